Background: an optimization exercise with open tools, aiming at small area, a short achievable clock period and few clock cycles per item. Do not read the settings as production practice.
In this exercise RTL edits were held to simulation tests only and were not proved equivalent to the original.
Runs are listed by start time; runs that overlapped did not see each other's results, and the first one shown may already differ from the original design.
Some runs may be left out. An edit can pass the tests and still lose a function that they never use.
Power figures rest on the tool's default switching activity, not on a simulated workload.

`design.v`:
```
`default_nettype none
package heap_pkg;
  typedef logic [16-1:0] heap_addr_t;   
  typedef logic [7-1:0] hdr_idx_t;   
  typedef enum logic {
    FIRST_FIT = 1'b0,
    BEST_FIT  = 1'b1
  } alloc_strategy_e;
  typedef enum logic [3:0] {
    ST_INIT_HEAD,
    ST_INIT_BLOCK,
    ST_IDLE,
    ST_ALLOC_WALK,
    ST_ALLOC_FIT,
    ST_WR_NEW,
    ST_FREE_WALK,
    ST_FREE_LINK,
    ST_WR_LINK,
    ST_RSP
  } walker_state_e;
  typedef struct packed {
    heap_addr_t size;
    heap_addr_t next;   
  } block_header_t;
  typedef struct packed {
    logic       is_alloc;
    heap_addr_t operand;   
  } heap_req_t;
  typedef struct packed {
    logic       is_alloc;
    logic       ok;
    heap_addr_t ptr;
  } heap_rsp_t;
  typedef struct packed {
    logic          en;
    hdr_idx_t      idx;
    block_header_t hdr;
  } hdr_wr_t;
endpackage
`default_nettype wire
`timescale 1ns/1ps
`default_nettype none
module heap_req_intake (
  input  wire logic                clk_i,
  input  wire logic                rst_ni,
  input  wire logic                req_valid_i,
  input  wire heap_pkg::heap_req_t req_i,
  output logic                     req_ready_o,
  output logic                     push_o,
  output heap_pkg::heap_req_t      push_req_o,
  input  wire logic                credit_i
);
  localparam int CRED_W = $clog2(4 + 1);
  localparam heap_pkg::heap_addr_t GRAIN_M1 = heap_pkg::heap_addr_t'(8 - 1);
  localparam heap_pkg::heap_addr_t MIN_SZ = heap_pkg::heap_addr_t'(16);
  logic [CRED_W-1:0]    credit_q, credit_d;
  logic                 push_q, push_d;
  logic                 ready_q;
  heap_pkg::heap_addr_t size_rnd;
  heap_pkg::heap_req_t  req_norm;
  heap_pkg::heap_req_t  push_req_q;
  assign size_rnd = (req_i.operand + GRAIN_M1) & ~GRAIN_M1;   
  always_comb begin
    req_norm = req_i;   
    if (req_i.is_alloc) begin
      req_norm.operand = (size_rnd < MIN_SZ) ? MIN_SZ : size_rnd;
    end
  end
  assign push_d   = req_valid_i && ready_q;
  assign credit_d = credit_q - {{(CRED_W-1){1'b0}}, push_q} + {{(CRED_W-1){1'b0}}, credit_i};
  always_ff @(posedge clk_i) begin
    if (!rst_ni) begin
      credit_q <= 4;
      push_q   <= 1'b0;
      ready_q  <= 1'b0;
    end else begin
      credit_q <= credit_d;
      push_q   <= push_d;
      ready_q  <= credit_d > {{(CRED_W-1){1'b0}}, push_d};
    end
  end
  always_ff @(posedge clk_i) begin
    if (push_d) push_req_q <= req_norm;
  end
  assign req_ready_o = ready_q;
  assign push_o      = push_q;
  assign push_req_o  = push_req_q;
endmodule
`default_nettype wire
`timescale 1ns/1ps
`default_nettype none
module heap_req_fifo (
  input  wire logic                clk_i,
  input  wire logic                rst_ni,
  input  wire logic                push_i,
  input  wire heap_pkg::heap_req_t push_req_i,
  output logic                     head_valid_o,
  output heap_pkg::heap_req_t      head_req_o,
  input  wire logic                pop_i,
  output logic                     credit_o
);
  localparam int DEPTH = 4;
  localparam int PTR_W = $clog2(DEPTH);
  localparam int CNT_W = $clog2(DEPTH + 1);
  logic [16:0] mem_q [0:DEPTH-1];   
  logic [PTR_W-1:0]    wr_ptr_q, rd_ptr_q;
  logic [CNT_W-1:0]    count_q;
  logic                credit_q;
  logic                do_pop;
  function automatic logic [PTR_W-1:0] ptr_inc(input logic [PTR_W-1:0] p);
    if (p == DEPTH - 1) ptr_inc = '0;
    else ptr_inc = p + 1'b1;
  endfunction
  assign do_pop = pop_i && head_valid_o;
  always_ff @(posedge clk_i) begin
    if (!rst_ni) begin
      wr_ptr_q <= '0;
      rd_ptr_q <= '0;
      count_q  <= '0;
      credit_q <= 1'b0;
    end else begin
      if (push_i) wr_ptr_q <= ptr_inc(wr_ptr_q);   
      if (do_pop) rd_ptr_q <= ptr_inc(rd_ptr_q);
      case ({push_i, do_pop})
        2'b10:   count_q <= count_q + 1'b1;
        2'b01:   count_q <= count_q - 1'b1;
        default: count_q <= count_q;
      endcase
      credit_q <= do_pop;   
    end
  end
  always_ff @(posedge clk_i) begin
    if (push_i) mem_q[wr_ptr_q] <= push_req_i;
  end
  assign head_valid_o = (count_q != '0);
  assign head_req_o   = mem_q[rd_ptr_q];
  assign credit_o     = credit_q;
endmodule
`default_nettype wire
`timescale 1ns/1ps
`default_nettype none
module heap_header_ram (
  input  wire logic                    clk_i,
  input  wire heap_pkg::hdr_idx_t      rd_idx_i,
  output heap_pkg::block_header_t      rd_hdr_o,
  input  wire heap_pkg::hdr_wr_t       hdr_wr_i
);
  localparam int ENTRIES = 1024 / 8;
  logic [2*16-1:0] mem_q [0:ENTRIES-1];   
  heap_pkg::block_header_t rd_hdr_q;
  always_ff @(posedge clk_i) begin
    if (hdr_wr_i.en) begin
      mem_q[hdr_wr_i.idx] <= hdr_wr_i.hdr;
    end
  end
  always_ff @(posedge clk_i) begin
    rd_hdr_q <= mem_q[rd_idx_i];   
  end
  assign rd_hdr_o = rd_hdr_q;
endmodule
`default_nettype wire
`timescale 1ns/1ps
`default_nettype none
module heap_free_list_walker (
  input  wire logic                      clk_i,
  input  wire logic                      rst_ni,
  input  wire heap_pkg::alloc_strategy_e strategy_i,
  input  wire logic                      head_valid_i,
  input  wire heap_pkg::heap_req_t       head_req_i,
  output logic                           pop_o,
  output heap_pkg::hdr_idx_t             rd_idx_o,
  input  wire heap_pkg::block_header_t   rd_hdr_i,
  output heap_pkg::hdr_wr_t              hdr_wr_o,
  output logic                           rsp_valid_o,
  output heap_pkg::heap_rsp_t            rsp_o,
  input  wire logic                      rsp_ready_i
);
  localparam heap_pkg::heap_addr_t HDR_SZ = heap_pkg::heap_addr_t'(8);
  localparam heap_pkg::heap_addr_t MIN_SZ = heap_pkg::heap_addr_t'(16);
  localparam heap_pkg::heap_addr_t BASE = heap_pkg::heap_addr_t'(8);
  localparam heap_pkg::heap_addr_t INIT_SZ =
    heap_pkg::heap_addr_t'(1024 - 8 - 8);
  heap_pkg::walker_state_e state_q, state_d;
  heap_pkg::heap_req_t     req_q, req_d;
  heap_pkg::heap_rsp_t     rsp_q, rsp_d;
  heap_pkg::heap_addr_t    cur_addr_q, cur_addr_d;   
  heap_pkg::heap_addr_t    prev_addr_q, prev_addr_d;
  heap_pkg::block_header_t prev_hdr_q, prev_hdr_d;
  heap_pkg::heap_addr_t    fit_addr_q, fit_addr_d;
  heap_pkg::block_header_t fit_hdr_q, fit_hdr_d;
  heap_pkg::heap_addr_t    best_diff_q, best_diff_d;
  logic                    found_q, found_d;
  heap_pkg::heap_addr_t    link_addr_q, link_addr_d;   
  heap_pkg::block_header_t link_hdr_q, link_hdr_d;
  heap_pkg::heap_addr_t    link_next_q, link_next_d;
  heap_pkg::heap_addr_t    rd_addr;
  heap_pkg::heap_addr_t    cur_diff;
  logic                    cur_fits, cur_take;
  logic [16:0]   split_need;
  logic                    do_split;
  heap_pkg::heap_addr_t    blk_addr, new_addr;
  function automatic heap_pkg::hdr_idx_t addr2idx(input heap_pkg::heap_addr_t a);
    addr2idx = a[7+2:3];   
  endfunction
  assign cur_fits = rd_hdr_i.size >= req_q.operand;
  assign cur_diff = rd_hdr_i.size - req_q.operand;
  assign cur_take = cur_fits && (strategy_i == heap_pkg::FIRST_FIT || !found_q ||
                                 cur_diff < best_diff_q);
  assign split_need = {1'b0, req_q.operand} + {1'b0, HDR_SZ} + {1'b0, MIN_SZ};
  assign do_split   = {1'b0, fit_hdr_q.size} >= split_need;
  assign new_addr   = fit_addr_q + HDR_SZ + req_q.operand;
  assign blk_addr   = req_q.operand - HDR_SZ;
  always_comb begin
    state_d     = state_q;
    req_d       = req_q;
    rsp_d       = rsp_q;
    cur_addr_d  = cur_addr_q;
    prev_addr_d = prev_addr_q;
    prev_hdr_d  = prev_hdr_q;
    fit_addr_d  = fit_addr_q;
    fit_hdr_d   = fit_hdr_q;
    best_diff_d = best_diff_q;
    found_d     = found_q;
    link_addr_d = link_addr_q;
    link_hdr_d  = link_hdr_q;
    link_next_d = link_next_q;
    pop_o       = 1'b0;
    rd_addr     = '0;
    hdr_wr_o    = '0;
    rsp_valid_o = 1'b0;
    unique case (state_q)
      heap_pkg::ST_INIT_HEAD: begin
        hdr_wr_o.en       = 1'b1;   
        hdr_wr_o.idx      = addr2idx('0);
        hdr_wr_o.hdr.next = BASE;
        state_d           = heap_pkg::ST_INIT_BLOCK;
      end
      heap_pkg::ST_INIT_BLOCK: begin
        hdr_wr_o.en       = 1'b1;   
        hdr_wr_o.idx      = addr2idx(BASE);
        hdr_wr_o.hdr.size = INIT_SZ;
        state_d           = heap_pkg::ST_IDLE;
      end
      heap_pkg::ST_IDLE: begin
        if (head_valid_i) begin
          pop_o      = 1'b1;
          req_d      = head_req_i;
          cur_addr_d = '0;
          found_d    = 1'b0;
          rd_addr    = '0;   
          state_d    = head_req_i.is_alloc ? heap_pkg::ST_ALLOC_WALK : heap_pkg::ST_FREE_WALK;
        end
      end
      heap_pkg::ST_ALLOC_WALK: begin
        if (cur_take) begin
          fit_addr_d  = cur_addr_q;
          fit_hdr_d   = rd_hdr_i;
          link_addr_d = prev_addr_q;
          link_hdr_d  = prev_hdr_q;
          best_diff_d = cur_diff;
          found_d     = 1'b1;
        end
        if ((strategy_i == heap_pkg::FIRST_FIT && cur_fits) || rd_hdr_i.next == '0) begin
          if (found_q || cur_take) begin
            state_d = heap_pkg::ST_ALLOC_FIT;
          end else begin
            rsp_d.is_alloc = 1'b1;   
            rsp_d.ok       = 1'b0;
            rsp_d.ptr      = '0;
            state_d        = heap_pkg::ST_RSP;
          end
        end else begin
          prev_addr_d = cur_addr_q;
          prev_hdr_d  = rd_hdr_i;
          cur_addr_d  = rd_hdr_i.next;
          rd_addr     = rd_hdr_i.next;
        end
      end
      heap_pkg::ST_ALLOC_FIT: begin
        rsp_d.is_alloc = 1'b1;
        rsp_d.ok       = 1'b1;
        rsp_d.ptr      = fit_addr_q + HDR_SZ;
        if (do_split) begin
          hdr_wr_o.en       = 1'b1;   
          hdr_wr_o.idx      = addr2idx(fit_addr_q);
          hdr_wr_o.hdr.size = req_q.operand;
          link_next_d       = new_addr;
          state_d           = heap_pkg::ST_WR_NEW;
        end else begin
          link_next_d = fit_hdr_q.next;   
          state_d     = heap_pkg::ST_WR_LINK;
        end
      end
      heap_pkg::ST_WR_NEW: begin
        hdr_wr_o.en       = 1'b1;   
        hdr_wr_o.idx      = addr2idx(new_addr);
        hdr_wr_o.hdr.size = fit_hdr_q.size - req_q.operand - HDR_SZ;
        hdr_wr_o.hdr.next = fit_hdr_q.next;
        state_d           = heap_pkg::ST_WR_LINK;
      end
      heap_pkg::ST_FREE_WALK: begin
        if (rd_hdr_i.next != '0 && rd_hdr_i.next < blk_addr) begin
          cur_addr_d = rd_hdr_i.next;
          rd_addr    = rd_hdr_i.next;
        end else begin
          link_addr_d = cur_addr_q;   
          link_hdr_d  = rd_hdr_i;
          link_next_d = blk_addr;
          rd_addr     = blk_addr;   
          state_d     = heap_pkg::ST_FREE_LINK;
        end
      end
      heap_pkg::ST_FREE_LINK: begin
        hdr_wr_o.en       = 1'b1;
        hdr_wr_o.idx      = addr2idx(blk_addr);
        hdr_wr_o.hdr.size = rd_hdr_i.size;
        hdr_wr_o.hdr.next = link_hdr_q.next;
        rsp_d.is_alloc    = 1'b0;
        rsp_d.ok          = 1'b1;
        rsp_d.ptr         = '0;
        state_d           = heap_pkg::ST_WR_LINK;
      end
      heap_pkg::ST_WR_LINK: begin
        hdr_wr_o.en       = 1'b1;
        hdr_wr_o.idx      = addr2idx(link_addr_q);
        hdr_wr_o.hdr.size = link_hdr_q.size;
        hdr_wr_o.hdr.next = link_next_q;
        state_d           = heap_pkg::ST_RSP;
      end
      heap_pkg::ST_RSP: begin
        rsp_valid_o = 1'b1;   
        if (rsp_ready_i) state_d = heap_pkg::ST_IDLE;
      end
      default: state_d = heap_pkg::ST_IDLE;
    endcase
  end
  always_ff @(posedge clk_i) begin
    if (!rst_ni) begin
      state_q <= heap_pkg::ST_INIT_HEAD;
    end else begin
      state_q <= state_d;
    end
  end
  always_ff @(posedge clk_i) begin
    req_q       <= req_d;
    rsp_q       <= rsp_d;
    cur_addr_q  <= cur_addr_d;
    prev_addr_q <= prev_addr_d;
    prev_hdr_q  <= prev_hdr_d;
    fit_addr_q  <= fit_addr_d;
    fit_hdr_q   <= fit_hdr_d;
    best_diff_q <= best_diff_d;
    found_q     <= found_d;
    link_addr_q <= link_addr_d;
    link_hdr_q  <= link_hdr_d;
    link_next_q <= link_next_d;
  end
  assign rd_idx_o = addr2idx(rd_addr);
  assign rsp_o    = rsp_q;
endmodule
`default_nettype wire
`timescale 1ns/1ps
`default_nettype none
module heap_alloc_top (
  input  wire logic                      clk_i,
  input  wire logic                      rst_ni,
  input  wire heap_pkg::alloc_strategy_e strategy_i,
  input  wire logic                      req_valid_i,
  input  wire heap_pkg::heap_req_t       req_i,
  output logic                           req_ready_o,
  output logic                           rsp_valid_o,
  output heap_pkg::heap_rsp_t            rsp_o,
  input  wire logic                      rsp_ready_i
);
  logic                    push;
  heap_pkg::heap_req_t     push_req;
  logic                    credit;
  logic                    head_valid;
  heap_pkg::heap_req_t     head_req;
  logic                    pop;
  heap_pkg::hdr_idx_t      rd_idx;
  heap_pkg::block_header_t rd_hdr;
  heap_pkg::hdr_wr_t       hdr_wr;
  heap_req_intake heap_req_intake_i (
    .clk_i       (clk_i),
    .rst_ni      (rst_ni),
    .req_valid_i (req_valid_i),
    .req_i       (req_i),
    .req_ready_o (req_ready_o),
    .push_o      (push),
    .push_req_o  (push_req),
    .credit_i    (credit)
  );
  heap_req_fifo heap_req_fifo_i (
    .clk_i        (clk_i),
    .rst_ni       (rst_ni),
    .push_i       (push),
    .push_req_i   (push_req),
    .head_valid_o (head_valid),
    .head_req_o   (head_req),
    .pop_i        (pop),
    .credit_o     (credit)
  );
  heap_free_list_walker heap_free_list_walker_i (
    .clk_i        (clk_i),
    .rst_ni       (rst_ni),
    .strategy_i   (strategy_i),
    .head_valid_i (head_valid),
    .head_req_i   (head_req),
    .pop_o        (pop),
    .rd_idx_o     (rd_idx),
    .rd_hdr_i     (rd_hdr),
    .hdr_wr_o     (hdr_wr),
    .rsp_valid_o  (rsp_valid_o),
    .rsp_o        (rsp_o),
    .rsp_ready_i  (rsp_ready_i)
  );
  heap_header_ram heap_header_ram_i (
    .clk_i    (clk_i),
    .rd_idx_i (rd_idx),
    .rd_hdr_o (rd_hdr),
    .hdr_wr_i (hdr_wr)
  );
endmodule
`default_nettype wire
```
`run.sh`:
```
#!/bin/bash
# synth_recipe.tcl (not shown) runs the flow's synth.tcl, then flattens the netlist and writes it again
# the make line also repeats each setting of config.mk as NAME=value (left out here)
make -C /OpenROAD-flow-scripts/flow DESIGN_CONFIG=/design/flow/config.mk WORK_HOME=/design/flow/orfs CLKGATE_MAP_FILE= SYNTH_SCRIPT=/design/flow/synth_recipe.tcl finish
```
`config.mk`:
```
export PLATFORM = sky130hd
export DESIGN_NAME = heap_alloc_top
export DESIGN_NICKNAME = heap_alloc_top
export VERILOG_FILES = /design/flow/design.v
export SDC_FILE = /design/flow/constraint.sdc
export NUM_CORES = 4
export LEC_CHECK = 0
export CAP_MARGIN = 20
export CORE_MARGIN = 2
export CORE_UTILIZATION = 40
export SLEW_MARGIN = 20
```
`constraint.sdc`:
```
create_clock -name core_clock -period 10.0 [get_ports {clk_i}]
set_input_delay 2.0000 -clock core_clock [delete_from_list [all_inputs] [get_ports {clk_i}]]
set_output_delay 2.0000 -clock core_clock [all_outputs]
set_load 0.01 [all_outputs]
```
==> impl_metrics.yaml, run 1 <==
placed_design:
  dp_slack_ns: 1.91
  portBuffers: 41
  place.detailed.hpwl_um: 316000
  dpl_cell_area_um2: 183000
  gp_congestion: 0.933
critical_path:
  crit_slowest_cell: "o21ai_0"
  start_kind: "flop"
  reg2regPathDepth: 19
  cp_cell_sequence: "or4_1 -> nor2_1 -> nand2_1 -> nor4_1 -> xnor2_1 -> ha_1 -> a211o_1 -> a21oi_1 -> o211ai_1 -> a21oi_2 -> a21oi_2 -> o21ai_4 -> or2_4 -> buf_4 -> o22ai_1 -> nor2_1 -> o221ai_1 -> o21ai_0 -> and4_1"
  worstSetupEndpoint: "heap_header_ram_i.rd_hdr_q[4]$_DFF_P_"
  arrival_ns: 9.36
  cp-end-kind: "flop"
  cp.required_ns: 10.92
  r2r_end: "heap_header_ram_i.rd_hdr_q[4]$_DFF_P_"
  rr_startpoint: "heap_free_list_walker_i.req_q[7]$_DFFE_PP_"
  r2r_slack_ns: 1.56
  cp_max_fo: 25
  worst_path_largest_cell_delay_ns: 1.07
  criticalPathCategory: "flop to flop"
  startpoint: "heap_free_list_walker_i.req_q[7]$_DFFE_PP_"
global_route:
  grt_max_degree: 113
  antenna_found_initial: 47
  globalRouteOverflowTotal: 0
  grt_pass1_wl_um: 724000
  track_usage: 0.235
  grt_pass1_vias: 91095
power_and_ir_drop:
  fin_total_pwr_uw: 46700
  p_per_area_nw_per_um2: 237
  sw_frac_of_total: 0.287
  pwr-share-seq: 0.475
  internal_power_uw: 33300
  ir_worst_vdd_mv: 0.191
  clkPwrFrac: 0.341
  p_leak_uw: 0.0595
  p_comb_frac: 0.184
  p_sw_uw: 13400
die:
  initial_utilization: 0.401
  num_rows: 241
  io_pins: 42
  dieArea_um2: 437000
  die_w_um: 661
  core_area_um2: 430000
  dieHeight_um: 661
drt:
  dr.pass1.iters: 9
  viasPerCell: 6.08
  ant_nets: 0
  num_vias: 93450
  drc: 0
  drt_iter0_markers: 14403
  wl_per_cell_um: 33.8
  wirelength_um: 520000
layout:
  nets: 9435
  areaGrowthSynthToFinish_pct: 14.0
  final_area_um2: 197000
  multi_input_area_um2: 38700
  seq_area_um2: 133000
  layout-drive-gt1-share: 0.219
  nFillCells: 35715
clock_network:
  cts_setup_buffers: 0
  cts-resized-gates: 0
  clk_latency_ns: 1.02
  cts.sinks: 4441
  cts_hold_buffers: 0
  clock-root-buffer: "clkbuf_16"
  cts_buffers: 442
  cts_tree: "built"
  cts.clk_slew.worst_paths_ns: 0.07
  htree_levels: 5
  clockBufferDepth: 4
sta:
  rsz0062_at_grt: "false"
  tightestPinTransition_ns: 1.22
  relSlewSlack: 0.187
  setup_tns_ns: 0
  fmax_mhz: 118
  clock_skew_ns: 0.0939
  final_hold_viol_count: 0
  setup_viol: 0
  fin_crit_ns: 8.44
  slew_viol_final: 0
  finalWorstSetupSlack_ns: 1.56
  min_period_over_period: 0.844
synth:
  yosysWarnings: 4
  synth_edf_count: 4390
  seq_area_frac_synth: 0.769
  netlist_instances: 8897
  syn_area_per_cell_um2: 19.4
  ys_seq_elements: 4441
  yosysUniqueCellTypes: 82
  ys.flop_type: "edfxtp_1"
  async_reset_ff_frac: 0
  mappedNetlistArea_um2: 173000
outcome:
  status: "timing/DRC/antenna clean"
hold_path:
  holdPathStages: 0
  hold_path_class: "flop to flop"
run:
  cap_viol_max_count: 0
[how the worst min path moves through the flow]
stage / from / endpoint / slack [ns]
6_report: heap_free_list_walker_i.cur_addr_q[15]$_SDFFCE_PP0P_ / heap_free_list_walker_i.fit_addr_q[15]$_DFFE_PP_ / 0.36
5_1_grt: heap_free_list_walker_i.cur_addr_q[15]$_SDFFCE_PP0P_ / heap_free_list_walker_i.fit_addr_q[15]$_DFFE_PP_ / 0.36
4_1_cts: heap_free_list_walker_i.cur_addr_q[15]$_SDFFCE_PP0P_ / heap_free_list_walker_i.fit_addr_q[15]$_DFFE_PP_ / 0.36
3_5_place_dp: heap_free_list_walker_i.cur_addr_q[15]$_SDFFCE_PP0P_ / heap_free_list_walker_i.fit_addr_q[15]$_DFFE_PP_ / 0.41
3_3_place_gp: heap_free_list_walker_i.cur_addr_q[10]$_SDFFCE_PP0P_ / heap_free_list_walker_i.fit_addr_q[10]$_DFFE_PP_ / 0.40
2_1_floorplan: heap_free_list_walker_i.cur_addr_q[0]$_SDFFCE_PP0P_ / heap_free_list_walker_i.fit_addr_q[0]$_DFFE_PP_ / 0.40
[cells in the mapped netlist, types with 33 or more instances]
library cell	count	share of area
a211oi_1	43	0.0019
a21oi_1	103	0.0030
a221oi_1	37	0.0019
a31oi_1	61	0.0022
a32oi_1	92	0.0047
and3_1	50	0.0018
buf_1	51	0.0011
buf_2	99	0.0029
buf_4	59	0.0026
clkbuf_1	224	0.0049
dfxtp_1	51	0.0059
edfxtp_1	4390	0.76
ha_1	114	0.0083
inv_1	123	0.0027
mux2_2	40	0.0026
mux2i_1	145	0.0084
mux4_2	818	0.11
nand2_1	805	0.017
nand3_1	107	0.0031
nand4_1	50	0.0018
nor2_1	304	0.0066
nor3_1	33	0.00096
o21ai_0	195	0.0057
o22ai_1	384	0.014
o41ai_1	44	0.0022
xnor2_1	58	0.0029
[cell usage in the layout, fill, tap and decap left out, drive strengths merged, types with 20 or more instances in the layout]
master / synthesis / routed
nand2b: 20 / 20
and2: 28 / 28
a21boi: 22 / 22
a211oi: 43 / 43
a32oi: 92 / 92
mux4: 818 / 818
nand2: 806 / 806
a221oi: 38 / 38
mux2: 40 / 40
clkdlybuf4s50: 0 / 41
and4b: 21 / 21
a31oi: 61 / 61
o22ai: 384 / 384
mux2i: 145 / 145
dfxtp: 51 / 51
clkinv: 1 / 205
ha: 114 / 114
edfxtp: 4390 / 4390
nand4: 50 / 50
nor3: 33 / 33
clkbuf: 225 / 562
and3: 50 / 50
nor2b: 31 / 31
inv: 123 / 132
xnor2: 58 / 58
a22oi: 29 / 29
bufinv: 0 / 23
a21oi: 106 / 106
o41ai: 44 / 44
nor4: 28 / 28
nor2: 304 / 304
o21ai: 198 / 198
a221o: 26 / 26
buf: 252 / 387
nand3: 107 / 107
[power by group through the flow]
stage,logic (uW),clock network [uW],registers [uW]
detailed placement,8440,0,22600
global placement,8200,0,22500
global route,8910,16800,22200
finish,8570,15900,22200
floorplan,4700,0,22500
CTS,8460,16100,22200
[logic make-up (layout without fill, tap and decap cells)]
family | Yosys count | count (layout) | synth area share
flip-flops | 4441 | 4441 | 0.769
AND/OR/NAND/NOR | 1510 | 1510 | 0.0383
adder cells (fa/ha/maj) | 120 | 120 | 0.00895
other | 0 | 13 | 0
multiplexers | 1003 | 1003 | 0.118
buffers and inverters | 601 | 1363 | 0.0175
XOR/XNOR | 72 | 72 | 0.00365
AO/OA/AOI/OAI | 1150 | 1150 | 0.0448
[metrics by stage]
stage,hold slack [ns],util,cells
after global routing,0.364,0.457,15374
after floorplan,0.400,-,8897
after global placement,0.403,0.424,14532
after CTS,0.356,0.457,15365
final,0.364,0.457,15382
after detailed placement,0.407,0.425,14555
[final cells by class]
cell class	count	share of cell area
sequential	4441	0.675
timing repair buffer	429	0.0196
antenna	13	0.000165
tap	5710	0.0363
inverter	124	0.00236
multi-input combinational	3855	0.197
clock buffer	561	0.0595
clock inverter	249	0.0105
[metal layers]
metal | track usage | vias up | wire (um) | part of all wire
met4 | 0.0842 | 16 | 21200 | 0.041
li1 | - | 37335 | - | -
met5 | 0 | - | 105 | 0.00020
met3 | 0.0559 | 916 | 59200 | 0.11
met2 | 0.363 | 5780 | 239000 | 0.46
met1 | 0.326 | 49403 | 201000 | 0.39
[sequential cells by signal, summed over array words and instances (netlist names), 17 cells and up, named ones only]
name and flops:
heap_free_list_walker_i.fit_hdr_q 32, heap_free_list_walker_i.link_hdr_q 32, heap_free_list_walker_i.prev_hdr_q 32, heap_free_list_walker_i.rsp_q 18
heap_req_intake_i.push_req_q 17, heap_req_fifo_i.mem_q 68, heap_header_ram_i.rd_hdr_q 32, heap_header_ram_i.mem_q 4096
[worst max-delay path, delay by kind of cell, from the launching register on]
family | cells | cell delay, ns
compound gates | 9 | 4.18
simple gates | 7 | 2.42
buf+inv | 1 | 0.67
flops | 1 | 0.54
fa+ha+maj | 1 | 0.30
xor+xnor | 1 | 0.21
Testbench counts, summed over its fixed seeds: cycles 70,352, ops 4,800.
==> run 2: changes to the inputs <==
==> design.v (replaced) <==
`default_nettype none
package heap_pkg;
  typedef logic [16-1:0] heap_addr_t;   
  typedef logic [7-1:0] hdr_idx_t;   
  typedef enum logic {
    FIRST_FIT = 1'b0,
    BEST_FIT  = 1'b1
  } alloc_strategy_e;
  typedef enum logic [3:0] {
    ST_INIT_HEAD,
    ST_INIT_BLOCK,
    ST_IDLE,
    ST_ALLOC_WALK,
    ST_ALLOC_FIT,
    ST_WR_NEW,
    ST_FREE_WALK,
    ST_FREE_LINK,
    ST_WR_LINK,
    ST_RSP
  } walker_state_e;
  typedef struct packed {
    heap_addr_t size;
    heap_addr_t next;   
  } block_header_t;
  typedef struct packed {
    logic       is_alloc;
    heap_addr_t operand;   
  } heap_req_t;
  typedef struct packed {
    logic       is_alloc;
    logic       ok;
    heap_addr_t ptr;
  } heap_rsp_t;
  typedef struct packed {
    logic          en;
    hdr_idx_t      idx;
    block_header_t hdr;
  } hdr_wr_t;
endpackage
`default_nettype wire
`timescale 1ns/1ps
`default_nettype none
module heap_alloc_top (
  input  wire logic                      clk_i,
  input  wire logic                      rst_ni,
  input  wire heap_pkg::alloc_strategy_e strategy_i,
  input  wire logic                      req_valid_i,
  input  wire heap_pkg::heap_req_t       req_i,
  output logic                           req_ready_o,
  output logic                           rsp_valid_o,
  output heap_pkg::heap_rsp_t            rsp_o,
  input  wire logic                      rsp_ready_i
);
  logic [15:0] size_rnd;
  logic        in_big;
  logic [6:0]  in_val;
  assign size_rnd = (req_i.operand + 16'd7) & 16'hfff8;
  always_comb begin
    if (req_i.is_alloc) begin
      if (size_rnd < 16'd16) begin
        in_big = 1'b0;
        in_val = 7'd2;
      end else begin
        in_big = (size_rnd[15:10] != 6'd0) || (size_rnd[9:3] == 7'd127);   
        in_val = size_rnd[9:3];
      end
    end else begin
      in_big = 1'b0;
      in_val = req_i.operand[9:3] - 7'd1;   
    end
  end
  logic       hd_v_q, hd_alloc_q, hd_best_q, hd_big_q;
  logic [6:0] hd_val_q;
  logic [6:0] t_q;   
  logic       tl_v_q, tl_alloc_q, tl_best_q, tl_big_q;
  logic [6:0] tl_val_q;
  logic       take, done, adv;
  assign req_ready_o = !tl_v_q;
  assign take        = req_valid_i && !tl_v_q;
  logic       pd_alloc_q;   
  logic       pd_free_q;    
  logic [6:0] pd_x_q;       
  logic [6:0] pd_k_q;       
  logic [127:0] blk_q, free_q;
  logic [255:0] be;   
  assign be = {128'hffffffff_ffffffff_ffffffff_ffffffff, blk_q};
  logic [7:0]   pd_n;
  logic [127:0] dec_x, dec_n;
  logic [127:0] blk_d, free_d;
  assign pd_n = {1'b0, pd_x_q} + {1'b0, pd_k_q};
  always_comb begin
    dec_x = '0;
    dec_n = '0;
    dec_x[pd_x_q] = 1'b1;
    dec_n[pd_n[6:0]] = pd_alloc_q && !pd_n[7];
  end
  always_comb begin
    for (int i = 0; i < 128; i++) begin
      if (i == 1) begin
        blk_d[i]  = 1'b1;
        free_d[i] = (free_q[i] && !(pd_alloc_q && dec_x[i+1])) || (pd_free_q && dec_x[i]);
      end else if (i >= 4 && i <= 125) begin
        blk_d[i]  = blk_q[i] || (dec_n[i] && !(be[i] || be[i+1] || be[i+2]));
        free_d[i] = (free_q[i] && !(pd_alloc_q && dec_x[i+1])) || (pd_free_q && dec_x[i]) ||
                    (dec_n[i] && !(be[i] || be[i+1] || be[i+2]));
      end else begin
        blk_d[i]  = 1'b0;
        free_d[i] = 1'b0;
      end
    end
  end
  always_ff @(posedge clk_i) begin
    if (!rst_ni) begin
      blk_q  <= 128'h2;
      free_q <= 128'h2;
    end else begin
      blk_q  <= blk_d;
      free_q <= free_d;
    end
  end
  logic [255:0] l1, l2, l4, l8, l16, l32, l64;
  logic [255:0] w0, w1, w2, w3, w4, w5, w6, w7;
  assign l1  = {1'b1, be[255:1]};
  assign l2  = l1 | {1'b1, l1[255:1]};
  assign l4  = l2 | {{2{1'b1}}, l2[255:2]};
  assign l8  = l4 | {{4{1'b1}}, l4[255:4]};
  assign l16 = l8 | {{8{1'b1}}, l8[255:8]};
  assign l32 = l16 | {{16{1'b1}}, l16[255:16]};
  assign l64 = l32 | {{32{1'b1}}, l32[255:32]};
  assign w0 = '0;
  assign w1 = {256{t_q[0]}} & l1;
  assign w2 = w1 | ({256{t_q[1]}} & (l2  | {{2{1'b1}}, w1[255:2]}));
  assign w3 = w2 | ({256{t_q[2]}} & (l4  | {{4{1'b1}}, w2[255:4]}));
  assign w4 = w3 | ({256{t_q[3]}} & (l8  | {{8{1'b1}}, w3[255:8]}));
  assign w5 = w4 | ({256{t_q[4]}} & (l16 | {{16{1'b1}}, w4[255:16]}));
  assign w6 = w5 | ({256{t_q[5]}} & (l32 | {{32{1'b1}}, w5[255:32]}));
  assign w7 = w6 | ({256{t_q[6]}} & (l64 | {{64{1'b1}}, w6[255:64]}));
  logic [127:0] fit, cand;
  always_comb begin
    fit  = '0;
    cand = '0;
    for (int i = 0; i < 127; i++) begin
      fit[i+1]  = free_d[i] && !w7[i];
      cand[i+1] = free_d[i] && !w7[i] && (!hd_best_q || w7[i+1]);
    end
  end
  logic       any_fit, any_cand;
  logic [6:0] f1_idx;   
  assign any_fit = |fit;
  heap_lowest_slot lowest_i (
    .v_i   (cand),
    .any_o (any_cand),
    .idx_o (f1_idx)
  );
  logic alloc_ok;
  assign alloc_ok = hd_alloc_q && !hd_big_q && any_cand;
  assign done = !hd_alloc_q || hd_big_q || !any_fit || any_cand;
  assign adv  = hd_v_q && done && (!rsp_valid_o || rsp_ready_i);
  always_ff @(posedge clk_i) begin
    if (!rst_ni) begin
      pd_alloc_q <= 1'b0;
      pd_free_q  <= 1'b0;
    end else begin
      pd_alloc_q <= adv && alloc_ok;
      pd_free_q  <= adv && !hd_alloc_q;
    end
  end
  always_ff @(posedge clk_i) begin
    pd_x_q <= hd_alloc_q ? f1_idx : hd_val_q;
    pd_k_q <= hd_val_q;
  end
  logic       hd_load;
  logic       ld_alloc, ld_best, ld_big;
  logic [6:0] ld_val;
  assign hd_load  = !hd_v_q || adv;
  assign ld_alloc = tl_v_q ? tl_alloc_q : req_i.is_alloc;
  assign ld_best  = tl_v_q ? tl_best_q : (strategy_i == heap_pkg::BEST_FIT);
  assign ld_big   = tl_v_q ? tl_big_q : in_big;
  assign ld_val   = tl_v_q ? tl_val_q : in_val;
  always_ff @(posedge clk_i) begin
    if (!rst_ni) begin
      hd_v_q <= 1'b0;
      tl_v_q <= 1'b0;
    end else begin
      if (hd_load) begin
        hd_v_q <= tl_v_q || take;
        tl_v_q <= 1'b0;
      end else if (take) begin
        tl_v_q <= 1'b1;
      end
    end
  end
  always_ff @(posedge clk_i) begin
    if (hd_load) begin
      hd_alloc_q <= ld_alloc;
      hd_best_q  <= ld_best;
      hd_big_q   <= ld_big;
      hd_val_q   <= ld_val;
      t_q        <= ld_val;
    end else if (!done) begin
      t_q <= t_q + 7'd1;   
    end
    if (take) begin   
      tl_alloc_q <= req_i.is_alloc;
      tl_best_q  <= (strategy_i == heap_pkg::BEST_FIT);
      tl_big_q   <= in_big;
      tl_val_q   <= in_val;
    end
  end
  logic                rs_v_q;
  heap_pkg::heap_rsp_t rs_q;
  always_ff @(posedge clk_i) begin
    if (!rst_ni) begin
      rs_v_q <= 1'b0;
    end else if (adv) begin
      rs_v_q <= 1'b1;
    end else if (rsp_ready_i) begin
      rs_v_q <= 1'b0;
    end
  end
  always_ff @(posedge clk_i) begin
    if (adv) begin
      rs_q.is_alloc <= hd_alloc_q;
      rs_q.ok       <= !hd_alloc_q || alloc_ok;
      rs_q.ptr      <= alloc_ok ? {6'd0, f1_idx, 3'd0} : 16'd0;
    end
  end
  assign rsp_valid_o = rs_v_q;
  assign rsp_o       = rs_q;
endmodule
module heap_lowest_slot (
  input  wire logic [127:0] v_i,
  output logic              any_o,
  output logic [6:0]        idx_o
);
  logic [63:0] a1; logic [63:0] i1;         
  logic [31:0] a2; logic [63:0] i2;         
  logic [15:0] a3; logic [47:0] i3;         
  logic [7:0]  a4; logic [31:0] i4;         
  logic [3:0]  a5; logic [19:0] i5;         
  logic [1:0]  a6; logic [11:0] i6;         
  always_comb begin
    for (int n = 0; n < 64; n++) begin
      a1[n] = v_i[2*n] | v_i[2*n+1];
      i1[n] = !v_i[2*n];
    end
    for (int n = 0; n < 32; n++) begin
      a2[n] = a1[2*n] | a1[2*n+1];
      i2[2*n +: 2] = a1[2*n] ? {1'b0, i1[2*n]} : {1'b1, i1[2*n+1]};
    end
    for (int n = 0; n < 16; n++) begin
      a3[n] = a2[2*n] | a2[2*n+1];
      i3[3*n +: 3] = a2[2*n] ? {1'b0, i2[2*(2*n) +: 2]} : {1'b1, i2[2*(2*n+1) +: 2]};
    end
    for (int n = 0; n < 8; n++) begin
      a4[n] = a3[2*n] | a3[2*n+1];
      i4[4*n +: 4] = a3[2*n] ? {1'b0, i3[3*(2*n) +: 3]} : {1'b1, i3[3*(2*n+1) +: 3]};
    end
    for (int n = 0; n < 4; n++) begin
      a5[n] = a4[2*n] | a4[2*n+1];
      i5[5*n +: 5] = a4[2*n] ? {1'b0, i4[4*(2*n) +: 4]} : {1'b1, i4[4*(2*n+1) +: 4]};
    end
    for (int n = 0; n < 2; n++) begin
      a6[n] = a5[2*n] | a5[2*n+1];
      i6[6*n +: 6] = a5[2*n] ? {1'b0, i5[5*(2*n) +: 5]} : {1'b1, i5[5*(2*n+1) +: 5]};
    end
    any_o = a6[0] | a6[1];
    idx_o = a6[0] ? {1'b0, i6[5:0]} : {1'b1, i6[11:6]};
  end
endmodule
`default_nettype wire
==> run 2 against run 1 <==
  * Still clean
  * Die area is 81% lower
  * Synthesized cell count is 48% lower
  * Cell count is 64% lower
  * Sequential power is 94% lower
  * Final area is 82% lower
  * Critical path type unchanged
  * Highest routed layer unchanged
==> impl_metrics.yaml, run 2 <==
outcome:
  status: "timing/DRC/antenna clean"
layout:
  mostFrequentLayoutCells: "nor2_1, o21ai_0, a21oi_1"
  final_area_um2: 35100
  instances_no_fill: 5606
  layout-drive-gt1-share: 0.112
  largest_reg_flops: 123
  final_common_cell: "nor2_1"
  reg.largest.list: "free_q x123, blk_q x122, rs_q x9"
  nets: 4552
  fin_util: 0.444
  largest-register: "free_q"
  areaGrowthSynthToFinish_pct: 9.81
drt:
  drc: 0
  ant_nets: 0
  viasPerCell: 7.88
  num_vias: 44198
  wl_per_cell_um: 41.5
  drt_iter0_markers: 8017
  dr.pass1.iters: 6
  wirelength_um: 232000
clock_network:
  htree_levels: 2
  cts_tree: "built"
  cts.sinks: 300
  clock-root-buffer: "clkbuf_16"
  cts_setup_buffers: 0
  clockBufferDepth: 3
  cts.clk_slew.worst_paths_ns: 0.06
  cts-resized-gates: 0
  cts_hold_buffers: 0
  cts_buffers: 35
  clk_latency_ns: 0.56
global_route:
  grt_pass1_wl_um: 315000
  track_usage: 0.542
  globalRouteOverflowTotal: 0
  grt_pass1_vias: 38544
  grt_max_degree: 147
  antenna_found_initial: 18
power_and_ir_drop:
  ir_worst_vdd_mv: 0.158
  p_per_area_nw_per_um2: 163
  p_leak_uw: 0.0131
sta:
  relSlewSlack: 0.111
  min_period_over_period: 0.791
  clock_skew_ns: 0.0243
  tightestPinTransition_ns: 1.33
  setup_tns_ns: 0
  setup_viol: 0
  slew_viol_final: 0
  rsz0062_at_grt: "false"
  final_hold_viol_count: 0
  whs_ns: 0.456
  fmax_mhz: 126
  fin_crit_ns: 7.91
die:
  num_rows: 103
  core_area_um2: 79100
  io_pins: 42
  dieArea_um2: 82300
  initial_utilization: 0.404
  dieHeight_um: 287
  die_w_um: 287
critical_path:
  cp_max_fo: 17
  cp_cell_sequence: "ha_1 -> fa_1 -> inv_1 -> ha_1 -> xor2_1 -> nand2_1 -> nor2_1 -> nand2_1 -> o41ai_1 -> a21boi_1 -> o221ai_1 -> nor4b_1 -> o211ai_1 -> a211oi_1 -> o311ai_0 -> o21a_1 -> nor2_1"
  cp.required_ns: 10.30
  cp-end-kind: "flop"
  worst_path_largest_cell_delay_ns: 0.77
  arrival_ns: 8.22
  start_kind: "flop"
  criticalPathCategory: "flop to flop"
  crit_slowest_cell: "xor2_1"
synth:
  mappedNetlistArea_um2: 32000
  synthTopCellsByCount: "nor2_1, o21ai_0, a21oi_1, clkbuf_1, nand2_1"
  async_reset_ff_frac: 0
  syn_area_per_cell_um2: 6.93
  ys.flop_type: "dfxtp_1"
  synth_most_common_cell: "nor2_1"
  netlist_instances: 4619
  synth_area_leaders: "dfxtp_1, o21ai_0, nor2_1, a21oi_1, o211ai_1"
  yosysUniqueCellTypes: 118
  ys_seq_elements: 300
  synth_top_area_share: 0.165
  synth_edf_count: 36
  synth_top_area_cell: "dfxtp_1"
  seq_area_frac_synth: 0.199
  yosysWarnings: 2
run:
  cap_viol_max_count: 0
hold_path:
  hold_path_class: "flop to flop"
placed_design:
  portBuffers: 32
  gp_congestion: 1.13
  place.detailed.hpwl_um: 180000
  dp.cells: 5523
  dpl_cell_area_um2: 33900
==> run 2: cell types whose count changed after synthesis, sizes merged, moves of 135 or more <==
cell and delta:
buf -135, mux2i -143, a21oi +262, mux4 -818, dfxtp +213, o21ai +301
nand2 -508, nor2 +207, nor4 +162, edfxtp -4354, o211ai +174, o22ai -349
==> run 2: kinds of logic (layout without fill, tap and decap cells) <==
group | Yosys count | after routing | synth area share
flip-flops | 300 | 300 | 0.199
multiplexers | 20 | 20 | 0.00778
adder cells (fa/ha/maj) | 18 | 18 | 0.00727
other | 1 | 29 | 0.000117
AND/OR/NAND/NOR | 1696 | 1696 | 0.277
XOR/XNOR | 17 | 17 | 0.00551
buffers and inverters | 489 | 398 | 0.0622
AO/OA/AOI/OAI | 2078 | 2078 | 0.441
==> run 2: worst paths after layout <==
kind,startpoint,to,slack [ns],depth (start not counted)
hold / removal,hd_val_q[5]$_DFFE_PP_,pd_k_q[5]$_DFF_P_,0.46,0
hold reg to reg,hd_val_q[5]$_DFFE_PP_,pd_k_q[5]$_DFF_P_,0.46,0
setup reg to reg,pd_x_q[0]$_DFF_P_,rs_q[6]$_SDFFCE_PN0P_,2.09,17
setup / recovery,pd_x_q[0]$_DFF_P_,rs_q[6]$_SDFFCE_PN0P_,2.09,17
==> run 2: cell type report <==
class | count | area, um^2
fill | 8337 | 44000
timing repair buffer | 267 | 2150
clock buffer | 50 | 1000
clock inverter | 11 | 116
inverter | 70 | 275
sequential | 300 | 6370
tap | 1050 | 1310
multi-input combinational | 3838 | 23900
antenna | 20 | 50.0
==> run 2: per-stage QoR <==
stage          total power (uW)  setup WS, ns
2_1_floorplan              2920          4.62
3_3_place_gp               4160          2.69
3_5_place_dp               4150          2.63
4_1_cts                    5460          2.60
5_1_grt                    5740          2.01
6_report                   5740          2.09
==> run 2: metal layers <==
layer	track usage	vias up	share of wire
met5	0.00930	-	0.00057
met4	0.439	10	0.11
met3	0.259	1042	0.16
met2	0.707	4164	0.37
met1	0.667	20876	0.37
li1	-	18106	-
==> run 2: critical path, delay by kind of cell (launching register included) <==
kind                       cells  cell delay [ns]
AOI/OAI and AO/OA              7             3.32
and+or+nand+nor                5             1.68
adders and majority gates      3             1.09
xor gates and xnor gates       1             0.77
DFF                            1             0.70
buffers and inverters          1             0.08
==> run 2: power breakdown <==
| part | internal, uW | switching (uW) |
|---|---|---|
| sequential | 1250 | 68.8 |
| combinational | 638 | 2440 |
| clock | 751 | 584 |
| total | 2640 | 3090 |
Testbench counts for the RTL of run 2, summed over its fixed seeds: cycles 4,966, ops 4,800.
==> run 3: changes to the inputs <==
--- a/design.v
+++ b/design.v
@@ -69,30 +69,41 @@
       in_val = req_i.operand[9:3] - 7'd1;   
     end
   end
-  logic       hd_v_q, hd_alloc_q, hd_best_q, hd_big_q;
-  logic [6:0] hd_val_q;
-  logic [6:0] t_q;   
-  logic       tl_v_q, tl_alloc_q, tl_best_q, tl_big_q;
+  logic       tl_v_q, tl_alloc_q, tl_best_q, tl_big_q;   
   logic [6:0] tl_val_q;
-  logic       take, done, adv;
+  logic       ws_v_q, ws_alloc_q, ws_best_q, ws_big_q;   
+  logic [6:0] ws_val_q;
+  logic       ex_v_q, ex_alloc_q, ex_best_q, ex_big_q;   
+  logic [6:0] ex_val_q;
+  logic [6:0] ex_t_q;   
+  logic       ex_w_q;   
+  logic       take, adv;
   assign req_ready_o = !tl_v_q;
   assign take        = req_valid_i && !tl_v_q;
   logic       pd_alloc_q;   
   logic       pd_free_q;    
   logic [6:0] pd_x_q;       
-  logic [6:0] pd_k_q;       
+  logic [7:0] pd_n_q;       
   logic [127:0] blk_q, free_q;
   logic [255:0] be;   
   assign be = {128'hffffffff_ffffffff_ffffffff_ffffffff, blk_q};
-  logic [7:0]   pd_n;
   logic [127:0] dec_x, dec_n;
   logic [127:0] blk_d, free_d;
-  assign pd_n = {1'b0, pd_x_q} + {1'b0, pd_k_q};
-  always_comb begin
-    dec_x = '0;
-    dec_n = '0;
-    dec_x[pd_x_q] = 1'b1;
-    dec_n[pd_n[6:0]] = pd_alloc_q && !pd_n[7];
+  logic [7:0]  x_lo, n_lo;
+  logic [15:0] x_hi, n_hi;
+  always_comb begin
+    for (int v = 0; v < 8; v++) begin
+      x_lo[v] = (pd_x_q[2:0] == 3'(v));
+      n_lo[v] = (pd_n_q[2:0] == 3'(v));
+    end
+    for (int v = 0; v < 16; v++) begin
+      x_hi[v] = (pd_x_q[6:3] == 4'(v));
+      n_hi[v] = (pd_n_q[7:3] == 5'(v)) && pd_alloc_q;
+    end
+    for (int i = 0; i < 128; i++) begin
+      dec_x[i] = x_hi[i/8] && x_lo[i%8];
+      dec_n[i] = n_hi[i/8] && n_lo[i%8];
+    end
   end
   always_comb begin
     for (int i = 0; i < 128; i++) begin
@@ -118,9 +129,16 @@
       free_q <= free_d;
     end
   end
+  logic       win_ex;
+  logic [6:0] t_w;
+  assign win_ex = ex_v_q && ex_alloc_q && !ex_big_q && !ex_w_q;
+  assign t_w    = win_ex ? ex_t_q : ws_val_q;
+  logic [255:0] bw;   
   logic [255:0] l1, l2, l4, l8, l16, l32, l64;
   logic [255:0] w0, w1, w2, w3, w4, w5, w6, w7;
-  assign l1  = {1'b1, be[255:1]};
+  logic [127:0] win_q;
+  assign bw  = {128'hffffffff_ffffffff_ffffffff_ffffffff, blk_d};
+  assign l1  = {1'b1, bw[255:1]};
   assign l2  = l1 | {1'b1, l1[255:1]};
   assign l4  = l2 | {{2{1'b1}}, l2[255:2]};
   assign l8  = l4 | {{4{1'b1}}, l4[255:4]};
@@ -128,20 +146,23 @@
   assign l32 = l16 | {{16{1'b1}}, l16[255:16]};
   assign l64 = l32 | {{32{1'b1}}, l32[255:32]};
   assign w0 = '0;
-  assign w1 = {256{t_q[0]}} & l1;
-  assign w2 = w1 | ({256{t_q[1]}} & (l2  | {{2{1'b1}}, w1[255:2]}));
-  assign w3 = w2 | ({256{t_q[2]}} & (l4  | {{4{1'b1}}, w2[255:4]}));
-  assign w4 = w3 | ({256{t_q[3]}} & (l8  | {{8{1'b1}}, w3[255:8]}));
-  assign w5 = w4 | ({256{t_q[4]}} & (l16 | {{16{1'b1}}, w4[255:16]}));
-  assign w6 = w5 | ({256{t_q[5]}} & (l32 | {{32{1'b1}}, w5[255:32]}));
-  assign w7 = w6 | ({256{t_q[6]}} & (l64 | {{64{1'b1}}, w6[255:64]}));
+  assign w1 = {256{t_w[0]}} & l1;
+  assign w2 = w1 | ({256{t_w[1]}} & (l2  | {{2{1'b1}}, w1[255:2]}));
+  assign w3 = w2 | ({256{t_w[2]}} & (l4  | {{4{1'b1}}, w2[255:4]}));
+  assign w4 = w3 | ({256{t_w[3]}} & (l8  | {{8{1'b1}}, w3[255:8]}));
+  assign w5 = w4 | ({256{t_w[4]}} & (l16 | {{16{1'b1}}, w4[255:16]}));
+  assign w6 = w5 | ({256{t_w[5]}} & (l32 | {{32{1'b1}}, w5[255:32]}));
+  assign w7 = w6 | ({256{t_w[6]}} & (l64 | {{64{1'b1}}, w6[255:64]}));
+  always_ff @(posedge clk_i) begin
+    win_q <= w7[127:0];
+  end
   logic [127:0] fit, cand;
   always_comb begin
     fit  = '0;
     cand = '0;
     for (int i = 0; i < 127; i++) begin
-      fit[i+1]  = free_d[i] && !w7[i];
-      cand[i+1] = free_d[i] && !w7[i] && (!hd_best_q || w7[i+1]);
+      fit[i+1]  = free_d[i] && !win_q[i];
+      cand[i+1] = free_d[i] && !win_q[i] && (!ex_best_q || win_q[i+1]);
     end
   end
   logic       any_fit, any_cand;
@@ -152,38 +173,59 @@
     .any_o (any_cand),
     .idx_o (f1_idx)
   );
-  logic alloc_ok;
-  assign alloc_ok = hd_alloc_q && !hd_big_q && any_cand;
-  assign done = !hd_alloc_q || hd_big_q || !any_fit || any_cand;
-  assign adv  = hd_v_q && done && (!rsp_valid_o || rsp_ready_i);
+  logic alloc_ok, can_exec, done, ex_out, ws_out;
+  assign alloc_ok = ex_alloc_q && !ex_big_q && any_cand;
+  assign can_exec = ex_v_q && !win_ex;
+  assign done     = !ex_alloc_q || ex_big_q || !ex_best_q || !any_fit || any_cand;
+  assign adv      = can_exec && done && (!rsp_valid_o || rsp_ready_i);
+  assign ex_out   = !ex_v_q || adv;   
+  assign ws_out   = !ws_v_q || ex_out;
+  logic [6:0] ns_g, ns_p;
+  logic [7:0] ns_c;
+  logic [7:0] n_sum;
+  always_comb begin
+    ns_g = f1_idx & ex_val_q;
+    ns_p = f1_idx ^ ex_val_q;
+    ns_c[0] = 1'b0;
+    for (int b = 0; b < 7; b++) begin
+      logic run;   
+      ns_c[b+1] = ns_g[b];
+      run = ns_p[b];
+      for (int a = b - 1; a >= 0; a--) begin
+        ns_c[b+1] = ns_c[b+1] | (run & ns_g[a]);
+        run = run & ns_p[a];
+      end
+    end
+    n_sum = {ns_c[7], ns_p ^ ns_c[6:0]};
+  end
   always_ff @(posedge clk_i) begin
     if (!rst_ni) begin
       pd_alloc_q <= 1'b0;
       pd_free_q  <= 1'b0;
     end else begin
       pd_alloc_q <= adv && alloc_ok;
-      pd_free_q  <= adv && !hd_alloc_q;
-    end
-  end
-  always_ff @(posedge clk_i) begin
-    pd_x_q <= hd_alloc_q ? f1_idx : hd_val_q;
-    pd_k_q <= hd_val_q;
-  end
-  logic       hd_load;
-  logic       ld_alloc, ld_best, ld_big;
-  logic [6:0] ld_val;
-  assign hd_load  = !hd_v_q || adv;
-  assign ld_alloc = tl_v_q ? tl_alloc_q : req_i.is_alloc;
-  assign ld_best  = tl_v_q ? tl_best_q : (strategy_i == heap_pkg::BEST_FIT);
-  assign ld_big   = tl_v_q ? tl_big_q : in_big;
-  assign ld_val   = tl_v_q ? tl_val_q : in_val;
+      pd_free_q  <= adv && !ex_alloc_q;
+    end
+  end
+  always_ff @(posedge clk_i) begin
+    pd_x_q <= ex_alloc_q ? f1_idx : ex_val_q;
+    pd_n_q <= n_sum;
+  end
   always_ff @(posedge clk_i) begin
     if (!rst_ni) begin
-      hd_v_q <= 1'b0;
       tl_v_q <= 1'b0;
+      ws_v_q <= 1'b0;
+      ex_v_q <= 1'b0;
+      ex_w_q <= 1'b0;
     end else begin
-      if (hd_load) begin
-        hd_v_q <= tl_v_q || take;
+      if (ex_out) begin
+        ex_v_q <= ws_v_q;
+        ex_w_q <= ws_v_q;
+      end else begin
+        ex_w_q <= win_ex;   
+      end
+      if (ws_out) begin
+        ws_v_q <= tl_v_q || take;
         tl_v_q <= 1'b0;
       end else if (take) begin
         tl_v_q <= 1'b1;
@@ -191,14 +233,20 @@
     end
   end
   always_ff @(posedge clk_i) begin
-    if (hd_load) begin
-      hd_alloc_q <= ld_alloc;
-      hd_best_q  <= ld_best;
-      hd_big_q   <= ld_big;
-      hd_val_q   <= ld_val;
-      t_q        <= ld_val;
-    end else if (!done) begin
-      t_q <= t_q + 7'd1;   
+    if (ex_out) begin
+      ex_alloc_q <= ws_alloc_q;
+      ex_best_q  <= ws_best_q;
+      ex_big_q   <= ws_big_q;
+      ex_val_q   <= ws_val_q;
+      ex_t_q     <= ws_val_q;
+    end else if (can_exec && !done) begin
+      ex_t_q <= ex_t_q + 7'd1;   
+    end
+    if (ws_out) begin
+      ws_alloc_q <= tl_v_q ? tl_alloc_q : req_i.is_alloc;
+      ws_best_q  <= tl_v_q ? tl_best_q : (strategy_i == heap_pkg::BEST_FIT);
+      ws_big_q   <= tl_v_q ? tl_big_q : in_big;
+      ws_val_q   <= tl_v_q ? tl_val_q : in_val;
     end
     if (take) begin   
       tl_alloc_q <= req_i.is_alloc;
@@ -220,8 +268,8 @@
   end
   always_ff @(posedge clk_i) begin
     if (adv) begin
-      rs_q.is_alloc <= hd_alloc_q;
-      rs_q.ok       <= !hd_alloc_q || alloc_ok;
+      rs_q.is_alloc <= ex_alloc_q;
+      rs_q.ok       <= !ex_alloc_q || alloc_ok;
       rs_q.ptr      <= alloc_ok ? {6'd0, f1_idx, 3'd0} : 16'd0;
     end
   end
--- a/config.mk
+++ b/config.mk
@@ -8,4 +8,5 @@
 export CAP_MARGIN = 20
 export CORE_MARGIN = 2
 export CORE_UTILIZATION = 40
+export SETUP_SLACK_MARGIN = 5
 export SLEW_MARGIN = 20
==> run 3 against run 2 <==
  * Critical path type unchanged
  * Still clean on timing, DRC and antenna
  * First-iteration DRC count is 7.9% higher
  * Clock skew is 0.0080 ns higher
  * Critical endpoint is now win_q[14]$_DFF_P_
  * Fmax is 54% higher
  * Sequential power is 62% higher
  * Routed wire length is 7.1% higher
  * Critical path depth is 5 lower
  * Register-to-register slack better by 2.8 ns
  * Final area is 17% higher
  * Combinational power is 18% lower
  * Largest power group unchanged
  * Power is 21% higher
  * Synthesized cell count is 5.0% higher
  * Setup slack better by 2.8 ns
==> impl_metrics.yaml, run 3 <==
die:
  dieHeight_um: 297
  core_area_um2: 85000
  die_w_um: 297
  dieArea_um2: 88100
  initial_utilization: 0.403
  io_pins: 42
  num_rows: 107
sta:
  slew_viol_final: 0
  min_period_over_period: 0.514
  final_hold_viol_count: 0
  fin_crit_ns: 5.14
  relSlewSlack: 0.0827
  fmax_mhz: 194
  setup_viol: 0
  rsz0062_at_grt: "true"
  finalWorstSetupSlack_ns: 4.86
  tightestPinTransition_ns: 1.38
  setup_tns_ns: 0
  clock_skew_ns: 0.0323
  whs_ns: 0.417
power_and_ir_drop:
  internal_power_uw: 3920
  clkPwrFrac: 0.323
  p_per_area_nw_per_um2: 168
  pwr-share-seq: 0.310
  sw_frac_of_total: 0.434
  p_leak_uw: 0.0161
  ir_worst_vdd_mv: 0.160
  p_comb_frac: 0.367
  p_sw_uw: 3000
layout:
  largest_reg_flops: 125
  layout-drive-gt1-share: 0.150
  mostFrequentLayoutCells: "nor2_1, nand2_1, dfxtp_1"
  largest-register: "win_q"
  final_common_cell: "nor2_1"
  multi_input_area_um2: 25000
  reg.largest.list: "win_q x125, free_q x123, blk_q x122"
  fin_util: 0.483
  nFillCells: 8724
  areaGrowthSynthToFinish_pct: 19.7
  nets: 4911
  seq_area_um2: 9280
synth:
  synth_top_area_cell: "dfxtp_1"
  ys_seq_elements: 438
  netlist_instances: 4852
  seq_area_frac_synth: 0.269
  ys.flop_type: "dfxtp_1"
  mappedNetlistArea_um2: 34300
  syn_area_per_cell_um2: 7.07
  synth_edf_count: 46
  async_reset_ff_frac: 0
  synthTopCellsByCount: "nor2_1, nand2_1, dfxtp_1, o21ai_0, a21oi_1"
  yosysUniqueCellTypes: 107
  synth_area_leaders: "dfxtp_1, nor2_1, nand2_1, o21ai_0, a21oi_1"
  yosysWarnings: 2
  synth_most_common_cell: "nor2_1"
  synth_top_area_share: 0.229
placed_design:
  place.detailed.hpwl_um: 186000
  gp_congestion: 1.18
  dp_slack_ns: 3.04
  portBuffers: 32
drt:
  num_vias: 46588
  ant_nets: 0
  drc: 0
  dr.pass1.iters: 10
  viasPerCell: 7.65
  wirelength_um: 249000
  wl_per_cell_um: 40.9
  drt_iter0_markers: 8649
critical_path:
  crit_family: "simple AND/OR/NAND/NOR gates"
  cp_cell_sequence: "buf_8 -> and3b_1 -> buf_4 -> a41oi_1 -> nand2_1 -> nor3_1 -> nor2b_1 -> nor2b_2 -> a31oi_1 -> nor4_1 -> o211ai_1 -> a221o_1"
  crit_slowest_cell: "a41oi_1"
  start_kind: "flop"
  cp-end-kind: "flop"
  rr_startpoint: "pd_n_q[0]$_DFF_P_"
  cp_max_fo: 26
  startpoint: "pd_n_q[0]$_DFF_P_"
  criticalPathCategory: "flop to flop"
  cp.required_ns: 10.54
  worst_path_largest_cell_delay_ns: 0.88
  reg2regPathDepth: 12
  path_buf_inv: 2
  r2r_slack_ns: 4.86
  arrival_ns: 5.68
  r2r_end: "win_q[14]$_DFF_P_"
hold_path:
  holdPathStages: 0
  hold_path_class: "flop to flop"
  hold_start: "ws_big_q$_DFFE_PP_"
  worstHoldEndpoint: "ex_big_q$_DFFE_PP_"
outcome:
  status: "timing/DRC/antenna clean"
global_route:
  antenna_found_initial: 32
  grt_pass1_wl_um: 332000
  grt_pass1_vias: 41198
  globalRouteOverflowTotal: 0
  track_usage: 0.529
  grt_max_degree: 83
clock_network:
  cts_hold_buffers: 0
  htree_levels: 2
  clk_latency_ns: 0.67
  cts_tree: "built"
  clock-root-buffer: "clkbuf_16"
  cts.clk_slew.worst_paths_ns: 0.06
  cts.sinks: 438
  cts_buffers: 56
  clockBufferDepth: 3
run:
  cap_viol_max_count: 0
## run 3: changes by cell type after synthesis, moves of 59 or more
cell | before | now
nand2_1 | 297 | 501
clkbuf_1 | 302 | 242
a21oi_1 | 367 | 294
o22ai_1 | 35 | 94
nand3_1 | 101 | 160
o211ai_1 | 185 | 65
o21ai_0 | 471 | 375
nor2_1 | 510 | 596
a211oi_1 | 131 | 38
a41oi_1 | 29 | 88
a31oi_1 | 140 | 225
dfxtp_1 | 264 | 392
nor4_1 | 144 | 66
o31ai_1 | 103 | 35
## run 3: layer usage
layer	vias up	global-route usage	part of all wire
met5	-	0.0157	0.0020
met2	4467	0.715	0.37
met3	1158	0.241	0.17
met1	22286	0.660	0.36
li1	18647	-	-
met4	30	0.369	0.094
## run 3: what timing repair did
item | in CTS | in global routing
gates resized for setup | 236 | 188
cloned | 4 | 7
setup endpoints to repair | 127 | 72
setup buffers | 51 | 62
pin swaps | 27 | 50
## run 3: logic make-up (layout without fill, tap and decap cells)
family / count (synthesis) / in the layout / share of synthesized area
flops: 438 / 438 / 0.269
xor+xnor: 17 / 17 / 0.00434
buf+inv: 453 / 512 / 0.0533
other cells: 1 / 28 / 0.000109
mux: 37 / 37 / 0.0121
fa+ha+maj: 11 / 11 / 0.00423
compound gates: 1682 / 1682 / 0.324
simple gates: 2213 / 2217 / 0.333
## run 3: worst max path at each step
stage | endpoint | cells after the start
3_5_place_dp | pd_n_q[4]$_DFF_P_ | 15
5_1_grt | pd_n_q[7]$_DFF_P_ | 21
2_1_floorplan | pd_n_q[7]$_DFF_P_ | 21
6_report | win_q[14]$_DFF_P_ | 12
4_1_cts | pd_n_q[7]$_DFF_P_ | 18
3_3_place_gp | pd_n_q[4]$_DFF_P_ | 15
## run 3: area by class of cell
type / instances / area share
repair buffers: 304 / 0.0711
well taps: 1144 / 0.0349
multi-input cells: 3973 / 0.609
flip-flops and latches: 438 / 0.226
diodes: 19 / 0.00116
inverters: 105 / 0.00978
clock buffers: 68 / 0.0372
clock inverters: 35 / 0.0109
## run 3: worst reg2reg max path, cell delays in order, from the launching register on
cell	delay [ns]
dfxtp_4	0.52
buf_8	0.27
and3b_1	0.24
buf_4	0.20
a41oi_1	0.88
nand2_1	0.27
nor3_1	0.44
nor2b_1	0.40
nor2b_2	0.65
a31oi_1	0.17
nor4_1	0.30
o211ai_1	0.30
a221o_1	0.39
## run 3: power by group through the flow
| stage | logic (uW) | clock network, uW | registers, uW |
|---|---|---|---|
| 2_1_floorplan | 1050 | 0 | 1970 |
| 3_3_place_gp | 1880 | 0 | 2130 |
| 3_5_place_dp | 1880 | 0 | 2140 |
| 4_1_cts | 2010 | 2220 | 2110 |
| 5_1_grt | 2450 | 2290 | 2120 |
| 6_report | 2530 | 2240 | 2140 |
## run 3: through the flow
stage               instances  total power, uW  area, um^2
finish                   6086             6910       41100
global route             6069             6860       41000
CTS                      5998             6340       39500
detailed placement       5840             4010       36100
global placement         5837             4020       36000
floorplan                4860             3020       34300
Testbench counts for the RTL of run 3, summed over its fixed seeds: cycles 5,116, ops 4,800.
==> run 4: changes to the inputs <==
--- a/design.v
+++ b/design.v
@@ -109,10 +109,10 @@
     for (int i = 0; i < 128; i++) begin
       if (i == 1) begin
         blk_d[i]  = 1'b1;
-        free_d[i] = (free_q[i] && !(pd_alloc_q && dec_x[i+1])) || (pd_free_q && dec_x[i]);
+        free_d[i] = (free_q[i] && !(pd_alloc_q && dec_x[i])) || (pd_free_q && dec_x[i]);
       end else if (i >= 4 && i <= 125) begin
         blk_d[i]  = blk_q[i] || (dec_n[i] && !(be[i] || be[i+1] || be[i+2]));
-        free_d[i] = (free_q[i] && !(pd_alloc_q && dec_x[i+1])) || (pd_free_q && dec_x[i]) ||
+        free_d[i] = (free_q[i] && !(pd_alloc_q && dec_x[i])) || (pd_free_q && dec_x[i]) ||
                     (dec_n[i] && !(be[i] || be[i+1] || be[i+2]));
       end else begin
         blk_d[i]  = 1'b0;
@@ -161,17 +161,17 @@
     fit  = '0;
     cand = '0;
     for (int i = 0; i < 127; i++) begin
-      fit[i+1]  = free_d[i] && !win_q[i];
-      cand[i+1] = free_d[i] && !win_q[i] && (!ex_best_q || win_q[i+1]);
+      fit[i]  = free_d[i] && !win_q[i];
+      cand[i] = free_d[i] && !win_q[i] && (!ex_best_q || win_q[i+1]);
     end
   end
   logic       any_fit, any_cand;
-  logic [6:0] f1_idx;   
+  logic [6:0] f_idx;   
   assign any_fit = |fit;
   heap_lowest_slot lowest_i (
     .v_i   (cand),
     .any_o (any_cand),
-    .idx_o (f1_idx)
+    .idx_o (f_idx)
   );
   logic alloc_ok, can_exec, done, ex_out, ws_out;
   assign alloc_ok = ex_alloc_q && !ex_big_q && any_cand;
@@ -184,9 +184,9 @@
   logic [7:0] ns_c;
   logic [7:0] n_sum;
   always_comb begin
-    ns_g = f1_idx & ex_val_q;
-    ns_p = f1_idx ^ ex_val_q;
-    ns_c[0] = 1'b0;
+    ns_g = f_idx & ex_val_q;
+    ns_p = f_idx ^ ex_val_q;
+    ns_c[0] = 1'b1;
     for (int b = 0; b < 7; b++) begin
       logic run;   
       ns_c[b+1] = ns_g[b];
@@ -195,6 +195,7 @@
         ns_c[b+1] = ns_c[b+1] | (run & ns_g[a]);
         run = run & ns_p[a];
       end
+      ns_c[b+1] = ns_c[b+1] | run;   
     end
     n_sum = {ns_c[7], ns_p ^ ns_c[6:0]};
   end
@@ -208,7 +209,7 @@
     end
   end
   always_ff @(posedge clk_i) begin
-    pd_x_q <= ex_alloc_q ? f1_idx : ex_val_q;
+    pd_x_q <= ex_alloc_q ? f_idx : ex_val_q;
     pd_n_q <= n_sum;
   end
   always_ff @(posedge clk_i) begin
@@ -270,7 +271,7 @@
     if (adv) begin
       rs_q.is_alloc <= ex_alloc_q;
       rs_q.ok       <= !ex_alloc_q || alloc_ok;
-      rs_q.ptr      <= alloc_ok ? {6'd0, f1_idx, 3'd0} : 16'd0;
+      rs_q.ptr      <= alloc_ok ? {6'd0, f_idx + 7'd1, 3'd0} : 16'd0;
     end
   end
   assign rsp_valid_o = rs_v_q;
==> run 4 against run 3 <==
  * Still clean on timing, DRC and antenna
  * Global-route usage decreased by 10 points
  * Die area down 4.7%
  * Clock-buffer cell count up 8
  * Hold slack improved by 0.0091 ns
  * Core utilization decreased by 0.52 points
  * Routed wire length down 24%
  * Via count decreased by 13%
  * First-iteration DRC count is 25% lower
  * Critical path type unchanged
  * Highest routed layer unchanged
==> impl_metrics.yaml, run 4 <==
outcome:
  status: "timing/DRC/antenna clean"
clock_network:
  cts_hold_buffers: 0
  clockBufferDepth: 3
  clock-root-buffer: "clkbuf_16"
  htree_levels: 2
  cts.sinks: 438
  clk_latency_ns: 0.64
  cts_tree: "built"
  cts.clk_slew.worst_paths_ns: 0.07
  cts_buffers: 53
critical_path:
  criticalPathCategory: "flop to flop"
  cp.required_ns: 10.53
  cp_max_fo: 47
  r2r_slack_ns: 4.85
  reg2regPathDepth: 19
  start_kind: "flop"
  cp-end-kind: "flop"
  r2r_end: "pd_n_q[6]$_DFF_P_"
  arrival_ns: 5.68
  rr_startpoint: "pd_n_q[0]$_DFF_P_"
synth:
  synth_area_leaders: "dfxtp_1, o21ai_0, nor2_1, nand2_1, a21oi_1"
  synthTopCellsByCount: "nor2_1, nand2_1, o21ai_0, dfxtp_1, a21oi_1"
  yosysWarnings: 2
  synth_edf_count: 46
  ys_seq_elements: 438
  ys.flop_type: "dfxtp_1"
  syn_area_per_cell_um2: 7.24
  netlist_instances: 4515
  synth_most_common_cell: "nor2_1"
  seq_area_frac_synth: 0.283
  synth_top_area_share: 0.240
  yosysUniqueCellTypes: 105
  mappedNetlistArea_um2: 32700
  async_reset_ff_frac: 0
  synth_top_area_cell: "dfxtp_1"
hold_path:
  holdPathStages: 0
  hold_start: "ws_big_q$_DFFE_PP_"
  worstHoldEndpoint: "ex_big_q$_DFFE_PP_"
  hold_path_class: "flop to flop"
die:
  dieHeight_um: 290
  core_area_um2: 80700
  initial_utilization: 0.405
  die_w_um: 290
  dieArea_um2: 84000
  io_pins: 42
  num_rows: 104
drt:
  num_vias: 40707
  wl_per_cell_um: 33.2
  dr.pass1.iters: 6
  viasPerCell: 7.17
  ant_nets: 0
  drc: 0
  wirelength_um: 188000
  drt_iter0_markers: 6518
layout:
  mostFrequentLayoutCells: "nor2_1, nand2_1, dfxtp_1"
  reg.largest.list: "win_q x125, free_q x123, blk_q x122"
  layout-drive-gt1-share: 0.139
  final_common_cell: "nor2_1"
  nFillCells: 8258
  areaGrowthSynthToFinish_pct: 18.0
  largest_reg_flops: 125
  final_area_um2: 38600
  largest-register: "win_q"
  nets: 4598
global_route:
  antenna_found_initial: 15
  grt_max_degree: 127
  grt_pass1_vias: 35829
  globalRouteOverflowTotal: 0
  track_usage: 0.426
  grt_pass1_wl_um: 259000
placed_design:
  place.detailed.hpwl_um: 140000
  portBuffers: 32
  dpl_cell_area_um2: 34600
  gp_congestion: 1.09
run:
  cap_viol_max_count: 0
sta:
  final_hold_viol_count: 0
  fin_crit_ns: 5.15
  slew_viol_final: 0
  rsz0062_at_grt: "true"
  relSlewSlack: 0.269
  tightestPinTransition_ns: 1.08
  setup_tns_ns: 0
  min_period_over_period: 0.515
  clock_skew_ns: 0.0454
  setup_viol: 0
  fmax_mhz: 194
power_and_ir_drop:
  p_leak_uw: 0.0156
  p_per_area_nw_per_um2: 151
  ir_worst_vdd_mv: 0.155
## run 4: cell count changes after synthesis, sizes merged, moves of 20 or more
| cell | change |
|---|---|
| a22oi | +43 |
| nor2 | -96 |
| nor2b | -20 |
| o22ai | -74 |
| and2 | -27 |
| nor3b | -22 |
| nand2 | -24 |
| nand3 | -37 |
| a221oi | +52 |
| nor3 | -64 |
| a21o | +20 |
## run 4: critical path, stage by stage, from the launching register on
cell and delay [ns]:
dfxtp_2 0.34, buf_8 0.31, and3b_2 0.37, buf_6 0.28, nand4_1 0.32, a31oi_2 0.37
nor2_1 0.17, a31o_2 0.25, a211o_1 0.27, a211oi_2 0.33, a2bb2oi_1 0.25, o2111a_2 0.29
ha_1 0.27, o21a_1 0.13, o21a_1 0.18, o21a_1 0.20, o21a_1 0.20, o21ai_1 0.13
nand2b_1 0.10, xor2_1 0.17
## run 4: report_power, final
| part | switching (uW) | internal, uW | leakage (uW) |
|---|---|---|---|
| Sequential | 222 | 1880 | 0.00367 |
| Clock | 857 | 1210 | 0.000907 |
| Combinational | 1160 | 505 | 0.0110 |
## run 4: what timing repair did
action,4_1_cts,5_1_grt
endpoints found under the hold margin,0,0
setup buffers,53,47
gates resized for setup,146,113
setup endpoints to repair,106,79
cloned,4,4
pin swaps,39,38
## run 4: final cells by class
class	instances	area, um^2	share of cell area
diodes	9	22.5	0.000584
clock buffers	76	1630	0.0422
clock inverters	22	220	0.00571
inverters	105	399	0.0104
multi-input cells	3657	22900	0.594
flip-flops and latches	438	9270	0.240
well taps	1060	1330	0.0344
repair buffers	307	2810	0.0729
## run 4: cell families after synthesis
kind of cell / Yosys count / share of synthesized area
other cells: 1 / 0.000115
xor+xnor: 16 / 0.00429
simple gates: 1915 / 0.303
flops: 438 / 0.283
mux: 36 / 0.0124
fa+ha+maj: 14 / 0.00536
buf+inv: 429 / 0.0529
compound gates: 1666 / 0.339
## run 4: how the worst max path moves through the flow
stage | start | end | slack [ns] | cells after the start
after floorplan | pd_x_q[3]$_DFF_P_ | pd_n_q[7]$_DFF_P_ | 5.05 | 19
after detailed placement | pd_x_q[2]$_DFF_P_ | pd_n_q[7]$_DFF_P_ | 3.37 | 18
final | pd_n_q[0]$_DFF_P_ | pd_n_q[6]$_DFF_P_ | 4.85 | 19
after global routing | pd_x_q[5]$_DFF_P_ | pd_n_q[6]$_DFF_P_ | 4.80 | 18
after CTS | pd_x_q[6]$_DFF_P_ | pd_n_q[7]$_DFF_P_ | 4.84 | 18
after global placement | pd_x_q[2]$_DFF_P_ | pd_n_q[7]$_DFF_P_ | 3.50 | 18
## run 4: metal layers
| metal | vias up | GRT usage | part of all wire |
|---|---|---|---|
| li1 | 17445 | - | - |
| met1 | 19600 | 0.568 | 0.39 |
| met2 | 3027 | 0.615 | 0.40 |
| met3 | 625 | 0.120 | 0.13 |
| met4 | 10 | 0.238 | 0.070 |
| met5 | - | 0 | 0.00035 |
## run 4: metrics by stage
stage                     hold WS (ns)   util  total power, uW  std cells  worst slack (ns)
final                            0.426  0.478             5840       5674              4.85
after global routing             0.429  0.478             5910       5666              4.80
after CTS                        0.430  0.466             5600       5614              4.84
after detailed placement         0.414  0.429             3460       5459              3.37
after global placement           0.405  0.428             3460       5459              3.50
after floorplan                  0.400      -             2830       4523              5.05
Testbench counts for the RTL of run 4, summed over its fixed seeds: cycles 5,116, ops 4,800.
==> run 5: changes to the inputs <==
--- a/config.mk
+++ b/config.mk
@@ -5,6 +5,7 @@
 export SDC_FILE = /design/flow/constraint.sdc
 export NUM_CORES = 4
 export LEC_CHECK = 0
+export ABC_AREA = 1
 export CAP_MARGIN = 20
 export CORE_MARGIN = 2
 export CORE_UTILIZATION = 40
==> run 5 against run 4 <==
  * Still clean
  * Area after synthesis up 1.1%
  * Cell count up 19%
  * Die area up 1.1%
  * Clock skew up 0.0072 ns
  * Non-clock buffer count down 221
  * Critical path type unchanged
  * Largest power group is now clock
  * Highest routed layer unchanged
==> impl_metrics.yaml, run 5 <==
outcome:
  status: "timing/DRC/antenna clean"
placed_design:
  place.detailed.hpwl_um: 120000
  portBuffers: 32
  dpl_cell_area_um2: 34100
  gp_congestion: 1.05
synth:
  syn_area_per_cell_um2: 5.79
  async_reset_ff_frac: 0
  synth_area_leaders: "dfxtp_1, nand2_1, nand3_1, nor2_1, inv_1"
  yosysWarnings: 2
  seq_area_frac_synth: 0.279
  synth_edf_count: 46
  synthTopCellsByCount: "nand2_1, nor2_1, nand3_1, inv_1, dfxtp_1"
  synth_most_common_cell: "nand2_1"
  ys.flop_type: "dfxtp_1"
  yosysUniqueCellTypes: 60
  ys_seq_elements: 438
  netlist_instances: 5707
  synth_top_area_cell: "dfxtp_1"
  mappedNetlistArea_um2: 33000
  synth_top_area_share: 0.238
sta:
  setup_tns_ns: 0
  min_period_over_period: 0.472
  tightestPinTransition_ns: 1.05
  slew_viol_final: 0
  setup_viol: 0
  clock_skew_ns: 0.0526
  fin_crit_ns: 4.72
  final_hold_viol_count: 0
  fmax_mhz: 212
  relSlewSlack: 0.298
  rsz0062_at_grt: "false"
drt:
  ant_nets: 0
  wl_per_cell_um: 22.6
  drc: 0
  drt_iter0_markers: 4105
  wirelength_um: 153000
  num_vias: 37817
  dr.pass1.iters: 8
  viasPerCell: 5.60
global_route:
  grt_pass1_vias: 34345
  antenna_found_initial: 10
  grt_pass1_wl_um: 223000
  track_usage: 0.349
  globalRouteOverflowTotal: 0
  grt_max_degree: 84
clock_network:
  clockBufferDepth: 3
  cts.clk_slew.worst_paths_ns: 0.06
  cts.sinks: 438
  cts_buffers: 55
  cts_tree: "built"
  htree_levels: 2
  clock-root-buffer: "clkbuf_16"
  cts_hold_buffers: 0
  clk_latency_ns: 0.67
layout:
  layout-drive-gt1-share: 0.0505
  final_common_cell: "nand2_1"
  largest_reg_flops: 125
  reg.largest.list: "win_q x125, free_q x123, blk_q x122"
  final_area_um2: 36100
  areaGrowthSynthToFinish_pct: 9.34
  nFillCells: 8924
  mostFrequentLayoutCells: "nand2_1, nand3_1, nor2_1"
  nets: 5672
  largest-register: "win_q"
die:
  die_w_um: 291
  dieHeight_um: 291
  core_area_um2: 81800
  initial_utilization: 0.403
  dieArea_um2: 84900
  io_pins: 42
  num_rows: 105
power_and_ir_drop:
  ir_worst_vdd_mv: 0.156
  p_per_area_nw_per_um2: 155
  p_leak_uw: 0.0219
critical_path:
  arrival_ns: 5.28
  start_kind: "flop"
  cp.required_ns: 10.56
  criticalPathCategory: "flop to flop"
  cp-end-kind: "flop"
  cp_max_fo: 8
run:
  cap_viol_max_count: 0
hold_path:
  hold_path_class: "flop to flop"
-- run 5: cell count changes after synthesis, moves of 81 or more --
| cell | delta |
|---|---|
| o21ai_0 | -208 |
| clkbuf_1 | -136 |
| inv_1 | +612 |
| nor2_1 | +245 |
| nand2_1 | +1254 |
| nand3_1 | +619 |
| a21boi_0 | +114 |
| a31oi_1 | -128 |
| a22oi_1 | -81 |
| nand4_1 | -107 |
-- run 5: path summary, 6_finish.rpt --
| kind | from | cells after the start | end | slack [ns] |
|---|---|---|---|---|
| max | pd_alloc_q$_SDFF_PN0_ | 25 | pd_n_q[7]$_DFF_P_ | 5.28 |
| min | ws_best_q$_DFFE_PP_ | 0 | ex_best_q$_DFFE_PP_ | 0.43 |
| max reg2reg | pd_alloc_q$_SDFF_PN0_ | 25 | pd_n_q[7]$_DFF_P_ | 5.28 |
| min reg2reg | ws_best_q$_DFFE_PP_ | 0 | ex_best_q$_DFFE_PP_ | 0.43 |
-- run 5: where the power goes --
group / switching, uW / internal [uW]
Combinational: 1080 / 290
Sequential: 171 / 1920
Clock: 912 / 1210
-- run 5: per-stage QoR --
stage	util	worst slack, ns	hold WS, ns	instances	total power, uW
finish	0.441	5.28	0.427	6755	5580
global route	0.441	5.03	0.431	6751	5730
CTS	0.440	5.02	0.431	6749	5520
detailed placement	0.416	5.00	0.408	6647	3420
global placement	0.416	5.01	0.408	6647	3420
floorplan	-	6.23	0.400	5715	2790
-- run 5: cells by family (layout without fill, tap and decap cells) --
kind of cell,after synthesis,count (layout),synth area share
compound gates,775,775,0.141
other cells,1,13,0.000114
buf+inv,953,919,0.116
simple gates,3505,3505,0.453
flops,438,438,0.279
fa+ha+maj,14,14,0.00530
xor+xnor,21,21,0.00557
-- run 5: critical path: stages (launching register included) --
cell      delay (ns)
dfxtp_4         0.35
inv_2           0.06
nor2_4          0.10
nand2_1         0.26
nor2_2          0.60
nand3_1         0.35
nand3_1         0.32
nand3_1         0.16
nand2_2         0.14
nor2_4          0.06
a21oi_1         0.13
o21a_1          0.18
nand2_1         0.06
nand2_1         0.05
nand2_1         0.18
nor2_4          0.28
ha_1            0.31
a21oi_1         0.13
nand2_1         0.09
a21o_1          0.17
nand2_1         0.06
inv_1           0.05
o21a_1          0.16
nor2_1          0.08
o21bai_1        0.10
a21o_1          0.16
-- run 5: timing repair --
action,4_1_cts,5_1_grt
endpoints found under the setup margin,2,58
hold endpoints to repair,0,0
setup buffers,0,2
resized for setup,1,26
pin swaps,0,1
-- run 5: layout make-up --
cell class	count	area, um^2	share of cell area
well taps	1070	1340	0.0371
diodes	4	10.0	0.000277
clock buffers	70	1510	0.0419
multi-input cells	4324	20100	0.557
clock inverters	32	383	0.0106
inverters	731	2770	0.0766
flip-flops and latches	438	9240	0.256
repair buffers	86	753	0.0209
-- run 5: metal layers --
| metal | GRT usage | wire [um] | vias up |
|---|---|---|---|
| li1 | - | - | 18239 |
| met1 | 0.462 | 63100 | 17229 |
| met2 | 0.534 | 64500 | 1945 |
| met3 | 0.0567 | 14300 | 396 |
| met4 | 0.211 | 10600 | 8 |
| met5 | 0 | 54 | - |
==> run 6: changes to the inputs <==
--- a/design.v
+++ b/design.v
@@ -84,10 +84,26 @@
   logic       pd_free_q;    
   logic [6:0] pd_x_q;       
   logic [7:0] pd_n_q;       
-  logic [127:0] blk_q, free_q;
+  logic [83:0] code_q;   
+  logic [41:0] fr_q;
+  logic [127:0] blk_q, free_q;   
   logic [255:0] be;   
+  always_comb begin
+    blk_q  = '0;
+    free_q = '0;
+    blk_q[1]  = 1'b1;
+    free_q[1] = fr_q[0];
+    for (int m = 1; m <= 41; m++) begin
+      for (int r = 0; r < 3; r++) begin
+        if (3*m + r >= 4) begin
+          blk_q[3*m+r]  = (code_q[2*m +: 2] == 2'(r + 1));
+          free_q[3*m+r] = (code_q[2*m +: 2] == 2'(r + 1)) && fr_q[m];
+        end
+      end
+    end
+  end
   assign be = {128'hffffffff_ffffffff_ffffffff_ffffffff, blk_q};
-  logic [127:0] dec_x, dec_n;
+  logic [127:0] dec_x, dec_n, new_n;
   logic [127:0] blk_d, free_d;
   logic [7:0]  x_lo, n_lo;
   logic [15:0] x_hi, n_hi;
@@ -108,13 +124,16 @@
   always_comb begin
     for (int i = 0; i < 128; i++) begin
       if (i == 1) begin
+        new_n[i]  = 1'b0;
         blk_d[i]  = 1'b1;
         free_d[i] = (free_q[i] && !(pd_alloc_q && dec_x[i])) || (pd_free_q && dec_x[i]);
       end else if (i >= 4 && i <= 125) begin
-        blk_d[i]  = blk_q[i] || (dec_n[i] && !(be[i] || be[i+1] || be[i+2]));
+        new_n[i]  = dec_n[i] && !(be[i] || be[i+1] || be[i+2]);
+        blk_d[i]  = blk_q[i] || new_n[i];
         free_d[i] = (free_q[i] && !(pd_alloc_q && dec_x[i])) || (pd_free_q && dec_x[i]) ||
-                    (dec_n[i] && !(be[i] || be[i+1] || be[i+2]));
+                    new_n[i];
       end else begin
+        new_n[i]  = 1'b0;
         blk_d[i]  = 1'b0;
         free_d[i] = 1'b0;
       end
@@ -122,11 +141,25 @@
   end
   always_ff @(posedge clk_i) begin
     if (!rst_ni) begin
-      blk_q  <= 128'h2;
-      free_q <= 128'h2;
+      code_q <= '0;
+      fr_q <= 42'd1;
     end else begin
-      blk_q  <= blk_d;
-      free_q <= free_d;
+      fr_q[0] <= free_d[1];
+      for (int m = 1; m <= 41; m++) begin
+        logic       nn;
+        logic [1:0] nc;
+        nn = 1'b0;
+        nc = code_q[2*m +: 2];
+        for (int r = 0; r < 3; r++) begin
+          if (new_n[3*m+r]) begin
+            nn = 1'b1;
+            nc = 2'(r + 1);
+          end
+        end
+        code_q[2*m +: 2] <= nc;
+        fr_q[m]   <= (fr_q[m] && !(pd_alloc_q && (dec_x[3*m] || dec_x[3*m+1] || dec_x[3*m+2]))) ||
+                     (pd_free_q && (dec_x[3*m] || dec_x[3*m+1] || dec_x[3*m+2])) || nn;
+      end
     end
   end
   logic       win_ex;
==> run 6 against run 5 <==
  * Via count is 10% higher
  * Clock-buffer cell count fell by 18
  * Sequential power fell by 24%
  * Still clean
  * Highest routed layer unchanged
  * Critical path depth down 9
  * Combinational power up about 20%
  * Synthesized cell count up 7.3%
  * Fmax is 8.3% lower
==> impl_metrics.yaml, run 6 <==
synth:
  netlist_instances: 6123
  mappedNetlistArea_um2: 32200
  yosysWarnings: 2
  synth_area_leaders: "nand2_1, dfxtp_1, nand3_1, nor2_1, inv_1"
  synth_edf_count: 46
  synth_most_common_cell: "nand2_1"
  yosysUniqueCellTypes: 55
  ys_seq_elements: 317
  synth_top_area_cell: "nand2_1"
  seq_area_frac_synth: 0.212
  synth_top_area_share: 0.259
  ys.flop_type: "dfxtp_1"
  async_reset_ff_frac: 0
  synthTopCellsByCount: "nand2_1, nor2_1, inv_1, nand3_1, dfxtp_1"
  syn_area_per_cell_um2: 5.25
layout:
  final_common_cell: "nand2_1"
  fin_util: 0.443
  reg.largest.list: "win_q x125, code_q x82, fr_q x42"
  nFillCells: 9135
  areaGrowthSynthToFinish_pct: 9.23
  seq_area_um2: 6820
  largest_reg_flops: 125
  nets: 6094
  final_area_um2: 35100
  largest-register: "win_q"
  multi_input_area_um2: 21800
  layout-drive-gt1-share: 0.0468
  mostFrequentLayoutCells: "nand2_1, nor2_1, inv_1"
clock_network:
  cts_tree: "built"
  htree_levels: 2
  cts_buffers: 42
  cts.clk_slew.worst_paths_ns: 0.06
  clk_latency_ns: 0.60
  cts_hold_buffers: 0
  clockBufferDepth: 3
  cts.sinks: 317
  clock-root-buffer: "clkbuf_16"
hold_path:
  holdPathStages: 0
  hold_start: "ws_best_q$_DFFE_PP_"
  hold_path_class: "flop to flop"
drt:
  ant_nets: 0
  wirelength_um: 184000
  wl_per_cell_um: 25.8
  viasPerCell: 5.83
  num_vias: 41656
  drc: 0
  dr.pass1.iters: 6
  drt_iter0_markers: 5198
critical_path:
  criticalPathCategory: "flop to flop"
  r2r_end: "win_q[25]$_DFF_P_"
  r2r_slack_ns: 4.85
  cp.required_ns: 10.44
  start_kind: "flop"
  arrival_ns: 5.59
  cp-end-kind: "flop"
  rr_startpoint: "pd_n_q[2]$_DFF_P_"
  cp_max_fo: 17
  worstSetupEndpoint: "win_q[25]$_DFF_P_"
  startpoint: "pd_n_q[2]$_DFF_P_"
  reg2regPathDepth: 16
sta:
  relSlewSlack: 0.247
  clock_skew_ns: 0.0204
  fmax_mhz: 194
  final_hold_viol_count: 0
  rsz0062_at_grt: "true"
  setup_tns_ns: 0
  setup_viol: 0
  slew_viol_final: 0
  fin_crit_ns: 5.15
  tightestPinTransition_ns: 1.12
  whs_ns: 0.436
  min_period_over_period: 0.515
placed_design:
  gp_congestion: 1.06
  place.detailed.hpwl_um: 144000
  dpl_cell_area_um2: 33300
  portBuffers: 32
power_and_ir_drop:
  fin_total_pwr_uw: 4800
  p_leak_uw: 0.0216
  ir_worst_vdd_mv: 0.125
  p_per_area_nw_per_um2: 137
global_route:
  antenna_found_initial: 5
  track_usage: 0.430
  grt_pass1_vias: 37462
  grt_pass1_wl_um: 257000
  grt_max_degree: 96
  globalRouteOverflowTotal: 0
die:
  num_rows: 103
  initial_utilization: 0.406
  die_w_um: 288
  io_pins: 42
  dieHeight_um: 288
  core_area_um2: 79300
  dieArea_um2: 82700
run:
  cap_viol_max_count: 0
outcome:
  status: "timing/DRC/antenna clean"
==> run 6: cell type report <==
type                       instances  share of cell area
clock buffer                      52              0.0321
multi-input combinational       4828               0.622
antenna                            1           0.0000712
tap                             1050              0.0374
clock inverter                    22             0.00616
inverter                         773              0.0831
timing repair buffer              96              0.0256
sequential                       317               0.194
==> run 6: worst min path at each step <==
stage                      endpoint  slack [ns]
2_1_floorplan  ex_alloc_q$_DFFE_PP_        0.40
3_3_place_gp    ex_best_q$_DFFE_PP_        0.41
3_5_place_dp    ex_best_q$_DFFE_PP_        0.43
4_1_cts         ex_best_q$_DFFE_PP_        0.45
5_1_grt         ex_best_q$_DFFE_PP_        0.46
6_report        ex_best_q$_DFFE_PP_        0.44
==> run 6: logic make-up after synthesis <==
family,after synthesis,share of synthesized area
other,1,0.000117
adder cells (fa/ha/maj),14,0.00545
buffers and inverters,986,0.120
XOR/XNOR,21,0.00572
flip-flops,317,0.212
AND/OR/NAND/NOR,4051,0.523
AO/OA/AOI/OAI,733,0.135
==> run 6: worst max-delay path: stages (launching register included) <==
cell,delay [ns]
dfxtp_1,0.50
inv_1,0.24
nand3_2,0.10
buf_4,0.45
nor2_1,0.13
nand2_1,0.12
nand2_1,0.24
nor2_1,0.20
inv_1,0.19
nor2_1,0.44
nand2_1,0.35
nor3_1,0.72
nand4_1,0.26
nand2_1,0.18
nand3_1,0.09
o21ai_0,0.63
nand3_1,0.13
==> run 6: power by group <==
group          internal [uW]  switching (uW)
sequential              1430             153
clock                    861             705
combinational            324            1320
==> run 6: through the flow <==
| step | cells | setup slack (ns) |
|---|---|---|
| final | 7139 | 4.85 |
| after global routing | 7138 | 4.97 |
| after CTS | 7124 | 5.01 |
| after detailed placement | 7049 | 4.75 |
| after global placement | 7049 | 4.83 |
| after floorplan | 6131 | 6.21 |
==> run 6: per-layer routing <==
layer / vias to the layer above / global-route usage / part of all wire
met3: 516 / 0.149 / 0.13
met1: 19309 / 0.569 / 0.41
met5: - / 0 / 0.00030
li1: 19367 / - / -
met2: 2456 / 0.602 / 0.39
met4: 8 / 0.244 / 0.068
==> run 6: repair_timing <==
item	CTS	global route
resized for setup	13	61
endpoints found under the setup margin	7	49
pin swaps	0	8
setup buffers	1	13
gates cloned	0	0
Testbench counts for the RTL of run 6, summed over its fixed seeds: cycles 5,116, ops 4,800.
==> run 7: changes to the inputs <==
==> flow/run.sh (new file) <==
#!/bin/bash
set -euo pipefail
cd "$(dirname "$0")/.."
sed 's/SETUP_SLACK_MARGIN=5 /SETUP_SLACK_MARGIN=5.5 /' standard.sh > standard_m55.sh
grep -q 'SETUP_SLACK_MARGIN=5.5 ' standard_m55.sh
bash standard_m55.sh > flow.log 2>&1
test -s out/final.def
==> standard.sh (new file) <==
#!/bin/bash
# synth_recipe.tcl (not shown) runs the flow's synth.tcl, then flattens the netlist and writes it again
# the make line also repeats each setting of config.mk as NAME=value (left out here)
make -C /OpenROAD-flow-scripts/flow DESIGN_CONFIG=/design/flow/config.mk WORK_HOME=/design/flow/orfs CLKGATE_MAP_FILE= SYNTH_SCRIPT=/design/flow/synth_recipe.tcl "${@:-finish}"
removed: run.sh
==> run 7 against run 6 <==
  * Critical path depth grew 2
  * Clock skew about the same
  * First-iteration DRC count increased by 1.5%
  * Die area unchanged
  * Core utilization grew 1.5 points
  * Critical path type unchanged
  * Global-route usage is 0.15 points higher
==> impl_metrics.yaml, run 7 <==
clock_network:
  cts_tree: "built"
  clk_latency_ns: 0.61
  cts.sinks: 317
  clockBufferDepth: 3
  cts_buffers: 42
  cts_hold_buffers: 0
  cts.clk_slew.worst_paths_ns: 0.06
  htree_levels: 2
  clock-root-buffer: "clkbuf_16"
synth:
  synth_area_leaders: "nand2_1, dfxtp_1, nand3_1, nor2_1, inv_1"
  ys.flop_type: "dfxtp_1"
  netlist_instances: 6123
  synth_most_common_cell: "nand2_1"
  synth_edf_count: 46
  syn_area_per_cell_um2: 5.25
  async_reset_ff_frac: 0
  ys_seq_elements: 317
  synth_top_area_share: 0.259
  mappedNetlistArea_um2: 32200
  synthTopCellsByCount: "nand2_1, nor2_1, inv_1, nand3_1, dfxtp_1"
  seq_area_frac_synth: 0.212
  yosysWarnings: 2
  yosysUniqueCellTypes: 55
  synth_top_area_cell: "nand2_1"
sta:
  fin_crit_ns: 4.52
  setup_tns_ns: 0
  clock_skew_ns: 0.0208
  setup_viol: 0
  relSlewSlack: 0.240
  min_period_over_period: 0.452
  tightestPinTransition_ns: 1.13
  final_hold_viol_count: 0
  slew_viol_final: 0
  rsz0062_at_grt: "true"
  fmax_mhz: 221
layout:
  largest_reg_flops: 125
  final_common_cell: "nand2_1"
  largest-register: "win_q"
  nets: 6153
  areaGrowthSynthToFinish_pct: 13.0
  diodes: 0
  mostFrequentLayoutCells: "nand2_1, nor2_1, inv_1"
  layout-drive-gt1-share: 0.0726
  reg.largest.list: "win_q x125, code_q x82, fr_q x42"
critical_path:
  criticalPathCategory: "flop to flop"
  start_kind: "flop"
  cp.required_ns: 10.39
  crit_slowest_cell: "dfxtp_4"
  arrival_ns: 4.91
  cp_max_fo: 17
  cp-end-kind: "flop"
  cp_cell_sequence: "clkinvlp_4 -> nand3_2 -> buf_12 -> nor2_1 -> nand2_1 -> nand2_1 -> nor2_1 -> inv_1 -> nor2_1 -> nand3_1 -> nand2_1 -> nand4_1 -> a21oi_1 -> nand2_1 -> nand2_1 -> nand2_1 -> o21ai_1 -> nand4_1"
  critPathMostFrequentCell: "nand2_1"
  worst_path_largest_cell_delay_ns: 0.43
drt:
  viasPerCell: 5.85
  dr.pass1.iters: 8
  wirelength_um: 186000
  num_vias: 42075
  drc: 0
  ant_nets: 0
  wl_per_cell_um: 25.8
  drt_iter0_markers: 5276
run:
  cap_viol_max_count: 0
outcome:
  status: "timing/DRC/antenna clean"
global_route:
  grt_max_degree: 96
  antenna_found_initial: 4
  grt_pass1_vias: 37643
  track_usage: 0.432
  grt_pass1_wl_um: 257000
  globalRouteOverflowTotal: 0
die:
  initial_utilization: 0.406
  core_area_um2: 79300
  num_rows: 103
  die_w_um: 288
  io_pins: 42
  dieArea_um2: 82700
  dieHeight_um: 288
placed_design:
  place.detailed.hpwl_um: 144000
  gp_congestion: 1.06
  portBuffers: 32
power_and_ir_drop:
  fin_total_pwr_uw: 4950
  p_leak_uw: 0.0222
  p_per_area_nw_per_um2: 136
  ir_worst_vdd_mv: 0.131
hold_path:
  hold_path_class: "flop to flop"
==> run 7: repair_timing <==
item,in CTS,in global routing
setup buffers,24,47
pin swaps,12,30
resized for setup,101,179
cloned,0,3
endpoints found under the setup margin,114,76
==> run 7: stage by stage <==
step / setup slack (ns) / instances / hold slack, ns / util / instance area [um^2]
detailed placement: 4.75 / 7049 / 0.432 / 0.421 / 33300
CTS: 5.49 / 7147 / 0.445 / 0.446 / 35300
global route: 5.47 / 7197 / 0.461 / 0.459 / 36400
finish: 5.48 / 7197 / 0.439 / 0.459 / 36400
global placement: 4.83 / 7049 / 0.411 / 0.421 / 33300
floorplan: 6.21 / 6131 / 0.400 / - / 32200
==> run 7: area by class of cell <==
cell class | instances | area [um^2]
clock buffer | 52 | 1130
clock inverter | 22 | 216
fill | 9027 | 42900
inverter | 773 | 2960
multi-input combinational | 4831 | 22400
sequential | 317 | 6830
tap | 1050 | 1310
timing repair buffer | 152 | 1530
==> run 7: path summary, 6_finish.rpt <==
kind	from	end	slack, ns	cells past startpoint
max	pd_n_q[2]$_DFF_P_	win_q[17]$_DFF_P_	5.48	18
min	ws_best_q$_DFFE_PP_	ex_best_q$_DFFE_PP_	0.44	0
max reg2reg	pd_n_q[2]$_DFF_P_	win_q[17]$_DFF_P_	5.48	18
min reg2reg	ws_best_q$_DFFE_PP_	ex_best_q$_DFFE_PP_	0.44	0
==> run 7: critical path, delay by kind of cell, from the launching register on <==
family | cells | cell delay, ns
buffers and inverters | 3 | 0.67
and+or+nand+nor | 13 | 2.43
AOI/OAI and AO/OA | 2 | 0.75
DFF | 1 | 0.43
==> run 7: metal layers <==
| layer | part of all wire | track usage | vias up |
|---|---|---|---|
| met5 | 0.00022 | 0 | - |
| met4 | 0.069 | 0.245 | 6 |
| met3 | 0.14 | 0.150 | 560 |
| met2 | 0.39 | 0.605 | 2579 |
| met1 | 0.40 | 0.570 | 19447 |
| li1 | - | - | 19483 |
==> run 7: cell families after synthesis <==
logic type	Yosys count	synth area share
flops	317	0.212
compound gates	733	0.135
xor+xnor	21	0.00572
other cells	1	0.000117
simple gates	4051	0.523
fa+ha+maj	14	0.00545
buf+inv	986	0.120
==> run 7: where the power goes <==
group | switching, uW | total, uW | internal [uW] | leakage (uW)
sequential | 164 | 1600 | 1440 | 0.00269
combinational | 1390 | 1780 | 392 | 0.0189
clock | 708 | 1570 | 861 | 0.000634
total | 2260 | 4950 | 2690 | 0.0222
==> run 8: changes to the inputs <==
==> flow/run.sh (replaced) <==
#!/bin/bash
set -euo pipefail
cd "$(dirname "$0")/.."
sed 's/SETUP_SLACK_MARGIN=5 /SETUP_SLACK_MARGIN=6 /' standard.sh > standard_m6.sh
grep -q 'SETUP_SLACK_MARGIN=6 ' standard_m6.sh
bash standard_m6.sh > flow.log 2>&1
test -s out/final.def
==> run 8 against run 7 <==
  * Final area is 8.2% higher
  * Sequential power hardly changed
  * Still clean
  * Largest cell class unchanged
  * Clock-buffer cell count stayed put
  * Clock skew is 0.0058 ns higher
==> impl_metrics.yaml, run 8 <==
die:
  dieHeight_um: 288
  die_w_um: 288
  core_area_um2: 79300
  dieArea_um2: 82700
  io_pins: 42
  initial_utilization: 0.406
  num_rows: 103
critical_path:
  cp.required_ns: 10.45
  critPathMostFrequentCell: "nand2_1"
  reg2regPathDepth: 20
  cp_max_fo: 6
  rr_startpoint: "pd_alloc_q$_SDFF_PN0_"
  arrival_ns: 4.50
  start_kind: "flop"
  path_buf_inv: 4
  cp-end-kind: "flop"
  r2r_slack_ns: 5.95
  criticalPathCategory: "flop to flop"
  r2r_end: "win_q[41]$_DFF_P_"
  cp_cell_sequence: "inv_6 -> buf_12 -> nor2_4 -> buf_12 -> nand2_4 -> nor2_4 -> nand2_2 -> nand2_1 -> nor2_1 -> inv_1 -> nor2_2 -> nand2_1 -> nor3_4 -> nand2_1 -> nand2_1 -> nand2_1 -> nor2_1 -> nand2_1 -> o21ai_0 -> nand2_1"
  worst_path_largest_cell_delay_ns: 0.37
  crit_family: "simple AND/OR/NAND/NOR gates"
  crit_slowest_cell: "dfxtp_4"
drt:
  viasPerCell: 5.89
  ant_nets: 0
  drt_iter0_markers: 5496
  drc: 0
  num_vias: 43023
  dr.pass1.iters: 8
  wl_per_cell_um: 26.5
  wirelength_um: 193000
layout:
  mostFrequentLayoutCells: "nand2_1, nor2_1, inv_1"
  largest-register: "win_q"
  layout-drive-gt1-share: 0.133
  seq_area_um2: 6860
  final_common_cell: "nand2_1"
  areaGrowthSynthToFinish_pct: 22.3
  diodes: 0
  nets: 6265
  largest_reg_flops: 125
  reg.largest.list: "win_q x125, code_q x82, fr_q x42"
  multi_input_area_um2: 23900
  fin_util: 0.496
  nFillCells: 8715
sta:
  fmax_mhz: 247
  setup_tns_ns: 0
  tightestPinTransition_ns: 1.16
  clock_skew_ns: 0.0266
  slew_viol_final: 0
  min_period_over_period: 0.405
  setup_viol: 0
  fin_crit_ns: 4.05
  rsz0062_at_grt: "true"
  relSlewSlack: 0.226
  final_hold_viol_count: 0
clock_network:
  cts_buffers: 42
  clock-root-buffer: "clkbuf_16"
  htree_levels: 2
  cts.sinks: 317
  cts_tree: "built"
  clk_latency_ns: 0.61
  cts.clk_slew.worst_paths_ns: 0.06
  clockBufferDepth: 3
global_route:
  globalRouteOverflowTotal: 0
  grt_max_degree: 96
  track_usage: 0.439
  grt_pass1_wl_um: 262000
  antenna_found_initial: 3
  grt_pass1_vias: 38439
synth:
  syn_area_per_cell_um2: 5.25
  synth_top_area_cell: "nand2_1"
  yosysWarnings: 2
  async_reset_ff_frac: 0
  seq_area_frac_synth: 0.212
  yosysUniqueCellTypes: 55
  netlist_instances: 6123
  synth_area_leaders: "nand2_1, dfxtp_1, nand3_1, nor2_1, inv_1"
  synth_edf_count: 46
  synthTopCellsByCount: "nand2_1, nor2_1, inv_1, nand3_1, dfxtp_1"
  ys_seq_elements: 317
  mappedNetlistArea_um2: 32200
  synth_most_common_cell: "nand2_1"
  ys.flop_type: "dfxtp_1"
  synth_top_area_share: 0.259
power_and_ir_drop:
  clkPwrFrac: 0.293
  p_leak_uw: 0.0235
  p_comb_frac: 0.408
  fin_total_pwr_uw: 5370
  ir_worst_vdd_mv: 0.148
  pwr-share-seq: 0.300
  internal_power_uw: 2900
  p_per_area_nw_per_um2: 136
  p_sw_uw: 2470
  sw_frac_of_total: 0.460
hold_path:
  hold_start: "ws_best_q$_DFFE_PP_"
  worstHoldEndpoint: "ex_best_q$_DFFE_PP_"
  holdPathStages: 0
  hold_path_class: "flop to flop"
run:
  cap_viol_max_count: 0
placed_design:
  place.detailed.hpwl_um: 144000
  gp_congestion: 1.06
  portBuffers: 32
outcome:
  status: "timing/DRC/antenna clean"
-- run 8: cell counts after synthesis --
No cell type changed its count.
-- run 8: layout make-up --
| cell class | count | area share |
|---|---|---|
| Multi-Input combinational cell | 4835 | 0.607 |
| Sequential cell | 317 | 0.174 |
| Inverter | 773 | 0.0766 |
| Timing Repair Buffer | 259 | 0.0743 |
| Tap cell | 1050 | 0.0334 |
| Clock buffer | 52 | 0.0287 |
| Clock inverter | 22 | 0.00550 |
| Timing Repair inverter | 1 | 0.000223 |
-- run 8: how the worst max path moves through the flow --
stage / from / to / slack [ns] / depth (start not counted)
after floorplan: req_i[1] / ws_val_q[0]$_DFFE_PP_ / 6.21 / 12
after global placement: pd_alloc_q$_SDFF_PN0_ / pd_n_q[7]$_DFF_P_ / 4.83 / 25
after detailed placement: pd_alloc_q$_SDFF_PN0_ / pd_n_q[6]$_DFF_P_ / 4.75 / 25
after CTS: pd_alloc_q$_SDFF_PN0_ / pd_n_q[6]$_DFF_P_ / 5.98 / 30
after global routing: pd_x_q[0]$_DFF_P_ / pd_n_q[6]$_DFF_P_ / 5.83 / 27
final: pd_alloc_q$_SDFF_PN0_ / win_q[41]$_DFF_P_ / 5.95 / 20
-- run 8: kinds of logic (layout without fill, tap and decap cells) --
group,Yosys count,after routing,synth area share
AO/OA/AOI/OAI,733,733,0.135
flip-flops,317,317,0.212
XOR/XNOR,21,21,0.00572
other,1,9,0.000117
adder cells (fa/ha/maj),14,14,0.00545
buffers and inverters,986,1107,0.120
AND/OR/NAND/NOR,4051,4058,0.523
-- run 8: power by group through the flow --
| stage | clock network [uW] | logic (uW) | registers (uW) |
|---|---|---|---|
| CTS | 1570 | 1750 | 1580 |
| global placement | 0 | 1500 | 1590 |
| floorplan | 0 | 827 | 1510 |
| global route | 1620 | 2210 | 1610 |
| finish | 1570 | 2190 | 1610 |
| detailed placement | 0 | 1500 | 1590 |
-- run 8: repair_timing --
| item | 4_1_cts | 5_1_grt |
|---|---|---|
| pin swaps | 65 | 98 |
| setup endpoints to repair | 194 | 105 |
| hold buffers | 0 | 0 |
| gates resized for setup | 352 | 412 |
| cloned | 3 | 12 |
| setup buffers | 89 | 82 |
-- run 8: layer usage --
layer	vias to the layer above	routed length, um	track usage
met5	-	17	0
met4	2	13300	0.247
met3	588	27200	0.150
met2	2717	76500	0.620
met1	20001	76500	0.577
li1	19715	-	-
-- run 8: per-stage QoR --
step | cell area, um^2 | cells | hold WS, ns | worst slack, ns
floorplan | 32200 | 6131 | 0.400 | 6.21
CTS | 36900 | 7215 | 0.445 | 5.98
global route | 39300 | 7309 | 0.461 | 5.83
finish | 39300 | 7309 | 0.438 | 5.95
global placement | 33300 | 7049 | 0.411 | 4.83
detailed placement | 33300 | 7049 | 0.432 | 4.75
==> run 9: changes to the inputs <==
--- a/design.v
+++ b/design.v
@@ -170,7 +170,7 @@
   logic [255:0] l1, l2, l4, l8, l16, l32, l64;
   logic [255:0] w0, w1, w2, w3, w4, w5, w6, w7;
   logic [127:0] win_q;
-  assign bw  = {128'hffffffff_ffffffff_ffffffff_ffffffff, blk_d};
+  assign bw  = {128'hffffffff_ffffffff_ffffffff_ffffffff, blk_q};
   assign l1  = {1'b1, bw[255:1]};
   assign l2  = l1 | {1'b1, l1[255:1]};
   assign l4  = l2 | {{2{1'b1}}, l2[255:2]};
@@ -206,13 +206,14 @@
     .any_o (any_cand),
     .idx_o (f_idx)
   );
-  logic alloc_ok, can_exec, done, ex_out, ws_out;
+  logic alloc_ok, can_exec, done, ex_out, ws_out, hazard;
   assign alloc_ok = ex_alloc_q && !ex_big_q && any_cand;
   assign can_exec = ex_v_q && !win_ex;
   assign done     = !ex_alloc_q || ex_big_q || !ex_best_q || !any_fit || any_cand;
   assign adv      = can_exec && done && (!rsp_valid_o || rsp_ready_i);
   assign ex_out   = !ex_v_q || adv;   
   assign ws_out   = !ws_v_q || ex_out;
+  assign hazard   = !ex_alloc_q && pd_alloc_q && (|new_n) && (ex_val_q == pd_x_q);
   logic [6:0] ns_g, ns_p;
   logic [7:0] ns_c;
   logic [7:0] n_sum;
@@ -254,7 +255,7 @@
     end else begin
       if (ex_out) begin
         ex_v_q <= ws_v_q;
-        ex_w_q <= ws_v_q;
+        ex_w_q <= ws_v_q && !(adv && hazard);
       end else begin
         ex_w_q <= win_ex;   
       end
==> run 9 against run 8 <==
  * Sequential cell count is the same
  * Still clean
  * Final area is 7.1% higher
  * Combinational power down 3%
  * Fmax is 3.9% lower
  * First-iteration DRC count is 13% higher
==> impl_metrics.yaml, run 9 <==
drt:
  dr.pass1.iters: 6
  wirelength_um: 209000
  num_vias: 44226
  drt_iter0_markers: 6212
  viasPerCell: 5.99
  ant_nets: 0
  wl_per_cell_um: 28.3
  drc: 0
synth:
  synth_comb_area_leader: "simple AND/OR/NAND/NOR gates"
  synth_area_leaders: "nand2_1, dfxtp_1, nand3_1, inv_1, nor2_1"
  synth_most_common_cell: "nand2_1"
  synthTopCellsByCount: "nand2_1, inv_1, nor2_1, nand3_1, dfxtp_1"
  yosysUniqueCellTypes: 65
  syn_area_per_cell_um2: 5.61
  synth_edf_count: 46
  synth_top_area_cell: "nand2_1"
  synth_mux_area_frac: 0.000405
  seq_area_frac_synth: 0.200
  synth-xor-area-share: 0.00516
  synth-compound-area-share: 0.158
  synth-simple-area-share: 0.442
  yosysWarnings: 2
  async_reset_ff_frac: 0
  ys.flop_type: "dfxtp_1"
  netlist_instances: 6060
  synth_top_area_share: 0.206
  mappedNetlistArea_um2: 34000
  ys_seq_elements: 317
  synth_fa_ha_area_frac: 0.0641
placed_design:
  portBuffers: 32
  place.detailed.hpwl_um: 153000
  dp.cells: 7061
  dp_slack_ns: 4.38
  gp_congestion: 1.13
clock_network:
  htree_levels: 2
  clock-root-buffer: "clkbuf_16"
  clockBufferDepth: 3
  cts_hold_buffers: 0
  clk_latency_ns: 0.65
  cts_tree: "built"
  cts.sinks: 317
  cts_buffers: 46
  cts.clk_slew.worst_paths_ns: 0.07
sta:
  tightestPinTransition_ns: 1.25
  fmax_mhz: 238
  final_hold_viol_count: 0
  slew_viol_final: 0
  relSlewSlack: 0.160
  min_period_over_period: 0.421
  finalWorstSetupSlack_ns: 5.79
  clock_skew_ns: 0.0418
  setup_tns_ns: 0
  rsz0062_at_grt: "true"
  fin_crit_ns: 4.21
  whs_ns: 0.419
  setup_viol: 0
layout:
  nFillCells: 8991
  mostFrequentLayoutCells: "nand2_1, inv_1, nor2_1"
  final_common_cell: "nand2_1"
  areaGrowthSynthToFinish_pct: 24.0
  largest-register: "win_q"
  largest_reg_flops: 125
  instances_no_fill: 7381
  layout-drive-gt1-share: 0.153
  reg.largest.list: "win_q x125, code_q x82, fr_q x42"
  nets: 6397
outcome:
  status: "timing/DRC/antenna clean"
die:
  die_w_um: 295
  dieHeight_um: 295
  num_rows: 106
  dieArea_um2: 87300
  initial_utilization: 0.405
  core_area_um2: 83800
  io_pins: 42
power_and_ir_drop:
  p_leak_uw: 0.0248
  p_per_area_nw_per_um2: 134
  ir_worst_vdd_mv: 0.128
critical_path:
  cp-end-kind: "flop"
  start_kind: "flop"
  cp.required_ns: 10.45
  cp_max_fo: 41
  criticalPathCategory: "flop to flop"
  arrival_ns: 4.66
global_route:
  globalRouteOverflowTotal: 0
  grt_max_degree: 79
  grt_pass1_vias: 39685
  antenna_found_initial: 11
  grt_pass1_wl_um: 284000
  track_usage: 0.457
run:
  cap_viol_max_count: 0
hold_path:
  hold_path_class: "flop to flop"
[run 9: cell count changes in the layout (fill, tap and decap cells not counted), sizes merged, moves of 38 or more]
cell | before | now
nand2 | 2229 | 1892
a22oi | 8 | 104
ha | 14 | 174
o21bai | 5 | 50
nor2 | 899 | 786
o21ai | 234 | 272
inv | 767 | 878
[run 9: critical path: stages (launching register included)]
cell	delay, ns
edfxtp_1	0.48
inv_4	0.11
nor2_2	0.16
nand2_4	0.16
o21ai_4	0.35
inv_6	0.19
buf_8	0.28
nand2_1	0.10
o21ai_0	0.13
o21ai_0	0.18
nand2_1	0.11
a21oi_2	0.22
nand3_2	0.30
nand2_2	0.27
nand2_1	0.18
o21ai_4	0.26
nand2_1	0.08
o21ai_1	0.15
nand2_1	0.23
[run 9: power by group]
| part | switching, uW | leakage [uW] | internal (uW) |
|---|---|---|---|
| sequential | 139 | 0.00270 | 1430 |
| combinational | 1600 | 0.0212 | 530 |
| clock | 767 | 0.000842 | 1160 |
| total | 2510 | 0.0248 | 3120 |
[run 9: final timing paths]
| check | depth (start not counted) | startpoint | slack [ns] | endpoint |
|---|---|---|---|---|
| setup / recovery | 18 | ex_alloc_q$_DFFE_PP_ | 5.79 | win_q[5]$_DFF_P_ |
| hold / removal | 0 | ws_best_q$_DFFE_PP_ | 0.42 | ex_best_q$_DFFE_PP_ |
| setup reg to reg | 18 | ex_alloc_q$_DFFE_PP_ | 5.79 | win_q[5]$_DFF_P_ |
| hold reg to reg | 0 | ws_best_q$_DFFE_PP_ | 0.42 | ex_best_q$_DFFE_PP_ |
[run 9: kinds of logic (layout without fill, tap and decap cells)]
family                     Yosys count  in the layout
and+or+nand+nor                   3556           3564
other                                1             17
buffers and inverters             1112           1275
muxes                                1              1
adders and majority gates          174            174
AOI/OAI and AO/OA                  879            879
xor gates and xnor gates            20             20
DFF                                317            317
[run 9: layer usage]
| layer | GRT usage | routed length [um] | vias to the layer above |
|---|---|---|---|
| met4 | 0.279 | 16300 | 8 |
| li1 | - | - | 19695 |
| met3 | 0.176 | 31800 | 682 |
| met2 | 0.640 | 80900 | 3174 |
| met5 | 0 | 90 | - |
| met1 | 0.587 | 79800 | 20667 |
[run 9: repair_timing]
action / 4_1_cts / 5_1_grt
cloned: 11 / 6
endpoints found under the setup margin: 244 / 111
setup buffers: 151 / 57
pin swaps: 91 / 75
resized for setup: 442 / 283
[run 9: final cells by class]
| class | instances | area [um^2] | area share |
|---|---|---|---|
| Timing Repair Buffer | 298 | 3350 | 0.0795 |
| Antenna cell | 8 | 20.0 | 0.000475 |
| Clock inverter | 21 | 359 | 0.00852 |
| Timing Repair inverter | 1 | 8.76 | 0.000208 |
| Sequential cell | 317 | 6850 | 0.163 |
| Tap cell | 1134 | 1420 | 0.0337 |
| Clock buffer | 65 | 1350 | 0.0321 |
| Multi-Input combinational cell | 4647 | 25300 | 0.601 |
| Inverter | 890 | 3460 | 0.0821 |
[run 9: through the flow]
stage | power (uW) | instance area [um^2] | utilization
2_1_floorplan | 2290 | 34000 | -
3_3_place_gp | 3050 | 35100 | 0.419
3_5_place_dp | 3040 | 35100 | 0.419
4_1_cts | 5310 | 40400 | 0.481
5_1_grt | 5660 | 42100 | 0.502
6_report | 5630 | 42100 | 0.503
Testbench counts for the RTL of run 9, summed over its fixed seeds: cycles 5,136, ops 4,800.
==> run 10: changes to the inputs <==
==> run.sh (new file) <==
#!/bin/bash
# synth_recipe.tcl (not shown) runs the flow's synth.tcl, then flattens the netlist and writes it again
# the make line also repeats each setting of config.mk as NAME=value (left out here)
make -C /OpenROAD-flow-scripts/flow DESIGN_CONFIG=/design/flow/config.mk WORK_HOME=/design/flow/orfs CLKGATE_MAP_FILE= SYNTH_SCRIPT=/design/flow/synth_recipe.tcl finish
removed: flow/run.sh
removed: standard.sh
==> run 10 against run 9 <==
  * Critical endpoint unchanged
  * Combinational power is 21% lower
  * Non-clock buffer count is 182 lower
  * Clock skew is 0.0014 ns higher
  * Fmax is 15% lower
  * Routed wire length is 5.4% lower
  * Setup slack worse by 0.72 ns
  * Cell count is 2.5% lower
  * Final area is 11% lower
  * Register-to-register slack worse by 0.72 ns
  * Critical path type unchanged
  * Hold slack better by 0.00073 ns
  * Clock power hardly changed
  * Highest routed layer unchanged
==> impl_metrics.yaml, run 10 <==
sta:
  final_hold_viol_count: 0
  relSlewSlack: 0.107
  whs_ns: 0.420
  fmax_mhz: 203
  slew_viol_final: 0
  setup_tns_ns: 0
  fin_crit_ns: 4.93
  tightestPinTransition_ns: 1.33
  setup_viol: 0
  rsz0062_at_grt: "true"
  clock_skew_ns: 0.0432
  min_period_over_period: 0.493
critical_path:
  critPathMostFrequentCell: "nand2_1"
  cp-end-kind: "flop"
  cp_cell_sequence: "inv_2 -> nor2_2 -> nand2_2 -> nand2_1 -> o21ai_4 -> buf_4 -> buf_6 -> buf_6 -> o21bai_1 -> a22oi_1 -> nand2_1 -> nand2_1 -> nand2_1 -> a21oi_1 -> nand3_1 -> nand2_1 -> nand3_1 -> a21oi_1 -> nand2_1"
  crit_family: "buffers and inverters"
  worst_path_largest_cell_delay_ns: 0.51
  path_buf_inv: 4
  crit_slowest_cell: "a22oi_1"
  cp.required_ns: 10.45
  start_kind: "flop"
  cp_max_fo: 52
  criticalPathCategory: "flop to flop"
  arrival_ns: 5.38
drt:
  viasPerCell: 5.89
  wirelength_um: 198000
  dr.pass1.iters: 9
  wl_per_cell_um: 27.5
  drt_iter0_markers: 6274
  drc: 0
  ant_nets: 0
  num_vias: 42389
global_route:
  track_usage: 0.438
  grt_pass1_vias: 38091
  grt_util_met3: 0.153
  grt_pass1_wl_um: 273000
  globalRouteOverflowTotal: 0
  grtUsageMet2: 0.620
  grt_max_degree: 79
  grtUsageMet1: 0.577
  top_usage_layer: "met2"
  antenna_found_initial: 10
clock_network:
  clk_latency_ns: 0.65
  cts.clk_slew.worst_paths_ns: 0.07
  cts_tree: "built"
  clock-root-buffer: "clkbuf_16"
  cts.sinks: 317
  htree_levels: 2
  cts_hold_buffers: 0
  cts_buffers: 46
  clockBufferDepth: 3
synth:
  synth_area_leaders: "nand2_1, dfxtp_1, nand3_1, inv_1, nor2_1"
  synth_top_area_cell: "nand2_1"
  syn_area_per_cell_um2: 5.61
  netlist_instances: 6060
  ys.flop_type: "dfxtp_1"
  yosysUniqueCellTypes: 65
  synth_most_common_cell: "nand2_1"
  synth_edf_count: 46
  synth_top_area_share: 0.206
  async_reset_ff_frac: 0
  ys_seq_elements: 317
  seq_area_frac_synth: 0.200
  yosysWarnings: 2
  synthTopCellsByCount: "nand2_1, inv_1, nor2_1, nand3_1, dfxtp_1"
  mappedNetlistArea_um2: 34000
layout:
  layout-drive-gt1-share: 0.0630
  reg.largest.list: "win_q x125, code_q x82, fr_q x42"
  final_common_cell: "nand2_1"
  largest_reg_flops: 125
  areaGrowthSynthToFinish_pct: 10.8
  instances_no_fill: 7193
  largest-register: "win_q"
  fin_util: 0.449
  nets: 6210
  final_area_um2: 37700
  mostFrequentLayoutCells: "nand2_1, inv_1, nor2_1"
die:
  die_w_um: 295
  initial_utilization: 0.405
  num_rows: 106
  dieArea_um2: 87300
  dieHeight_um: 295
  io_pins: 42
  core_area_um2: 83800
power_and_ir_drop:
  ir_worst_vdd_mv: 0.123
  p_leak_uw: 0.0227
  p_per_area_nw_per_um2: 137
placed_design:
  gp_congestion: 1.13
  place.detailed.hpwl_um: 153000
  portBuffers: 32
  dpl_cell_area_um2: 35100
  dp.cells: 7061
outcome:
  status: "timing/DRC/antenna clean"
run:
  cap_viol_max_count: 0
hold_path:
  hold_path_class: "flop to flop"
[run 10: per-stage QoR]
| step | setup WS, ns | power [uW] |
|---|---|---|
| 4_1_cts | 5.01 | 4960 |
| 3_3_place_gp | 4.43 | 3050 |
| 2_1_floorplan | 6.17 | 2290 |
| 5_1_grt | 4.92 | 5210 |
| 6_report | 5.07 | 5160 |
| 3_5_place_dp | 4.38 | 3040 |
[run 10: what timing repair did]
item,4_1_cts,5_1_grt
gates resized for setup,23,68
pin swaps,3,8
setup buffers,14,20
cloned,0,4
setup endpoints to repair,26,40
[run 10: final cells by class]
class	instances	area [um^2]
fill	9381	46200
multi-input combinational	4643	23200
sequential	317	6820
inverter	890	3390
tap	1134	1420
clock buffer	65	1350
timing repair buffer	116	1120
clock inverter	21	359
antenna	7	17.5
[run 10: report_power, final]
| group | switching, uW | internal (uW) | total [uW] |
|---|---|---|---|
| Clock | 762 | 1160 | 1920 |
| Combinational | 1370 | 310 | 1680 |
| Sequential | 137 | 1430 | 1570 |
[run 10: final timing paths]
| check | from | depth (start not counted) | end | slack, ns |
|---|---|---|---|---|
| max | ex_alloc_q$_DFFE_PP_ | 19 | win_q[5]$_DFF_P_ | 5.07 |
| min | ws_best_q$_DFFE_PP_ | 0 | ex_best_q$_DFFE_PP_ | 0.42 |
| max reg2reg | ex_alloc_q$_DFFE_PP_ | 19 | win_q[5]$_DFF_P_ | 5.07 |
| min reg2reg | ws_best_q$_DFFE_PP_ | 0 | ex_best_q$_DFFE_PP_ | 0.42 |
[run 10: logic make-up (layout without fill, tap and decap cells)]
logic type                 after synthesis  after routing  synth area share
and+or+nand+nor                       3556           3560             0.442
buffers and inverters                 1112           1092             0.130
AOI/OAI and AO/OA                      879            879             0.158
DFF                                    317            317             0.200
adders and majority gates              174            174            0.0641
xor gates and xnor gates                20             20           0.00516
other                                    1             16          0.000110
muxes                                    1              1          0.000405
[run 10: layer usage]
metal / share of wire / vias up
met1: 0.39 / 19744
met3: 0.15 / 531
met2: 0.39 / 2814
met4: 0.067 / 8
li1: - / 19292
met5: 0.00030 / -

## separate check: timing with driven ports
Ports are ideal in the flow. The routed layouts listed here were re-timed in OpenROAD. Step 1: set_driving_cell puts a clkbuf_16 on clk_i and a buf_2 on each other input, an assumption about the parent block. Step 2 also shifts input and output timing later by t, the mid clock arrival at the registers, as if the neighbouring blocks saw the same clock. Slacks: no drivers / after step 1 / after step 2; pairs: no drivers / after step 1.
| run | t, ns | setup slack, ns | worst register clock-pin slew, ns | worst slew at a driven data input, ns | cell pins on the clock port's net |
|---|---|---|---|---|---|
| run 1 | 1.090 | 1.555 / 1.555 / 1.555 | 0.07 / 0.07 | 0.04 | 1 |
| run 2 | 0.623 | 2.086 / 2.086 / 2.086 | 0.08 / 0.08 | 0.06 | 1 |
| run 3 | 0.714 | 4.856 / 4.856 / 4.464 | 0.07 / 0.07 | 0.06 | 1 |
| run 4 | 0.675 | 4.847 / 4.847 / 4.586 | 0.07 / 0.07 | 0.06 | 1 |
| run 5 | 0.705 | 5.278 / 5.278 / 5.187 | 0.07 / 0.07 | 0.05 | 1 |
| run 6 | 0.655 | 4.849 / 4.849 / 4.849 | 0.07 / 0.07 | 0.04 | 1 |
| run 7 | 0.665 | 5.475 / 5.475 / 5.315 | 0.07 / 0.07 | 0.04 | 1 |
| run 8 | 0.657 | 5.953 / 5.953 / 5.548 | 0.07 / 0.07 | 0.04 | 1 |
| run 9 | 0.700 | 5.791 / 5.791 / 5.313 | 0.07 / 0.07 | 0.05 | 1 |
| run 10 | 0.703 | 5.068 / 5.068 / 4.893 | 0.07 / 0.07 | 0.05 | 1 |
After both steps setup and hold are still met in every run listed. The setup slack of run 9, which loses most, moves by 0.000 ns with the drivers and by -0.478 ns with both steps.
